Context: an optimization exercise on an open-source flow, tuned for a short achievable clock period and few clock cycles per item. The choices shown serve that exercise and are no tape-out recipe.
RTL that was checked went through simulation tests only; none was proved equivalent to the original.
Order is by start time. A run may have started before the one above it ended, and the first run may already hold edits.
The series may have gaps, and a smaller design here may also do less where the tests do not look.
No functional check of the RTL was part of run 2.
Power and IR drop assume default switching activity.

==> config.mk <==
export PLATFORM = sky130hd
export DESIGN_NAME = processor
export DESIGN_NICKNAME = processor
export VERILOG_FILES = /design/flow/design.v
export SDC_FILE = /design/flow/constraint.sdc
export NUM_CORES = 4
export LEC_CHECK = 0
export CAP_MARGIN = 20
export CORE_MARGIN = 2
export CORE_UTILIZATION = 40
export SLEW_MARGIN = 20
==> constraint.sdc <==
create_clock -name core_clock -period 4.5 [get_ports {Clock}]
set_input_delay 0.9000 -clock core_clock [delete_from_list [all_inputs] [get_ports {Clock}]]
set_output_delay 0.9000 -clock core_clock [all_outputs]
set_load 0.01 [all_outputs]
==> design.v <==
`timescale 1ns/1ps
package cpuPkg;
    localparam int dataWidth    = 32;
    localparam int addrWidth    = 16;     
    localparam int regAddrWidth = 5;
    localparam logic [5:0] opRType = 6'h00;
    localparam logic [5:0] opAddiu = 6'h09;
    localparam logic [5:0] opLw    = 6'h23;
    localparam logic [5:0] opSw    = 6'h2b;
    localparam logic [5:0] opBeq   = 6'h04;
    localparam logic [5:0] fnAddu = 6'h21;
    localparam logic [5:0] fnSubu = 6'h23;
    localparam logic [5:0] fnAnd  = 6'h24;
    localparam logic [5:0] fnOr   = 6'h25;
    localparam logic [5:0] fnSlt  = 6'h2a;
    typedef enum logic [2:0] {aluAdd, aluSub, aluAnd, aluOr, aluSlt} aluOpT;
    typedef enum logic [1:0] {none, fromMem, fromWb} fwdSelT;
    typedef struct packed {
        logic  regWrite;
        logic  memRead;
        logic  memWrite;
        logic  memToReg;
        logic  aluSrc;      
        logic  branch;
        aluOpT aluOp;
    } ctrlT;
    typedef struct packed {
        ctrlT                    ctrl;
        logic [addrWidth-1:0]    pc;
        logic [dataWidth-1:0]    rsData;
        logic [dataWidth-1:0]    rtData;
        logic [dataWidth-1:0]    immData;
        logic [regAddrWidth-1:0] rsAddr;
        logic [regAddrWidth-1:0] rtAddr;
        logic [regAddrWidth-1:0] destAddr;
    } idExT;
    typedef struct packed {
        ctrlT                    ctrl;
        logic [dataWidth-1:0]    aluResult;
        logic [dataWidth-1:0]    storeData;
        logic [regAddrWidth-1:0] destAddr;
    } exMemT;
    typedef struct packed {
        logic                    regWrite;
        logic                    memToReg;
        logic [dataWidth-1:0]    aluResult;    
        logic [regAddrWidth-1:0] destAddr;
    } memWbT;
endpackage
`timescale 1ns/1ps
module pipeReg #(
    parameter int Width = 1
) (
    input  logic             Clock,
    input  logic             nReset,
    input  logic             hold,
    input  logic             flush,
    input  logic [Width-1:0] d,
    output logic [Width-1:0] q
);
    always_ff @(posedge Clock or negedge nReset)
    begin
        if (!nReset)
            q <= '0;
        else if (flush)
            q <= '0;                
        else if (!hold)
            q <= d;
    end
endmodule
`timescale 1ns/1ps
import cpuPkg::*;
module fetchStage (
    input  logic                         Clock,
    input  logic                         nReset,
    input  logic                         nStall,
    input  logic                         branchTaken,
    input  logic [cpuPkg::addrWidth-1:0] branchTarget,
    output logic [cpuPkg::addrWidth-1:0] InstrAddr
);
    logic [addrWidth-1:0] pc;
    always_ff @(posedge Clock or negedge nReset)
    begin
        if (!nReset)
            pc <= '0;
        else if (branchTaken)                 
            pc <= branchTarget;
        else if (nStall)
            pc <= pc + addrWidth'(4);
    end
    assign InstrAddr = pc;
endmodule
`timescale 1ns/1ps
import cpuPkg::*;
module decodeStage (
    input  logic                            Clock,
    input  logic                            nReset,
    input  logic [cpuPkg::dataWidth-1:0]    InstrMem,
    input  logic [cpuPkg::addrWidth-1:0]    pcIn,
    input  logic                            nStall,
    input  logic                            flush,
    input  logic                            wbRegWrite,
    input  logic [cpuPkg::regAddrWidth-1:0] wbAddr,
    input  logic [cpuPkg::dataWidth-1:0]    wbData,
    input  logic [cpuPkg::regAddrWidth-1:0] RegAddr,
    output logic [cpuPkg::dataWidth-1:0]    RegData,
    output logic [cpuPkg::regAddrWidth-1:0] rsAddr,
    output logic [cpuPkg::regAddrWidth-1:0] rtAddr,
    output cpuPkg::idExT                    idEx
);
    logic [dataWidth-1:0] instrQ;
    logic [addrWidth-1:0] pcQ;
    logic [dataWidth-1:0] regFile [0:31];
    cpuPkg::ctrlT                 ctrl;
    logic [regAddrWidth-1:0] destAddr;
    function automatic logic [dataWidth-1:0] readReg(input logic [regAddrWidth-1:0] addr);
        if (addr == '0)
            readReg = '0;
        else if (wbRegWrite && wbAddr == addr)
            readReg = wbData;                  
        else
            readReg = regFile[addr];
    endfunction
    always_ff @(posedge Clock or negedge nReset)
    begin
        if (!nReset)
        begin
            instrQ <= '0;
            pcQ    <= '0;
        end
        else if (flush)
        begin
            instrQ <= '0;                      
            pcQ    <= '0;
        end
        else if (nStall)
        begin
            instrQ <= InstrMem;
            pcQ    <= pcIn;
        end
    end
    always_ff @(posedge Clock)
        if (wbRegWrite && wbAddr != '0)
            regFile[wbAddr] <= wbData;
    always_ff @(posedge Clock or negedge nReset)
    begin
        if (!nReset)
            RegData <= '0;
        else
            RegData <= readReg(RegAddr);
    end
    assign rsAddr = instrQ[25:21];
    assign rtAddr = instrQ[20:16];
    always_comb
    begin
        ctrl     = '0;
        destAddr = rtAddr;
        case (instrQ[31:26])
            opRType:
            begin
                destAddr      = instrQ[15:11];
                ctrl.regWrite = 1'b1;
                case (instrQ[5:0])
                    fnAddu:  ctrl.aluOp = aluAdd;
                    fnSubu:  ctrl.aluOp = aluSub;
                    fnAnd:   ctrl.aluOp = aluAnd;
                    fnOr:    ctrl.aluOp = aluOr;
                    fnSlt:   ctrl.aluOp = aluSlt;
                    default: ctrl = '0;
                endcase
            end
            opAddiu: {ctrl.regWrite, ctrl.aluSrc} = 2'b11;
            opLw:    {ctrl.regWrite, ctrl.memRead, ctrl.memToReg, ctrl.aluSrc} = 4'b1111;
            opSw:    {ctrl.memWrite, ctrl.aluSrc} = 2'b11;
            opBeq:
            begin
                ctrl.branch = 1'b1;
                ctrl.aluOp  = aluSub;
            end
            default: ctrl = '0;
        endcase
    end
    always_comb
    begin
        idEx.ctrl     = ctrl;
        idEx.pc       = pcQ;
        idEx.rsData   = readReg(rsAddr);
        idEx.rtData   = readReg(rtAddr);
        idEx.immData  = {{(dataWidth-16){instrQ[15]}}, instrQ[15:0]};
        idEx.rsAddr   = rsAddr;
        idEx.rtAddr   = rtAddr;
        idEx.destAddr = destAddr;
    end
endmodule
`timescale 1ns/1ps
import cpuPkg::*;
module executeStage (
    input  cpuPkg::idExT                  idEx,
    input  cpuPkg::fwdSelT                fwdA,
    input  cpuPkg::fwdSelT                fwdB,
    input  logic [cpuPkg::dataWidth-1:0]  memResult,
    input  logic [cpuPkg::dataWidth-1:0]  wbResult,
    output cpuPkg::exMemT                 exMem,
    output logic                          branchTaken,
    output logic [cpuPkg::addrWidth-1:0]  branchTarget
);
    logic [dataWidth-1:0] opA;
    logic [dataWidth-1:0] opB;
    logic [dataWidth-1:0] aluB;
    logic [dataWidth-1:0] result;
    always_comb
    begin
        case (fwdA)
            fromMem: opA = memResult;
            fromWb:  opA = wbResult;
            default: opA = idEx.rsData;
        endcase
        case (fwdB)
            fromMem: opB = memResult;
            fromWb:  opB = wbResult;
            default: opB = idEx.rtData;
        endcase
    end
    assign aluB = idEx.ctrl.aluSrc ? idEx.immData : opB;
    always_comb
    begin
        case (idEx.ctrl.aluOp)
            aluSub:  result = opA - aluB;
            aluAnd:  result = opA & aluB;
            aluOr:   result = opA | aluB;
            aluSlt:  result = dataWidth'($signed(opA) < $signed(aluB));
            default: result = opA + aluB;
        endcase
    end
    assign exMem.ctrl      = idEx.ctrl;
    assign exMem.aluResult = result;
    assign exMem.storeData = opB;             
    assign exMem.destAddr  = idEx.destAddr;
    assign branchTaken  = idEx.ctrl.branch && (opA == opB);
    assign branchTarget = idEx.pc + addrWidth'(4)
                        + {idEx.immData[addrWidth-3:0], 2'b00};
endmodule
`timescale 1ns/1ps
import cpuPkg::*;
module hazardUnit (
    input  logic                            Clock,
    input  logic                            nReset,
    input  logic [cpuPkg::regAddrWidth-1:0] decRsAddr,
    input  logic [cpuPkg::regAddrWidth-1:0] decRtAddr,
    input  cpuPkg::ctrlT                    exCtrl,
    input  logic [cpuPkg::regAddrWidth-1:0] exDest,
    input  cpuPkg::ctrlT                    memCtrl,
    input  logic [cpuPkg::regAddrWidth-1:0] memDest,
    input  cpuPkg::ctrlT                    wbCtrl,
    input  logic [cpuPkg::regAddrWidth-1:0] wbDest,
    input  logic                            branchTaken,
    output cpuPkg::fwdSelT                  fwdA,
    output cpuPkg::fwdSelT                  fwdB,
    output logic                            nStall,
    output logic                            flush
);
    logic loadUse;
    function automatic cpuPkg::fwdSelT pickSource(input logic [regAddrWidth-1:0] src);
        if (src != '0 && exCtrl.regWrite && exDest == src)
            pickSource = fromMem;
        else if (src != '0 && memCtrl.regWrite && memDest == src)
            pickSource = fromWb;
        else
            pickSource = none;
    endfunction
    assign loadUse = exCtrl.memRead && exDest != '0
                   && (exDest == decRsAddr || exDest == decRtAddr);
    assign nStall  = !loadUse;
    assign flush   = branchTaken;
    always_ff @(posedge Clock or negedge nReset)
    begin
        if (!nReset)
        begin
            fwdA <= none;
            fwdB <= none;
        end
        else if (flush || loadUse)
        begin
            fwdA <= none;                     
            fwdB <= none;
        end
        else
        begin
            fwdA <= pickSource(decRsAddr);
            fwdB <= pickSource(decRtAddr);
        end
    end
endmodule
`timescale 1ns/1ps
import cpuPkg::*;
module processor (
    input  logic                            Clock,
    input  logic                            nReset,
    output logic [cpuPkg::addrWidth-1:0]    InstrAddr,
    input  logic [cpuPkg::dataWidth-1:0]    InstrMem,
    output logic [cpuPkg::addrWidth-1:0]    MemAddr,
    output logic [cpuPkg::dataWidth-1:0]    WriteData,
    output logic                            MemRead,
    output logic                            MemWrite,
    input  logic [cpuPkg::dataWidth-1:0]    MemData,
    input  logic [cpuPkg::regAddrWidth-1:0] RegAddr,
    output logic [cpuPkg::dataWidth-1:0]    RegData
);
    logic                    branchTaken;
    logic [addrWidth-1:0]    branchTarget;
    logic                    flush;
    logic                    nStall;
    logic [regAddrWidth-1:0] decRsAddr;
    logic [regAddrWidth-1:0] decRtAddr;
    cpuPkg::idExT                    idExD, idExQ;
    cpuPkg::exMemT                   exMemD, exMemQ;
    cpuPkg::memWbT                   memWbD, memWbQ;
    cpuPkg::fwdSelT                  fwdA, fwdB;
    logic [dataWidth-1:0]    wbResult;
    cpuPkg::ctrlT                    wbCtrl;
    fetchStage fetch (
        .Clock(Clock), .nReset(nReset), .nStall(nStall), .branchTaken(branchTaken),
        .branchTarget(branchTarget), .InstrAddr(InstrAddr)
    );
    decodeStage decode (
        .Clock(Clock), .nReset(nReset), .InstrMem(InstrMem), .pcIn(InstrAddr),
        .nStall(nStall), .flush(flush), .wbRegWrite(memWbQ.regWrite),
        .wbAddr(memWbQ.destAddr), .wbData(wbResult), .RegAddr(RegAddr),
        .RegData(RegData), .rsAddr(decRsAddr), .rtAddr(decRtAddr), .idEx(idExD)
    );
    pipeReg #(.Width($bits(idExQ))) idExReg (
        .Clock(Clock), .nReset(nReset), .hold(1'b0), .flush(flush || !nStall),
        .d(idExD), .q(idExQ)
    );
    executeStage execute (
        .idEx(idExQ), .fwdA(fwdA), .fwdB(fwdB), .memResult(exMemQ.aluResult),
        .wbResult(wbResult), .exMem(exMemD), .branchTaken(branchTaken),
        .branchTarget(branchTarget)
    );
    pipeReg #(.Width($bits(exMemQ))) exMemReg (
        .Clock(Clock), .nReset(nReset), .hold(1'b0), .flush(1'b0),
        .d(exMemD), .q(exMemQ)
    );
    assign MemAddr   = exMemQ.aluResult[addrWidth-1:0];
    assign WriteData = exMemQ.storeData;
    assign MemRead   = exMemQ.ctrl.memRead;
    assign MemWrite  = exMemQ.ctrl.memWrite;
    always_comb
    begin
        memWbD.regWrite  = exMemQ.ctrl.regWrite;
        memWbD.memToReg  = exMemQ.ctrl.memToReg;
        memWbD.aluResult = exMemQ.ctrl.memToReg ? MemData : exMemQ.aluResult;
        memWbD.destAddr  = exMemQ.destAddr;
    end
    pipeReg #(.Width($bits(memWbQ))) memWbReg (
        .Clock(Clock), .nReset(nReset), .hold(1'b0), .flush(1'b0),
        .d(memWbD), .q(memWbQ)
    );
    assign wbResult = memWbQ.aluResult;        
    always_comb
    begin
        wbCtrl          = '0;
        wbCtrl.regWrite = memWbQ.regWrite;
        wbCtrl.memToReg = memWbQ.memToReg;
    end
    hazardUnit hazard (
        .Clock(Clock), .nReset(nReset), .decRsAddr(decRsAddr), .decRtAddr(decRtAddr),
        .exCtrl(idExQ.ctrl), .exDest(idExQ.destAddr),
        .memCtrl(exMemQ.ctrl), .memDest(exMemQ.destAddr),
        .wbCtrl(wbCtrl), .wbDest(memWbQ.destAddr), .branchTaken(branchTaken),
        .fwdA(fwdA), .fwdB(fwdB), .nStall(nStall), .flush(flush)
    );
endmodule
==> run.sh <==
#!/bin/bash
# synth_recipe.tcl (not shown) runs the flow's synth.tcl, then flattens the netlist and writes it again
# the make line also repeats each setting of config.mk as NAME=value (left out here)
make -C /OpenROAD-flow-scripts/flow DESIGN_CONFIG=/design/flow/config.mk WORK_HOME=/design/flow/orfs CLKGATE_MAP_FILE= SYNTH_SCRIPT=/design/flow/synth_recipe.tcl finish
==> results of run 1 <==
## cell type report
type	instances	share of cell area, %
Antenna cell	3	0.00870
Clock inverter	78	1.12
Multi-Input combinational cell	2815	39.2
Inverter	142	0.618
Sequential cell	1343	45.0
Clock buffer	202	4.84
Timing Repair Buffer	483	5.70
Tap cell	2480	3.60
## cell families (layout without fill, tap and decap cells)
family / Yosys count / in the layout / share of synthesized area [%]
buffers and inverters: 577 / 905 / 3.35
xor gates and xnor gates: 93 / 93 / 1.09
DFF: 1343 / 1343 / 52.0
adders and majority gates: 129 / 129 / 2.20
AOI/OAI and AO/OA: 709 / 709 / 6.43
muxes: 1119 / 1119 / 30.5
and+or+nand+nor: 733 / 733 / 4.45
other: 1 / 35 / 0.00504
## how the worst max path moves through the flow
stage	start	endpoint	slack [ps]	cells after the start
finish	hazard.fwdA[0]	exMemReg.q[57]	230	16
CTS	hazard.fwdB[0]	exMemReg.q[67]	4	17
global placement	hazard.fwdB[0]	exMemReg.q[68]	-230	16
global route	hazard.fwdA[1]	exMemReg.q[68]	5	17
floorplan	hazard.fwdB[0]	exMemReg.q[63]	120	19
detailed placement	hazard.fwdB[0]	exMemReg.q[68]	-190	17
## per-stage QoR
step           worst slack [ps]  util, %
2_1_floorplan               122        -
3_3_place_gp               -232     43.7
3_5_place_dp               -194     43.7
4_1_cts                    3.70     46.5
5_1_grt                    4.58     46.6
6_report                    231     46.6
## Yosys cell counts (27+ instances only)
master       n  area, um2
a211oi_1   136       1020
a21oi_1    198        991
a22oi_1     65        488
and2_1      35        219
buf_1       68        255
buf_2       89        445
buf_4       53        398
clkbuf_1   222        833
dfrtp_1    319       7980
edfxtp_1  1024      30700
ha_1       126       1580
inv_1      132        495
mux2_2      33        372
mux2i_1    169       1690
mux4_2     915      20600
nand2_1    229        860
nand3_1     35        175
nor2_1     266        998
nor2b_1     42        263
nor3_1      33        165
o21a_1      27        203
o21ai_0     95        475
xnor2_1     67        587
## layer usage
| metal | GRT usage [%] | wire length (um) | up-vias |
|---|---|---|---|
| met5 | 0 | 70 | - |
| met4 | 11.2 | 11800 | 10 |
| met3 | 5.87 | 24300 | 548 |
| met2 | 41.6 | 119000 | 2757 |
| met1 | 35.2 | 96500 | 25400 |
| li1 | - | - | 19600 |
## registers in the layout (all words and copies together) (netlist names)
register and count:
exMemReg.q 72, idExReg.q 109, hazard.fwdA 2, fetch.pc 16, decode.RegData 32, decode.instrQ 32
decode.regFile 1024, hazard.fwdB 2, memWbReg.q 38, decode.pcQ 16
## power by group through the flow
stage          clock, W  combinational, W  sequential, W
2_1_floorplan         0           0.00395         0.0167
3_3_place_gp          0           0.00776         0.0164
3_5_place_dp          0           0.00779         0.0163
4_1_cts          0.0131           0.00782         0.0161
5_1_grt          0.0136           0.00846         0.0162
6_report         0.0129           0.00793         0.0161
## timing repair
| action | in CTS | in global routing |
|---|---|---|
| setup buffers | 0 | 1 |
| resized for setup | 1 | 25 |
| pin swaps | 0 | 1 |
| endpoints found under the setup margin | 2 | 114 |
==> flow_metrics.env, run 1 <==
export IMPL_outcome="finished clean"
export IMPL_post_route_period_util_pct=94.9
export IMPL_path_class="reg2reg"
export IMPL_cts_hold_buf=0
export IMPL_crit_buf_inv=2
export IMPL_cp_max_fo=12
export IMPL_sw_frac_of_total_pct=29.7
export IMPL_worstMarginPinSlew_ps=1180
export IMPL_slew_headroom_pct=21.4
export IMPL_cts_sinks=1343
export IMPL_syn2layout_area_growth_pct=15.8
export IMPL_synth_flop_cell="edfxtp_1"
export IMPL_totalWireLength_um=251000
export IMPL_synth_cell_type_count=80
export IMPL_ff_latch_area_um2=38800
export IMPL_maxSlewViolCount=0
export IMPL_io_pins=169
export IMPL_p_per_area_nw_per_um2=428
export IMPL_grt_usage_pct=26.3
export IMPL_slowest_stage="o41ai_1"
export IMPL_grt_max_degree=83
export IMPL_portBuffers=168
export IMPL_rr_startpoint="hazard.fwdA[0]"
export IMPL_path_delay_family="compound AO/OA/AOI/OAI gates"
export IMPL_timing_max_cap_violations=0
export IMPL_comb_power_share_pct=21.5
export IMPL_synthCells=4704
export IMPL_rrSetupSlack_ps=230
export IMPL_die_area_um2=190000
export IMPL_whs_ps=68.7
export IMPL_path_cells="ha_1 > buf_4 > a22oi_1 > nor2_1 > a21oi_1 > inv_1 > ha_1 > nand2b_1 > a221oi_1 > o32a_1 > a21oi_1 > o41ai_1 > a31o_2 > nor2_1 > a211oi_1 > o221ai_1"
export IMPL_worstSetupStartpointType="flop"
export IMPL_hp_class="in2async"
export IMPL_clk_pin_slew_ps=70
export IMPL_viasPerCell=6.40
export IMPL_reg2regPathDepth=16
export IMPL_synth_edf_count=1024
export IMPL_rows=158
export IMPL_setup_viol=0
export IMPL_required_ps=5170
export IMPL_rsz0062_at_grt="no"
export IMPL_cts_tree="done"
export IMPL_grt_pass1_wl_um=359000
export IMPL_netSwitchingPower_w=0.0110
export IMPL_clk_latency_ps=820
export IMPL_layout_cells_non_filler=7546
export IMPL_cts_root_buf="clkbuf_16"
export IMPL_dp_cells=7262
export IMPL_critPathMaxStageDelay_ps=460
export IMPL_fin_skew_ps=32.3
export IMPL_period_needed_ps=4270
export IMPL_async_flop_share_pct=23.8
export IMPL_fill_cells=15800
export IMPL_dp_hpwl_um=163000
export IMPL_drtIter0Drc=6254
export IMPL_final_common_cell="edfxtp_1"
export IMPL_detail_route_antenna_nets=0
export IMPL_multiInputGateArea_um2=33800
export IMPL_intPower_w=0.0260
export IMPL_leakagePower_nw=29.6
export IMPL_ys_seq_area_share_pct=52.0
export IMPL_post_route_cell_area_um2=86200
export IMPL_wl_per_cell_um=33.3
export IMPL_grt_pass1_vias=47900
export IMPL_detailed_place_area_um2=81000
export IMPL_vdd_drop_max_mv=0.349
export IMPL_floorplan_initialDensity_pct=40.2
export IMPL_clockBufferDepth=3
export IMPL_die_y_um=436
export IMPL_p_seq_share_pct=43.6
export IMPL_avgSynthCellArea_um2=15.8
export IMPL_end_kind="flop"
export IMPL_num_vias=48300
export IMPL_crit_arrival_ps=4940
export IMPL_htree_levels=4
export IMPL_drcViolationCount=0
export IMPL_antenna_found_initial=19
export IMPL_fmax_ghz=0.234
export IMPL_globalRouteOverflowTotal=0
export IMPL_final_cell_mix="edfxtp_1, mux4_2, dfrtp_1"
export IMPL_tns_ps=0
export IMPL_r2r_end="exMemReg.q[57]"
export IMPL_yosys_warnings=8
export IMPL_finalPower_w=0.0369
export IMPL_layout_drive_gt1_share_pct=32.0
export IMPL_die_w_um=436
export IMPL_netlist_area_um2=74500
export IMPL_num_nets_final=5138
export IMPL_core_region_area_um2=185000
export IMPL_drt_first_pass_iters=5
export IMPL_hold_violations=0
export IMPL_place_congestion=0.917
export IMPL_ys_ff_latch=1343
export IMPL_cts_made_buffers=153
export IMPL_pwr_share_clk_pct=34.9
Testbench counts, summed over its fixed seeds: cycles 30,284, instructions 24,976.
==> inputs of run 2 (changes only) <==
==> design.v (replaced) <==
`timescale 1ns/1ps
package cpuPkg;
    localparam int dataWidth    = 32;
    localparam int addrWidth    = 16;     
    localparam int regAddrWidth = 5;
    localparam int bhtBits      = 6;      
    localparam logic [5:0] opRType = 6'h00;
    localparam logic [5:0] opAddiu = 6'h09;
    localparam logic [5:0] opLw    = 6'h23;
    localparam logic [5:0] opSw    = 6'h2b;
    localparam logic [5:0] opBeq   = 6'h04;
    localparam logic [5:0] fnAddu = 6'h21;
    localparam logic [5:0] fnSubu = 6'h23;
    localparam logic [5:0] fnAnd  = 6'h24;
    localparam logic [5:0] fnOr   = 6'h25;
    localparam logic [5:0] fnSlt  = 6'h2a;
endpackage
`timescale 1ns/1ps
`timescale 1ns/1ps
`timescale 1ns/1ps
`timescale 1ns/1ps
`timescale 1ns/1ps
`timescale 1ns/1ps
import cpuPkg::*;
module processor (
    input  logic                            Clock,
    input  logic                            nReset,
    output logic [cpuPkg::addrWidth-1:0]    InstrAddr,
    input  logic [cpuPkg::dataWidth-1:0]    InstrMem,
    output logic [cpuPkg::addrWidth-1:0]    MemAddr,
    output logic [cpuPkg::dataWidth-1:0]    WriteData,
    output logic                            MemRead,
    output logic                            MemWrite,
    input  logic [cpuPkg::dataWidth-1:0]    MemData,
    input  logic [cpuPkg::regAddrWidth-1:0] RegAddr,
    output logic [cpuPkg::dataWidth-1:0]    RegData
);
    localparam int bhtSize = 1 << bhtBits;
    localparam int hw      = dataWidth / 2;
    function automatic logic [hw-1:0] ksAddPG(input logic [hw-1:0] x,
                                              input logic [hw-1:0] gIn,
                                              input logic [hw-1:0] pIn,
                                              input logic          cin);
        logic [hw-1:0] g, p, c;
        g = gIn;
        p = pIn;
        g[0] = g[0] | (p[0] & cin);
        for (int k = 1; k < hw; k = k * 2)
            for (int i = hw - 2; i >= k; i--)
            begin
                g[i] = g[i] | (p[i] & g[i-k]);
                p[i] = p[i] & p[i-k];
            end
        c = {g[hw-2:0], cin};
        ksAddPG = x ^ c;
    endfunction
    function automatic logic treeLess(input logic [hw-1:0] ltIn,
                                      input logic [hw-1:0] eqIn);
        logic [hw-1:0] lt, eq;
        lt = ltIn;
        eq = eqIn;
        for (int k = 1; k < hw; k = k * 2)
            for (int i = 0; i < hw; i = i + 2 * k)
            begin
                lt[i+2*k-1] = lt[i+2*k-1] | (eq[i+2*k-1] & lt[i+k-1]);
                eq[i+2*k-1] = eq[i+2*k-1] & eq[i+k-1];
            end
        treeLess = lt[hw-1];
    endfunction
    logic [addrWidth-1:0]    pc, pcP4, pcP8;
    logic [1:0]              bht [0:bhtSize-1];
    logic                    idValid;
    logic [dataWidth-1:0]    idInstr;
    logic                    idPredT;
    logic [addrWidth-1:0]    idAltPc, idAltPcP4, idAltPcP8;
    logic [bhtBits-1:0]      idBhtIdx;
    logic                    e1Write, e1Load, e1Store, e1Branch;
    logic                    e1Add, e1Sub, e1And, e1Or, e1Slt;
    logic                    e1UseImm;
    logic                    e1PredT;
    logic [addrWidth-1:0]    e1AltPc, e1AltPcP4, e1AltPcP8;
    logic [bhtBits-1:0]      e1BhtIdx;
    logic [regAddrWidth-1:0] e1Dest;
    logic [dataWidth-1:0]    a1, b1, r1;      
    logic [hw-1:0]           x1, gA1, pA1, gS1, pS1;    
    logic                    fE2A, fWA, fE2R, fWR;    
    logic                    e2Write, e2Load, e2Store, e2Branch;
    logic                    e2Add, e2Sub, e2And, e2Or, e2Slt;
    logic                    e2PredT;
    logic [addrWidth-1:0]    e2AltPc, e2AltPcP4, e2AltPcP8;
    logic [bhtBits-1:0]      e2BhtIdx;
    logic [regAddrWidth-1:0] e2Dest;
    logic [dataWidth-1:0]    a2, b2, r2;
    logic [dataWidth-1:0]    x2;              
    logic [hw-1:0]           gA2, pA2, gS2, pS2;    
    logic [hw-1:0]           e2ResLo;
    logic                    e2CAdd, e2LtLo;
    logic [addrWidth-1:0]    memAddrQ;
    logic                    wWrite;
    logic [regAddrWidth-1:0] wDest;
    logic [dataWidth-1:0]    wRes;
    logic [dataWidth-1:0]    regFile [1:31];
    always_ff @(posedge Clock)
        for (int r = 1; r < 32; r++)
            if (wWrite && wDest == 5'(r))
                regFile[r] <= wRes;
    function automatic logic [dataWidth-1:0] readReg(input logic [regAddrWidth-1:0] addr);
        if (addr == '0)
            readReg = '0;
        else if (wWrite && wDest == addr)
            readReg = wRes;
        else
            readReg = regFile[addr];
    endfunction
    always_ff @(posedge Clock or negedge nReset)
    begin
        if (!nReset)
            RegData <= '0;
        else
            RegData <= readReg(RegAddr);
    end
    logic [hw-1:0]        sumHi, diffHi, resHi;
    logic                 slt, taken, mispredict;
    logic [dataWidth-1:0] e2Out;
    assign MemAddr   = memAddrQ;
    assign WriteData = r2;
    assign sumHi  = ksAddPG(x2[dataWidth-1:hw], gA2, pA2, e2CAdd);
    assign diffHi = ksAddPG(~x2[dataWidth-1:hw], gS2, pS2, !e2LtLo);
    assign slt    = treeLess({gS2[hw-1], ~pS2[hw-2:0]}, ~x2[dataWidth-1:hw])
                  || (x2[dataWidth-1:hw] == '0 && e2LtLo);
    always_comb
    begin
        resHi = '0;
        if (e2Add) resHi = resHi | sumHi;
        if (e2Sub) resHi = resHi | diffHi;
        if (e2And) resHi = resHi | gA2;
        if (e2Or)  resHi = resHi | pA2;
    end
    always_comb
    begin
        if (e2Load)
            e2Out = MemData;
        else if (e2Slt)
            e2Out = dataWidth'(slt);
        else
            e2Out = {resHi, e2ResLo};
    end
    assign taken      = (x2 == '0);
    assign mispredict = e2Branch && (taken != e2PredT);
    always_ff @(posedge Clock or negedge nReset)
    begin
        if (!nReset)
            wWrite <= 1'b0;
        else
            wWrite <= e2Write;
    end
    always_ff @(posedge Clock)
    begin
        wDest <= e2Dest;
        wRes  <= e2Out;
    end
    logic [hw-1:0] sumLo, diffLo, resLo;
    logic          cAdd, ltLo;
    assign sumLo  = ksAddPG(x1, gA1, pA1, 1'b0);
    assign diffLo = ksAddPG(~x1, gS1, pS1, 1'b1);
    assign cAdd   = treeLess(gA1, x1);       
    assign ltLo   = treeLess(~pS1, ~x1);     
    logic [dataWidth-1:0] a2n, b2n;
    assign a2n = fE2A ? e2Out : (fWA ? wRes : a1);
    assign b2n = e1UseImm ? b1 : (fE2R ? e2Out : (fWR ? wRes : b1));
    always_comb
    begin
        resLo = '0;
        if (e1Add) resLo = resLo | sumLo;
        if (e1Sub) resLo = resLo | diffLo;
        if (e1And) resLo = resLo | gA1;
        if (e1Or)  resLo = resLo | pA1;
    end
    always_ff @(posedge Clock or negedge nReset)
    begin
        if (!nReset)
        begin
            e2Write  <= 1'b0;
            e2Load   <= 1'b0;
            e2Store  <= 1'b0;
            e2Branch <= 1'b0;
            MemRead  <= 1'b0;
            MemWrite <= 1'b0;
        end
        else if (mispredict)
        begin
            e2Write  <= 1'b0;                 
            e2Load   <= 1'b0;
            e2Store  <= 1'b0;
            e2Branch <= 1'b0;
            MemRead  <= 1'b0;
            MemWrite <= 1'b0;
        end
        else
        begin
            e2Write  <= e1Write;
            e2Load   <= e1Load;
            e2Store  <= e1Store;
            e2Branch <= e1Branch;
            MemRead  <= e1Load;
            MemWrite <= e1Store;
        end
    end
    always_ff @(posedge Clock)
    begin
        e2Add     <= e1Add;
        e2Sub     <= e1Sub;
        e2And     <= e1And;
        e2Or      <= e1Or;
        e2Slt     <= e1Slt;
        e2PredT   <= e1PredT;
        e2AltPc   <= e1AltPc;
        e2AltPcP4 <= e1AltPcP4;
        e2AltPcP8 <= e1AltPcP8;
        e2BhtIdx  <= e1BhtIdx;
        e2Dest    <= e1Dest;
        e2ResLo   <= resLo;
        e2CAdd    <= cAdd;
        e2LtLo    <= ltLo;
        memAddrQ  <= sumLo;
        a2        <= a2n;
        r2        <= fE2R ? e2Out : (fWR ? wRes : r1);
        b2        <= b2n;
        x2        <= a2n ^ b2n;
        gA2       <= a2n[dataWidth-1:hw] & b2n[dataWidth-1:hw];
        pA2       <= a2n[dataWidth-1:hw] | b2n[dataWidth-1:hw];
        gS2       <= a2n[dataWidth-1:hw] & ~b2n[dataWidth-1:hw];
        pS2       <= a2n[dataWidth-1:hw] | ~b2n[dataWidth-1:hw];
    end
    logic [5:0]              op, fn;
    logic [regAddrWidth-1:0] rs, rt, rd, dest;
    logic                    isR, isAddu, isSubu, isAnd, isOr, isSlt;
    logic                    isAddiu, isLw, isSw, isBeq, useImm;
    logic                    writes, needRs, needRt, stall;
    logic                    m1s, m1t, m2s, m2t;
    logic [dataWidth-1:0]    imm, rsVal, rtVal, rsReg, rtReg, bVal;
    logic [hw-1:0]           e2Lo;
    assign op  = idInstr[31:26];
    assign fn  = idInstr[5:0];
    assign rs  = idInstr[25:21];
    assign rt  = idInstr[20:16];
    assign rd  = idInstr[15:11];
    assign imm = {{(dataWidth-16){idInstr[15]}}, idInstr[15:0]};
    assign isR     = op == opRType;
    assign isAddu  = isR && fn == fnAddu;
    assign isSubu  = isR && fn == fnSubu;
    assign isAnd   = isR && fn == fnAnd;
    assign isOr    = isR && fn == fnOr;
    assign isSlt   = isR && fn == fnSlt;
    assign isAddiu = op == opAddiu;
    assign isLw    = op == opLw;
    assign isSw    = op == opSw;
    assign isBeq   = op == opBeq;
    assign useImm  = isAddiu || isLw || isSw;
    assign dest   = isR ? rd : rt;
    assign writes = (isAddu || isSubu || isAnd || isOr || isSlt || isAddiu || isLw)
                  && dest != '0;
    assign needRs = isAddu || isSubu || isAnd || isOr || isSlt || useImm;
    assign needRt = isAddu || isSubu || isAnd || isOr || isSlt;
    assign m1s = e1Write && e1Dest == rs;
    assign m1t = e1Write && e1Dest == rt;
    assign m2s = e2Write && e2Dest == rs;
    assign m2t = e2Write && e2Dest == rt;
    assign stall = idValid && (e1Load || e1Slt)
                 && ((needRs && m1s) || (needRt && m1t));
    assign e2Lo  = e2Out[hw-1:0];
    assign rsReg = readReg(rs);
    assign rtReg = readReg(rt);
    assign rsVal = {rsReg[dataWidth-1:hw],
                    m1s ? resLo : (m2s ? e2Lo : rsReg[hw-1:0])};
    assign rtVal = {rtReg[dataWidth-1:hw],
                    m1t ? resLo : (m2t ? e2Lo : rtReg[hw-1:0])};
    assign bVal = useImm ? imm : rtVal;
    always_ff @(posedge Clock or negedge nReset)
    begin
        if (!nReset)
        begin
            e1Write  <= 1'b0;
            e1Load   <= 1'b0;
            e1Store  <= 1'b0;
            e1Branch <= 1'b0;
            e1Slt    <= 1'b0;
        end
        else if (mispredict || stall || !idValid)
        begin
            e1Write  <= 1'b0;                 
            e1Load   <= 1'b0;
            e1Store  <= 1'b0;
            e1Branch <= 1'b0;
            e1Slt    <= 1'b0;
        end
        else
        begin
            e1Write  <= writes;
            e1Load   <= isLw;
            e1Store  <= isSw;
            e1Branch <= isBeq && rs != rt;
            e1Slt    <= isSlt;
        end
    end
    always_ff @(posedge Clock)
    begin
        e1Add     <= isAddu || useImm;
        e1Sub     <= isSubu;
        e1And     <= isAnd;
        e1Or      <= isOr;
        e1UseImm  <= useImm;
        e1PredT   <= idPredT;
        e1AltPc   <= idAltPc;
        e1AltPcP4 <= idAltPcP4;
        e1AltPcP8 <= idAltPcP8;
        e1BhtIdx  <= idBhtIdx;
        e1Dest    <= dest;
        a1        <= rsVal;
        b1        <= bVal;
        x1        <= rsVal[hw-1:0] ^ bVal[hw-1:0];
        gA1       <= rsVal[hw-1:0] & bVal[hw-1:0];
        pA1       <= rsVal[hw-1:0] | bVal[hw-1:0];
        gS1       <= rsVal[hw-1:0] & ~bVal[hw-1:0];
        pS1       <= rsVal[hw-1:0] | ~bVal[hw-1:0];
        r1        <= rtVal;
        fE2A      <= m1s;
        fWA       <= !m1s && m2s;
        fE2R      <= m1t;
        fWR       <= !m1t && m2t;
    end
    logic [5:0]           fOp;
    logic                 fBeq, fUncond, fPredT;
    logic [addrWidth-1:0] off, pcP12, target, targetP4, targetP8;
    logic [addrWidth-1:0] predPc, predPcP4, predPcP8, altPc, altPcP4, altPcP8;
    logic [bhtBits-1:0]   fIdx;
    assign InstrAddr = pc;
    assign fOp     = InstrMem[31:26];
    assign fBeq    = fOp == opBeq;
    assign fUncond = InstrMem[25:21] == InstrMem[20:16];
    assign fIdx    = pc[bhtBits+1:2];
    assign fPredT  = fBeq && (fUncond || bht[fIdx][1]);
    assign off      = {InstrMem[addrWidth-3:0], 2'b00};
    assign pcP12    = pcP8 + addrWidth'(4);
    assign target   = pcP4  + off;
    assign targetP4 = pcP8  + off;
    assign targetP8 = pcP12 + off;
    assign predPc   = fPredT ? target   : pcP4;
    assign predPcP4 = fPredT ? targetP4 : pcP8;
    assign predPcP8 = fPredT ? targetP8 : pcP12;
    assign altPc    = fPredT ? pcP4     : target;
    assign altPcP4  = fPredT ? pcP8     : targetP4;
    assign altPcP8  = fPredT ? pcP12    : targetP8;
    always_ff @(posedge Clock or negedge nReset)
    begin
        if (!nReset)
        begin
            pc   <= addrWidth'(0);
            pcP4 <= addrWidth'(4);
            pcP8 <= addrWidth'(8);
        end
        else if (mispredict)
        begin
            pc   <= e2AltPc;
            pcP4 <= e2AltPcP4;
            pcP8 <= e2AltPcP8;
        end
        else if (!stall)
        begin
            pc   <= predPc;
            pcP4 <= predPcP4;
            pcP8 <= predPcP8;
        end
    end
    always_ff @(posedge Clock or negedge nReset)
    begin
        if (!nReset)
            idValid <= 1'b0;
        else if (mispredict)
            idValid <= 1'b0;
        else if (!stall)
            idValid <= 1'b1;
    end
    always_ff @(posedge Clock)
    begin
        if (!stall)
        begin
            idInstr   <= InstrMem;
            idPredT   <= fPredT;
            idAltPc   <= altPc;
            idAltPcP4 <= altPcP4;
            idAltPcP8 <= altPcP8;
            idBhtIdx  <= fIdx;
        end
    end
    logic [bhtSize-1:0] updSel;
    logic               updTaken;
    always_ff @(posedge Clock or negedge nReset)
    begin
        if (!nReset)
            updSel <= '0;
        else
            for (int i = 0; i < bhtSize; i++)
                updSel[i] <= e2Branch && e2BhtIdx == bhtBits'(i);
    end
    always_ff @(posedge Clock)
        updTaken <= taken;
    always_ff @(posedge Clock or negedge nReset)
    begin
        if (!nReset)
        begin
            for (int i = 0; i < bhtSize; i++)
                bht[i] <= 2'b01;
        end
        else
        begin
            for (int i = 0; i < bhtSize; i++)
                if (updSel[i])
                begin
                    if (updTaken && bht[i] != 2'b11)
                        bht[i] <= bht[i] + 2'b01;
                    else if (!updTaken && bht[i] != 2'b00)
                        bht[i] <= bht[i] - 2'b01;
                end
        end
    end
endmodule
--- a/config.mk
+++ b/config.mk
@@ -8,4 +8,6 @@
 export CAP_MARGIN = 20
 export CORE_MARGIN = 2
 export CORE_UTILIZATION = 40
+export SETUP_SLACK_MARGIN = 1.3
 export SLEW_MARGIN = 20
+export TNS_END_PERCENT = 10
==> flow_metrics.env, run 2 <==
export IMPL_dp_cells=11000
export IMPL_die_area_um2=222000
export IMPL_largest_reg_flops=992
export IMPL_viasPerCell=7.44
export IMPL_synthCells=7914
export IMPL_num_vias=87500
export IMPL_crit_buf_inv=4
export IMPL_worstMarginPinSlew_ps=1210
export IMPL_netlist_area_um2=87300
export IMPL_post_route_util_pct=50.5
export IMPL_hp_class="reg2reg"
export IMPL_vdd_drop_max_mv=0.420
export IMPL_die_w_um=471
export IMPL_grt_max_degree=89
export IMPL_p_per_area_nw_per_um2=448
export IMPL_core_region_area_um2=217000
export IMPL_wl_per_cell_um=48.2
export IMPL_fin_skew_ps=69.6
export IMPL_end_kind="flop"
export IMPL_netlist_top_cells_area="edfxtp_1, dfxtp_1, a22oi_1"
export IMPL_syn2layout_area_growth_pct=25.4
export IMPL_period_needed_ps=3620
export IMPL_cts_tree="done"
export IMPL_grt_pass1_vias=80700
export IMPL_critPathMaxStageDelay_ps=940
export IMPL_worst_slack_ps=880
export IMPL_io_pins=169
export IMPL_maxSlewViolCount=0
export IMPL_final_common_cell="a22oi_1"
export IMPL_cts_made_buffers=202
export IMPL_globalRouteOverflowTotal=0
export IMPL_grt_usage_pct=49.4
export IMPL_dp_hpwl_um=380000
export IMPL_synth_largest_area_cell="edfxtp_1"
export IMPL_crit_arrival_ps=4320
export IMPL_antenna_found_initial=61
export IMPL_totalWireLength_um=567000
export IMPL_rsz0062_at_grt="yes"
export IMPL_yosys_warnings=35
export IMPL_die_y_um=471
export IMPL_async_flop_share_pct=15.2
export IMPL_clockBufferDepth=3
export IMPL_layout_cells_non_filler=11800
export IMPL_drt_first_pass_iters=13
export IMPL_clk_latency_ps=900
export IMPL_grt_pass1_wl_um=741000
export IMPL_place_congestion=1.10
export IMPL_detail_route_antenna_nets=0
export IMPL_path_delay_family="simple AND/OR/NAND/NOR gates"
export IMPL_slowest_stage="nor3_1"
export IMPL_setup_viol=0
export IMPL_rr_startpoint="idInstr[23]"
export IMPL_drtIter0Drc=17300
export IMPL_synth_cell_type_count=99
export IMPL_leakagePower_nw=40.8
export IMPL_floorplan_initialDensity_pct=40.2
export IMPL_timing_max_cap_violations=0
export IMPL_avgSynthCellArea_um2=11.0
export IMPL_htree_levels=4
export IMPL_post_route_period_util_pct=80.5
export IMPL_crit_start="idInstr[23]"
export IMPL_cp_max_fo=13
export IMPL_required_ps=5200
export IMPL_synth_edf_count=1077
export IMPL_largest_register="regFile"
export IMPL_slew_headroom_pct=18.8
export IMPL_cts_sinks=1864
export IMPL_worstSetupStartpointType="flop"
export IMPL_synth_top_area_share_pct=37.1
export IMPL_cts_root_buf="clkbuf_16"
export IMPL_portBuffers=168
export IMPL_path_cells="buf_6 > buf_4 > nor3b_4 > buf_6 > and2_4 > buf_4 > a22oi_1 > and4_1 > nand4_1 > nor3_1 > a221oi_1"
export IMPL_layout_drive_gt1_share_pct=20.6
export IMPL_drcViolationCount=0
export IMPL_top_regs="regFile x992, bht x128, updSel x64"
export IMPL_synth_flop_cell="edfxtp_1"
export IMPL_pre_cts_ws_ps=-214
export IMPL_clk_pin_slew_ps=60
export IMPL_ys_seq_area_share_pct=56.8
export IMPL_outcome="finished clean"
export IMPL_min_from="e1AltPcP8[7]"
export IMPL_rows=171
export IMPL_ys_ff_latch=1864
export IMPL_fmax_ghz=0.276
export IMPL_num_nets_final=8895
export IMPL_yosysMostFrequentCell="a22oi_1"
export IMPL_hold_violations=0
export IMPL_path_class="reg2reg"
export IMPL_synthTopCellsByCount="a22oi_1, edfxtp_1, nand2_1"
export IMPL_final_cell_mix="a22oi_1, edfxtp_1, buf_4"
export IMPL_whs_ps=320
==> run 2: what timing repair did <==
action	4_1_cts	5_1_grt
hold buffers	1	0
setup buffers	186	79
endpoints found under the setup margin	438	286
pin swaps	89	88
hold endpoints to repair	18	0
gates resized for setup	378	215
gates cloned	4	0
==> run 2: area by class of cell <==
type / instances / area [um2]
Multi-Input combinational cell: 5288 / 37200
Antenna cell: 78 / 195
Timing Repair Buffer: 1089 / 11000
Sequential cell: 1864 / 49600
Inverter: 209 / 792
Clock buffer: 281 / 5780
Clock inverter: 101 / 1270
Tap cell: 2854 / 3570
Fill cell: 19200 / 107000
==> run 2: per-stage QoR <==
step                      setup TNS (ps)  cell area, um2  total power, W
after global placement             -1220           97000          0.0303
final                                  0          109000          0.0490
after global routing                   0          109000          0.0502
after detailed placement            -214           97100          0.0304
after floorplan                        0           87300          0.0261
after CTS                              0          107000          0.0483
==> run 2: worst paths after layout <==
kind,endpoint,slack [ps],cells past startpoint
max in group asynchronous,bht[8][0],2860,3
setup reg to reg,a1[17],880,11
hold / removal,e2AltPcP8[7],320,0
hold reg to reg,e2AltPcP8[7],320,0
min in group asynchronous,pc[15],530,2
setup / recovery,a1[17],880,11
==> run 2: per-layer routing <==
layer / vias up / share of wire [%] / global-route usage [%]
met5: - / 0.027 / 0.173
li1: 32500 / - / -
met1: 43800 / 36 / 61.7
met3: 2601 / 14 / 18.6
met4: 16 / 9.3 / 36.2
met2: 8546 / 40 / 69.3
==> run 2: kinds of logic (layout without fill, tap and decap cells) <==
kind of cell | Yosys count | in the layout | share of synthesized area, %
XOR/XNOR | 154 | 154 | 1.55
AND/OR/NAND/NOR | 2174 | 2175 | 12.4
AO/OA/AOI/OAI | 2661 | 2661 | 21.7
flip-flops | 1864 | 1864 | 56.8
adder cells (fa/ha/maj) | 170 | 170 | 2.46
buffers and inverters | 763 | 1680 | 3.55
other | 0 | 78 | 0
multiplexers | 128 | 128 | 1.50
==> run 2: report_power, final <==
part	switching, W	internal (W)	total (W)	leakage, nW
combinational	0.00590	0.00364	0.00954	19.5
sequential	0.00147	0.0201	0.0216	17.8
clock	0.00766	0.0102	0.0179	3.45
==> inputs of run 3 (changes only) <==
--- a/design.v
+++ b/design.v
@@ -3,7 +3,7 @@
     localparam int dataWidth    = 32;
     localparam int addrWidth    = 16;     
     localparam int regAddrWidth = 5;
-    localparam int bhtBits      = 6;      
+    localparam int bhtBits      = 5;      
     localparam logic [5:0] opRType = 6'h00;
     localparam logic [5:0] opAddiu = 6'h09;
     localparam logic [5:0] opLw    = 6'h23;
@@ -37,6 +37,36 @@
 );
     localparam int bhtSize = 1 << bhtBits;
     localparam int hw      = dataWidth / 2;
+    typedef struct packed {
+        logic                    isAddu, isSubu, isAnd, isOr, isSlt;
+        logic                    isLw, isSw, useImm, condBr;
+        logic                    writes, needRs, needRt;
+        logic [regAddrWidth-1:0] dest;
+    } decT;
+    function automatic decT decode(input logic [dataWidth-1:0] w);
+        logic [5:0] op, fn;
+        logic       isR, isAddiu;
+        decT        d;
+        op = w[31:26];
+        fn = w[5:0];
+        isR            = op == opRType;
+        isAddiu        = op == opAddiu;
+        d.isAddu  = isR && fn == fnAddu;
+        d.isSubu  = isR && fn == fnSubu;
+        d.isAnd   = isR && fn == fnAnd;
+        d.isOr    = isR && fn == fnOr;
+        d.isSlt   = isR && fn == fnSlt;
+        d.isLw    = op == opLw;
+        d.isSw    = op == opSw;
+        d.useImm  = isAddiu || d.isLw || d.isSw;
+        d.condBr  = op == opBeq && w[25:21] != w[20:16];
+        d.dest    = isR ? w[15:11] : w[20:16];
+        d.needRt  = d.isAddu || d.isSubu || d.isAnd
+                      || d.isOr || d.isSlt;
+        d.needRs  = d.needRt || d.useImm;
+        d.writes  = (d.needRt || isAddiu || d.isLw) && d.dest != '0;
+        decode = d;
+    endfunction
     function automatic logic [hw-1:0] ksAddPG(input logic [hw-1:0] x,
                                               input logic [hw-1:0] gIn,
                                               input logic [hw-1:0] pIn,
@@ -67,18 +97,20 @@
             end
         treeLess = lt[hw-1];
     endfunction
-    logic [addrWidth-1:0]    pc, pcP4, pcP8;
+    logic [addrWidth-1:0]    pc, pcP4;
     logic [1:0]              bht [0:bhtSize-1];
     logic                    idValid;
     logic [dataWidth-1:0]    idInstr;
     logic                    idPredT;
-    logic [addrWidth-1:0]    idAltPc, idAltPcP4, idAltPcP8;
+    logic [addrWidth-1:0]    idAltPc, idAltPcP4;
     logic [bhtBits-1:0]      idBhtIdx;
+    logic [dataWidth-1:0]    rsRawQ, rtRawQ;  
+    decT                     idDec;
     logic                    e1Write, e1Load, e1Store, e1Branch;
     logic                    e1Add, e1Sub, e1And, e1Or, e1Slt;
     logic                    e1UseImm;
     logic                    e1PredT;
-    logic [addrWidth-1:0]    e1AltPc, e1AltPcP4, e1AltPcP8;
+    logic [addrWidth-1:0]    e1AltPc, e1AltPcP4;
     logic [bhtBits-1:0]      e1BhtIdx;
     logic [regAddrWidth-1:0] e1Dest;
     logic [dataWidth-1:0]    a1, b1, r1;      
@@ -87,7 +119,7 @@
     logic                    e2Write, e2Load, e2Store, e2Branch;
     logic                    e2Add, e2Sub, e2And, e2Or, e2Slt;
     logic                    e2PredT;
-    logic [addrWidth-1:0]    e2AltPc, e2AltPcP4, e2AltPcP8;
+    logic [addrWidth-1:0]    e2AltPc, e2AltPcP4;
     logic [bhtBits-1:0]      e2BhtIdx;
     logic [regAddrWidth-1:0] e2Dest;
     logic [dataWidth-1:0]    a2, b2, r2;
@@ -100,9 +132,18 @@
     logic [regAddrWidth-1:0] wDest;
     logic [dataWidth-1:0]    wRes;
     logic [dataWidth-1:0]    regFile [1:31];
+    logic [31:1] wEn;
+    always_ff @(posedge Clock or negedge nReset)
+    begin
+        if (!nReset)
+            wEn <= '0;
+        else
+            for (int r = 1; r < 32; r++)
+                wEn[r] <= e2Write && e2Dest == 5'(r);
+    end
     always_ff @(posedge Clock)
         for (int r = 1; r < 32; r++)
-            if (wWrite && wDest == 5'(r))
+            if (wEn[r])
                 regFile[r] <= wRes;
     function automatic logic [dataWidth-1:0] readReg(input logic [regAddrWidth-1:0] addr);
         if (addr == '0)
@@ -216,7 +257,6 @@
         e2PredT   <= e1PredT;
         e2AltPc   <= e1AltPc;
         e2AltPcP4 <= e1AltPcP4;
-        e2AltPcP8 <= e1AltPcP8;
         e2BhtIdx  <= e1BhtIdx;
         e2Dest    <= e1Dest;
         e2ResLo   <= resLo;
@@ -232,45 +272,70 @@
         gS2       <= a2n[dataWidth-1:hw] & ~b2n[dataWidth-1:hw];
         pS2       <= a2n[dataWidth-1:hw] | ~b2n[dataWidth-1:hw];
     end
-    logic [5:0]              op, fn;
-    logic [regAddrWidth-1:0] rs, rt, rd, dest;
-    logic                    isR, isAddu, isSubu, isAnd, isOr, isSlt;
-    logic                    isAddiu, isLw, isSw, isBeq, useImm;
-    logic                    writes, needRs, needRt, stall;
+    logic [regAddrWidth-1:0] rs, rt, dest;
+    logic                    isAddu, isSubu, isAnd, isOr, isSlt;
+    logic                    isLw, isSw, useImm, condBr;
+    logic                    writes, stall;
     logic                    m1s, m1t, m2s, m2t;
     logic [dataWidth-1:0]    imm, rsVal, rtVal, rsReg, rtReg, bVal;
     logic [hw-1:0]           e2Lo;
-    assign op  = idInstr[31:26];
-    assign fn  = idInstr[5:0];
-    assign rs  = idInstr[25:21];
-    assign rt  = idInstr[20:16];
-    assign rd  = idInstr[15:11];
-    assign imm = {{(dataWidth-16){idInstr[15]}}, idInstr[15:0]};
-    assign isR     = op == opRType;
-    assign isAddu  = isR && fn == fnAddu;
-    assign isSubu  = isR && fn == fnSubu;
-    assign isAnd   = isR && fn == fnAnd;
-    assign isOr    = isR && fn == fnOr;
-    assign isSlt   = isR && fn == fnSlt;
-    assign isAddiu = op == opAddiu;
-    assign isLw    = op == opLw;
-    assign isSw    = op == opSw;
-    assign isBeq   = op == opBeq;
-    assign useImm  = isAddiu || isLw || isSw;
-    assign dest   = isR ? rd : rt;
-    assign writes = (isAddu || isSubu || isAnd || isOr || isSlt || isAddiu || isLw)
-                  && dest != '0;
-    assign needRs = isAddu || isSubu || isAnd || isOr || isSlt || useImm;
-    assign needRt = isAddu || isSubu || isAnd || isOr || isSlt;
+    assign rs     = idInstr[25:21];
+    assign rt     = idInstr[20:16];
+    assign imm    = {{(dataWidth-16){idInstr[15]}}, idInstr[15:0]};
+    assign isAddu = idDec.isAddu;
+    assign isSubu = idDec.isSubu;
+    assign isAnd  = idDec.isAnd;
+    assign isOr   = idDec.isOr;
+    assign isSlt  = idDec.isSlt;
+    assign isLw   = idDec.isLw;
+    assign isSw   = idDec.isSw;
+    assign useImm = idDec.useImm;
+    assign condBr = idDec.condBr;
+    assign writes = idDec.writes;
+    assign dest   = idDec.dest;
     assign m1s = e1Write && e1Dest == rs;
     assign m1t = e1Write && e1Dest == rt;
     assign m2s = e2Write && e2Dest == rs;
     assign m2t = e2Write && e2Dest == rt;
-    assign stall = idValid && (e1Load || e1Slt)
-                 && ((needRs && m1s) || (needRt && m1t));
+    logic stallQ, nextStall;
+    assign stall = stallQ && idValid;
+    assign nextStall = idValid && !stall && writes && (isLw || isSlt)
+                     && ((fDec.needRs && dest == InstrMem[25:21])
+                         || (fDec.needRt && dest == InstrMem[20:16]));
+    always_ff @(posedge Clock or negedge nReset)
+    begin
+        if (!nReset)
+            stallQ <= 1'b0;
+        else
+            stallQ <= nextStall;
+    end
     assign e2Lo  = e2Out[hw-1:0];
-    assign rsReg = readReg(rs);
-    assign rtReg = readReg(rt);
+    logic                    wPrevWrite;
+    logic [regAddrWidth-1:0] wPrevDest;
+    logic [dataWidth-1:0]    wPrevRes;
+    always_ff @(posedge Clock or negedge nReset)
+    begin
+        if (!nReset)
+            wPrevWrite <= 1'b0;
+        else
+            wPrevWrite <= wWrite && stall;
+    end
+    always_ff @(posedge Clock)
+    begin
+        wPrevDest <= wDest;
+        wPrevRes  <= wRes;
+    end
+    function automatic logic [dataWidth-1:0] sinceRead(input logic [regAddrWidth-1:0] addr,
+                                                       input logic [dataWidth-1:0]    raw);
+        if (wWrite && wDest == addr && addr != '0)
+            sinceRead = wRes;
+        else if (wPrevWrite && wPrevDest == addr && addr != '0)
+            sinceRead = wPrevRes;
+        else
+            sinceRead = raw;
+    endfunction
+    assign rsReg = sinceRead(rs, rsRawQ);
+    assign rtReg = sinceRead(rt, rtRawQ);
     assign rsVal = {rsReg[dataWidth-1:hw],
                     m1s ? resLo : (m2s ? e2Lo : rsReg[hw-1:0])};
     assign rtVal = {rtReg[dataWidth-1:hw],
@@ -299,7 +364,7 @@
             e1Write  <= writes;
             e1Load   <= isLw;
             e1Store  <= isSw;
-            e1Branch <= isBeq && rs != rt;
+            e1Branch <= condBr;
             e1Slt    <= isSlt;
         end
     end
@@ -313,7 +378,6 @@
         e1PredT   <= idPredT;
         e1AltPc   <= idAltPc;
         e1AltPcP4 <= idAltPcP4;
-        e1AltPcP8 <= idAltPcP8;
         e1BhtIdx  <= idBhtIdx;
         e1Dest    <= dest;
         a1        <= rsVal;
@@ -331,45 +395,42 @@
     end
     logic [5:0]           fOp;
     logic                 fBeq, fUncond, fPredT;
-    logic [addrWidth-1:0] off, pcP12, target, targetP4, targetP8;
-    logic [addrWidth-1:0] predPc, predPcP4, predPcP8, altPc, altPcP4, altPcP8;
+    logic [addrWidth-1:0] off, off4, pcP8, target, targetP4;
+    logic [addrWidth-1:0] predPc, predPcP4, altPc, altPcP4;
     logic [bhtBits-1:0]   fIdx;
+    decT                  fDec;
+    assign fDec = decode(InstrMem);
     assign InstrAddr = pc;
     assign fOp     = InstrMem[31:26];
     assign fBeq    = fOp == opBeq;
     assign fUncond = InstrMem[25:21] == InstrMem[20:16];
     assign fIdx    = pc[bhtBits+1:2];
-    assign fPredT  = fBeq && (fUncond || bht[fIdx][1]);
+    assign fPredT  = fBeq && (fUncond || predBit[fIdx]);
     assign off      = {InstrMem[addrWidth-3:0], 2'b00};
-    assign pcP12    = pcP8 + addrWidth'(4);
+    assign off4     = {InstrMem[addrWidth-3:0] + (addrWidth-2)'(1), 2'b00};
+    assign pcP8     = pcP4 + addrWidth'(4);
     assign target   = pcP4  + off;
-    assign targetP4 = pcP8  + off;
-    assign targetP8 = pcP12 + off;
+    assign targetP4 = pcP4  + off4;
     assign predPc   = fPredT ? target   : pcP4;
     assign predPcP4 = fPredT ? targetP4 : pcP8;
-    assign predPcP8 = fPredT ? targetP8 : pcP12;
     assign altPc    = fPredT ? pcP4     : target;
     assign altPcP4  = fPredT ? pcP8     : targetP4;
-    assign altPcP8  = fPredT ? pcP12    : targetP8;
     always_ff @(posedge Clock or negedge nReset)
     begin
         if (!nReset)
         begin
             pc   <= addrWidth'(0);
             pcP4 <= addrWidth'(4);
-            pcP8 <= addrWidth'(8);
         end
         else if (mispredict)
         begin
             pc   <= e2AltPc;
             pcP4 <= e2AltPcP4;
-            pcP8 <= e2AltPcP8;
         end
         else if (!stall)
         begin
             pc   <= predPc;
             pcP4 <= predPcP4;
-            pcP8 <= predPcP8;
         end
     end
     always_ff @(posedge Clock or negedge nReset)
@@ -389,8 +450,10 @@
             idPredT   <= fPredT;
             idAltPc   <= altPc;
             idAltPcP4 <= altPcP4;
-            idAltPcP8 <= altPcP8;
             idBhtIdx  <= fIdx;
+            idDec     <= fDec;
+            rsRawQ    <= readReg(InstrMem[25:21]);
+            rtRawQ    <= readReg(InstrMem[20:16]);
         end
     end
     logic [bhtSize-1:0] updSel;
@@ -405,22 +468,63 @@
     end
     always_ff @(posedge Clock)
         updTaken <= taken;
+    localparam int runBits = 3;
+    logic [runBits-1:0] curRun  [0:bhtSize-1];
+    logic [runBits-1:0] lastRun [0:bhtSize-1];
+    logic               loopOk  [0:bhtSize-1];
+    logic [bhtSize-1:0] predBit;
+    function automatic logic predictOf(input logic [1:0] ctr, input logic ok,
+                                       input logic [runBits-1:0] cur, input logic [runBits-1:0] last);
+        if (ok && cur == last)
+            predictOf = 1'b1;
+        else if (ok && cur < last)
+            predictOf = 1'b0;
+        else
+            predictOf = ctr[1];
+    endfunction
     always_ff @(posedge Clock or negedge nReset)
     begin
         if (!nReset)
         begin
             for (int i = 0; i < bhtSize; i++)
-                bht[i] <= 2'b01;
+            begin
+                bht[i]     <= 2'b01;
+                curRun[i]  <= '0;
+                lastRun[i] <= '0;
+                loopOk[i]  <= 1'b0;
+                predBit[i] <= 1'b0;
+            end
         end
         else
         begin
             for (int i = 0; i < bhtSize; i++)
                 if (updSel[i])
                 begin
+                    logic [1:0]         nCtr;
+                    logic [runBits-1:0] nCur, nLast;
+                    logic               nOk;
+                    nCtr  = bht[i];
                     if (updTaken && bht[i] != 2'b11)
-                        bht[i] <= bht[i] + 2'b01;
+                        nCtr = bht[i] + 2'b01;
                     else if (!updTaken && bht[i] != 2'b00)
-                        bht[i] <= bht[i] - 2'b01;
+                        nCtr = bht[i] - 2'b01;
+                    if (updTaken)
+                    begin
+                        nOk   = curRun[i] == lastRun[i] || lastRun[i] == '0;
+                        nLast = curRun[i];
+                        nCur  = '0;
+                    end
+                    else
+                    begin
+                        nOk   = loopOk[i] && curRun[i] != '1;
+                        nLast = lastRun[i];
+                        nCur  = curRun[i] + (curRun[i] != '1);
+                    end
+                    bht[i]     <= nCtr;
+                    curRun[i]  <= nCur;
+                    lastRun[i] <= nLast;
+                    loopOk[i]  <= nOk;
+                    predBit[i] <= predictOf(nCtr, nOk, nCur, nLast);
                 end
         end
     end
--- a/config.mk
+++ b/config.mk
@@ -8,6 +8,6 @@
 export CAP_MARGIN = 20
 export CORE_MARGIN = 2
 export CORE_UTILIZATION = 40
-export SETUP_SLACK_MARGIN = 1.3
+export SETUP_SLACK_MARGIN = 2.0
 export SLEW_MARGIN = 20
 export TNS_END_PERCENT = 10
==> flow_metrics.env, run 3 <==
export IMPL_outcome="finished clean"
export IMPL_place_congestion=1.03
export IMPL_antenna_found_initial=49
export IMPL_largest_register="regFile"
export IMPL_yosysMostFrequentCell="a22oi_1"
export IMPL_totalWireLength_um=548000
export IMPL_portBuffers=168
export IMPL_die_area_um2=262000
export IMPL_globalRouteOverflowTotal=0
export IMPL_grt_usage_pct=39.8
export IMPL_critPathMaxStageDelay_ps=870
export IMPL_cts_hold_buf=0
export IMPL_post_route_util_pct=49.6
export IMPL_detail_route_antenna_nets=0
export IMPL_slew_headroom_pct=13.8
export IMPL_netlist_top_cells_area="edfxtp_1, dfrtp_1, dfxtp_1"
export IMPL_ys_ff_latch=2100
export IMPL_avgSynthCellArea_um2=10.9
export IMPL_cts_tree="done"
export IMPL_drtIter0Drc=18500
export IMPL_largest_reg_flops=992
export IMPL_clk_pin_slew_ps=60
export IMPL_worstSetupStartpointType="primary input"
export IMPL_grt_pass1_vias=89500
export IMPL_drt_first_pass_iters=15
export IMPL_dp_cells=12800
export IMPL_wl_per_cell_um=40.1
export IMPL_num_nets_final=10500
export IMPL_synthCells=9447
export IMPL_synth_edf_count=1133
export IMPL_vdd_drop_max_mv=0.420
export IMPL_netSwitchingPower_w=0.0153
export IMPL_synth_xor_area_share_pct=2.31
export IMPL_fill_cells=22500
export IMPL_viasPerCell=7.07
export IMPL_crit_arrival_ps=3870
export IMPL_finalPower_w=0.0527
export IMPL_cts_sinks=2100
export IMPL_final_common_cell="a22oi_1"
export IMPL_tns_ps=0
export IMPL_end_kind="flop"
export IMPL_comb_power_share_pct=16.5
export IMPL_path_cells="clkdlybuf4s15_2 > buf_4 > or3b_4 > buf_6 > nor2_4 > buf_4 > bufbuf_16 > a22oi_1 > nand4_1 > nor4_1 > a221oi_1 > buf_4"
export IMPL_p_seq_share_pct=44.9
export IMPL_grt_max_degree=93
export IMPL_netlist_area_um2=103000
export IMPL_clk_latency_ps=970
export IMPL_slowest_stage="nor4_1"
export IMPL_core_region_area_um2=257000
export IMPL_rsz0062_at_grt="yes"
export IMPL_sw_frac_of_total_pct=29.0
export IMPL_setup_viol=0
export IMPL_timing_max_cap_violations=0
export IMPL_cp_max_fo=12
export IMPL_synth_comb_area_leader="compound AO/OA/AOI/OAI gates"
export IMPL_intPower_w=0.0374
export IMPL_hp_class="in2async"
export IMPL_path_class="in2reg"
export IMPL_layout_drive_gt1_share_pct=19.8
export IMPL_synth_largest_area_cell="edfxtp_1"
export IMPL_rr_startpoint="wDest[4]"
export IMPL_io_pins=169
export IMPL_num_vias=96500
export IMPL_leakagePower_nw=48.1
export IMPL_drcViolationCount=0
export IMPL_cts_root_buf="clkbuf_16"
export IMPL_synth_flop_cell="edfxtp_1"
export IMPL_rows=186
export IMPL_maxSlewViolCount=0
export IMPL_worstMarginPinSlew_ps=1290
export IMPL_synth_top_area_share_pct=32.9
export IMPL_die_y_um=512
export IMPL_clockBufferDepth=3
export IMPL_synthTopCellsByCount="a22oi_1, edfxtp_1, nand2_1"
export IMPL_synthSimpleGateAreaFrac_pct=10.8
export IMPL_dp_hpwl_um=333000
export IMPL_yosys_warnings=38
export IMPL_synth_mux_area_share_pct=4.71
export IMPL_syn2layout_area_growth_pct=23.3
export IMPL_whs_ps=21.2
export IMPL_cts_made_buffers=225
export IMPL_die_w_um=512
export IMPL_p_per_area_nw_per_um2=414
export IMPL_hold_violations=0
export IMPL_htree_levels=4
export IMPL_floorplan_initialDensity_pct=40.2
export IMPL_synth_cell_type_count=100
export IMPL_fin_skew_ps=53.6
export IMPL_ys_seq_area_share_pct=54.0
export IMPL_final_cell_mix="a22oi_1, edfxtp_1, nand2_1"
export IMPL_cp_common_cell="buf_4"
export IMPL_pwr_share_clk_pct=38.6
export IMPL_top_regs="regFile x992, curRun x96, lastRun x96"
export IMPL_synth_fa_ha_area_share_pct=4.67
export IMPL_grt_pass1_wl_um=731000
export IMPL_async_flop_share_pct=21.9
export IMPL_post_route_period_util_pct=67.6
export IMPL_layout_cells_non_filler=13700
export IMPL_period_needed_ps=3040
export IMPL_crit_start="RegAddr[3]"
export IMPL_required_ps=5330
export IMPL_synth_compound_area_share_pct=19.8
export IMPL_fmax_ghz=0.329
==> run 3: cell types whose count changed after synthesis, sizes merged, moves of 68 or more <==
| cell | change |
|---|---|
| nand2 | +213 |
| dfrtp | +210 |
| xnor2 | +97 |
| and3 | -154 |
| nor2 | +68 |
| o21ai | -111 |
| clkbuf | +134 |
| a2111oi | -71 |
| mux2i | +209 |
| a21oi | +244 |
| a22oi | +129 |
| mux2 | +114 |
| ha | +215 |
==> run 3: area by class of cell <==
cell class,instances,area [um2],area share [%]
Antenna cell,41,103,0.0806
Clock buffer,285,6170,4.85
Clock inverter,141,1870,1.47
Inverter,270,1050,0.823
Multi-Input combinational cell,6363,46100,36.2
Sequential cell,2100,55900,43.9
Tap cell,3384,4230,3.33
Timing Repair Buffer,1074,11900,9.31
Timing Repair inverter,2,17.5,0.0138
==> run 3: what timing repair did <==
item,4_1_cts,5_1_grt
gates resized for setup,451,225
cloned,23,13
setup buffers,239,97
endpoints found under the setup margin,572,546
pin swaps,137,99
==> run 3: logic make-up (layout without fill, tap and decap cells) <==
logic type,Yosys count,count (layout)
other,0,41
xor gates and xnor gates,272,272
DFF,2100,2100
and+or+nand+nor,2316,2322
muxes,459,459
adders and majority gates,384,384
buffers and inverters,990,1772
AOI/OAI and AO/OA,2926,2926
==> run 3: per-layer routing <==
| metal | track usage, % | part of all wire [%] |
|---|---|---|
| met5 | 0.676 | 0.17 |
| met1 | 48.9 | 36 |
| met3 | 18.0 | 15 |
| met2 | 55.6 | 40 |
| met4 | 27.2 | 9.3 |
==> run 3: critical path, delay by kind of cell <==
kind / cells / cell delay [ps]
simple gates: 4 / 1190
buf+inv: 6 / 1370
compound gates: 2 / 380
==> run 3: final timing paths <==
path                                       to  slack, ps  cells past startpoint
worst max-delay path              RegData[13]       1460                     12
worst min-delay path             curRun[0][2]         20                      1
worst max register to register          x1[4]       1490                     11
worst min register to register  e2AltPcP4[15]        320                      0
max in group asynchronous          RegData[3]       3520                      2
min in group core_clock            idInstr[1]        230                      1
==> run 3: through the flow <==
stage / cell area, um2 / setup slack [ps]
after global routing: 127000 / 1370
after floorplan: 103000 / 1270
after global placement: 113000 / -69.8
after CTS: 125000 / 1590
after detailed placement: 113000 / -71.9
final: 127000 / 1460
==> run 3: power groups by stage <==
| stage | Clock (W) | Sequential [W] | Combinational (W) |
|---|---|---|---|
| CTS | 0.0204 | 0.0236 | 0.00814 |
| floorplan | 0 | 0.0234 | 0.00432 |
| global placement | 0 | 0.0239 | 0.00746 |
| detailed placement | 0 | 0.0239 | 0.00755 |
| finish | 0.0203 | 0.0237 | 0.00870 |
| global route | 0.0212 | 0.0238 | 0.00923 |
Testbench counts for the RTL of run 3, summed over its fixed seeds: cycles 26,175, instructions 24,976.
==> inputs of run 4 (changes only) <==
--- a/design.v
+++ b/design.v
@@ -116,7 +116,7 @@
     logic [dataWidth-1:0]    a1, b1, r1;      
     logic [hw-1:0]           x1, gA1, pA1, gS1, pS1;    
     logic                    fE2A, fWA, fE2R, fWR;    
-    logic                    e2Write, e2Load, e2Store, e2Branch;
+    logic                    e2Write, e2Load, e2Branch;
     logic                    e2Add, e2Sub, e2And, e2Or, e2Slt;
     logic                    e2PredT;
     logic [addrWidth-1:0]    e2AltPc, e2AltPcP4;
@@ -222,8 +222,6 @@
         if (!nReset)
         begin
             e2Write  <= 1'b0;
-            e2Load   <= 1'b0;
-            e2Store  <= 1'b0;
             e2Branch <= 1'b0;
             MemRead  <= 1'b0;
             MemWrite <= 1'b0;
@@ -231,8 +229,6 @@
         else if (mispredict)
         begin
             e2Write  <= 1'b0;                 
-            e2Load   <= 1'b0;
-            e2Store  <= 1'b0;
             e2Branch <= 1'b0;
             MemRead  <= 1'b0;
             MemWrite <= 1'b0;
@@ -240,8 +236,6 @@
         else
         begin
             e2Write  <= e1Write;
-            e2Load   <= e1Load;
-            e2Store  <= e1Store;
             e2Branch <= e1Branch;
             MemRead  <= e1Load;
             MemWrite <= e1Store;
@@ -249,6 +243,7 @@
     end
     always_ff @(posedge Clock)
     begin
+        e2Load    <= e1Load;
         e2Add     <= e1Add;
         e2Sub     <= e1Sub;
         e2And     <= e1And;
@@ -404,7 +399,8 @@
     assign fOp     = InstrMem[31:26];
     assign fBeq    = fOp == opBeq;
     assign fUncond = InstrMem[25:21] == InstrMem[20:16];
-    assign fIdx    = pc[bhtBits+1:2];
+    logic [bhtBits-1:0] fIdxN;
+    assign fIdx    = ~fIdxN;
     assign fPredT  = fBeq && (fUncond || predBit[fIdx]);
     assign off      = {InstrMem[addrWidth-3:0], 2'b00};
     assign off4     = {InstrMem[addrWidth-3:0] + (addrWidth-2)'(1), 2'b00};
@@ -419,18 +415,21 @@
     begin
         if (!nReset)
         begin
-            pc   <= addrWidth'(0);
-            pcP4 <= addrWidth'(4);
+            pc    <= addrWidth'(0);
+            pcP4  <= addrWidth'(4);
+            fIdxN <= '1;
         end
         else if (mispredict)
         begin
-            pc   <= e2AltPc;
-            pcP4 <= e2AltPcP4;
+            pc    <= e2AltPc;
+            pcP4  <= e2AltPcP4;
+            fIdxN <= ~e2AltPc[bhtBits+1:2];
         end
         else if (!stall)
         begin
-            pc   <= predPc;
-            pcP4 <= predPcP4;
+            pc    <= predPc;
+            pcP4  <= predPcP4;
+            fIdxN <= ~predPc[bhtBits+1:2];
         end
     end
     always_ff @(posedge Clock or negedge nReset)
==> flow_metrics.env, run 4 <==
export IMPL_outcome="finished clean"
export IMPL_async_flop_share_pct=22.1
export IMPL_multiInputGateArea_um2=46000
export IMPL_layout_drive_gt1_share_pct=19.8
export IMPL_p_per_area_nw_per_um2=416
export IMPL_grt_usage_pct=41.3
export IMPL_end_kind="flop"
export IMPL_synth_cell_type_count=84
export IMPL_synth_mux_area_share_pct=4.69
export IMPL_grt_pass1_wl_um=754000
export IMPL_met2_length_um=229000
export IMPL_globalRouteOverflowTotal=0
export IMPL_fmax_ghz=0.328
export IMPL_drtIter0Drc=17400
export IMPL_timing_max_cap_violations=0
export IMPL_post_route_cell_area_um2=128000
export IMPL_drt_first_pass_iters=15
export IMPL_antenna_found_initial=38
export IMPL_yosys_warnings=38
export IMPL_ff_latch_area_um2=56000
export IMPL_required_ps=5350
export IMPL_die_area_um2=263000
export IMPL_die_w_um=513
export IMPL_wl_per_cell_um=40.9
export IMPL_synthCells=9560
export IMPL_worstMarginPinSlew_ps=1200
export IMPL_post_route_period_util_pct=67.8
export IMPL_syn2layout_area_growth_pct=24.0
export IMPL_netlist_top_cells_area="edfxtp_1, dfrtp_1, dfxtp_1"
export IMPL_cts_root_buf="clkbuf_16"
export IMPL_worstSetupStartpointType="flop"
export IMPL_drcViolationCount=0
export IMPL_finalPower_w=0.0534
export IMPL_met3WireLength_um=77200
export IMPL_ys_ff_latch=2106
export IMPL_rsz0062_at_grt="yes"
export IMPL_setup_viol=0
export IMPL_slew_headroom_pct=19.7
export IMPL_crit_arrival_ps=3910
export IMPL_die_y_um=513
export IMPL_cts_sinks=2106
export IMPL_synth_comb_area_leader="compound AO/OA/AOI/OAI gates"
export IMPL_top_regs="regFile x992, curRun x96, lastRun x96"
export IMPL_layout_cells_non_filler=13800
export IMPL_hold_violations=0
export IMPL_dp_cells=13000
export IMPL_cp_max_fo=32
export IMPL_slowest_stage="edfxtp_1"
export IMPL_grt_max_degree=105
export IMPL_htree_levels=4
export IMPL_tns_ps=0
export IMPL_synth_flop_cell="edfxtp_1"
export IMPL_dp_hpwl_um=360000
export IMPL_final_cell_mix="a22oi_1, edfxtp_1, nand2_1"
export IMPL_core_region_area_um2=257000
export IMPL_num_nets_final=10700
export IMPL_synth_compound_area_share_pct=19.9
export IMPL_post_route_util_pct=49.9
export IMPL_detail_route_antenna_nets=0
export IMPL_largest_register="regFile"
export IMPL_synthTopCellsByCount="a22oi_1, edfxtp_1, nand2_1"
export IMPL_vdd_drop_max_mv=0.420
export IMPL_fill_cells=22700
export IMPL_path_class="reg2reg"
export IMPL_drt_met1_wl_um=209000
export IMPL_rows=186
export IMPL_maxSlewViolCount=0
export IMPL_viasPerCell=7.01
export IMPL_routed_top_layer="met5"
export IMPL_cp_common_cell="buf_4"
export IMPL_avgSynthCellArea_um2=10.8
export IMPL_path_delay_family="simple AND/OR/NAND/NOR gates"
export IMPL_clk_latency_ps=930
export IMPL_yosysMostFrequentCell="a22oi_1"
export IMPL_place_congestion=1.04
export IMPL_synthSimpleGateAreaFrac_pct=10.5
export IMPL_largest_reg_flops=992
export IMPL_detailed_place_area_um2=114000
export IMPL_synth_top_area_share_pct=32.9
export IMPL_hp_class="in2async"
export IMPL_clk_pin_slew_ps=60
export IMPL_clockBufferDepth=3
export IMPL_crit_buf_inv=3
export IMPL_ys_seq_area_share_pct=54.0
export IMPL_synth_xor_area_share_pct=2.28
export IMPL_floorplan_initialDensity_pct=40.3
export IMPL_final_common_cell="a22oi_1"
export IMPL_totalWireLength_um=566000
export IMPL_synth_edf_count=1133
export IMPL_cts_made_buffers=232
export IMPL_path_cells="buf_4 > or4_4 > nor2_4 > buf_4 > or4_4 > buf_4 > nor2_1 > a21oi_1 > mux2_2"
export IMPL_io_pins=169
export IMPL_leakagePower_nw=49.4
export IMPL_critPathMaxStageDelay_ps=510
export IMPL_fin_skew_ps=73.4
export IMPL_synth_largest_area_cell="edfxtp_1"
export IMPL_netlist_area_um2=103000
export IMPL_period_needed_ps=3050
export IMPL_portBuffers=168
export IMPL_synth_fa_ha_area_share_pct=4.66
export IMPL_grt_pass1_vias=90100
export IMPL_num_vias=97100
export IMPL_cts_tree="done"
## run 4: changes by cell type after synthesis, moves of 19 or more
cell / change
clkbuf_1: +113
buf_2: -110
a21oi_1: +56
inv_1: +56
nor2_1: +34
buf_1: +25
nand3_1: -23
mux2i_1: -19
nor3_1: -19
## run 4: cells by family (layout without fill, tap and decap cells)
logic type      after synthesis  in the layout
buf+inv                    1070           1924
simple gates               2304           2312
other cells                   0             42
fa+ha+maj                   384            384
compound gates             2971           2971
flops                      2106           2106
mux                         456            456
xor+xnor                    269            269
## run 4: cell type report
type	count	share of cell area, %
multi-input combinational	6392	35.9
clock inverter	115	1.21
inverter	324	0.966
sequential	2106	43.7
antenna	42	0.0819
clock buffer	327	5.21
tap	3384	3.30
timing repair buffer	1158	9.67
## run 4: path summary, 6_finish.rpt
| check | start | endpoint | slack [ps] | depth (start not counted) |
|---|---|---|---|---|
| min in group core_clock | e1AltPc[5] | e2AltPc[5] | 320 | 0 |
| min reg2reg | e1AltPc[5] | e2AltPc[5] | 320 | 0 |
| max in group asynchronous | nReset | curRun[8][1] | 3390 | 2 |
| min | nReset | bht[24][1] | 20 | 1 |
| max | idInstr[20] | b1[26] | 1450 | 9 |
| max reg2reg | idInstr[20] | b1[26] | 1450 | 9 |
## run 4: per-stage QoR
step                hold WS (ps)  setup WS [ps]
floorplan                    310           1110
global placement             310          -26.2
detailed placement           312           75.8
CTS                         29.0           1540
global route                42.2           1400
finish                      24.7           1450
## run 4: where the power goes
| part | internal [W] | leakage, nW | total [W] | switching [W] |
|---|---|---|---|---|
| clock | 0.0119 | 4.02 | 0.0206 | 0.00865 |
| sequential | 0.0224 | 21.1 | 0.0238 | 0.00146 |
| combinational | 0.00361 | 24.3 | 0.00905 | 0.00544 |
## run 4: metal layers
metal  up-vias  track usage, %
li1      37800               -
met1     47800            51.8
met2      8727            58.4
met3      2725            16.0
met4        34            27.7
met5         -           0.164
## run 4: repair_timing
action | CTS | global route
gates cloned | 12 | 13
hold buffers | 0 | 0
gates resized for setup | 308 | 294
pin swaps | 141 | 117
setup buffers | 188 | 157
setup endpoints to repair | 567 | 557
Testbench counts for the RTL of run 4, summed over its fixed seeds: cycles 26,175, instructions 24,976.

[port drivers added, routing unchanged]
The results above use ideal ports. As a check the final layouts listed here were re-extracted and re-timed, cells and wires unchanged. Step 1, drivers: a clkbuf_16 drives Clock and a buf_2 each remaining input, both assumed. Step 2, shift: input delay + t, output delay - t, t = (earliest + latest rising clock arrival at the registers) / 2. This alone moves slack from input paths to output paths. Three values: ideal, step 1, step 2; two values: the first two.
run | t (ns) | slack for setup (ns) | worst hold slack (ns) | worst slew at a driven data input, ns
run 1 | 0.885 | 0.231 / 0.231 / 0.231 | 0.069 / 0.038 / 0.386 | 0.09
run 2 | 0.973 | 0.880 / 0.880 / 0.169 | 0.320 / 0.320 / 0.320 | 0.22
run 3 | 1.028 | 1.459 / 1.388 / 0.360 | 0.021 / -0.010 / 0.323 | 0.23
run 4 | 0.996 | 1.447 / 1.447 / 0.629 | 0.025 / -0.014 / 0.322 | 0.15
After both steps setup and hold are still met in every run listed. The setup slack of run 3, which loses most, moves by -0.071 ns with the drivers and by -1.099 ns with both steps.
